Source: an optimization exercise on an open RTL-to-GDS flow (aim: small area, a short achievable clock period and few clock cycles per item). Production flows keep margins and buffers that such runs may drop.
Only simulation tests tie the RTL to the original design; equivalence was not proved.
The runs stand in the order in which they began. Some may have run side by side, so a run need not build on the results above it, and the first need not be the original design.
Some runs may be left out. An edit can pass the tests and still lose a function that they never use.
No activity file was given, so power comes from the tool's default toggle rates.

**flow/config.mk**
```make
export PLATFORM = sky130hd
export DESIGN_NAME = sdram_cache
export DESIGN_NICKNAME = sdram_cache
export VERILOG_FILES = /design/flow/design.v
export SDC_FILE = /design/flow/constraint.sdc
export NUM_CORES = 4
export LEC_CHECK = 0
export CAP_MARGIN = 20
export CORE_MARGIN = 2
export CORE_UTILIZATION = 25
export PLACE_DENSITY = 0.4
export SLEW_MARGIN = 20
```
**flow/constraint.sdc**
```tcl
create_clock -name core_clock -period 10.0 [get_ports {ui_clk}]
set_input_delay 2.0000 -clock core_clock [delete_from_list [all_inputs] [get_ports {ui_clk}]]
set_output_delay 2.0000 -clock core_clock [all_outputs]
set_load 0.01 [all_outputs]
```
**flow/design.v**
```verilog
`timescale 1ns/1ps
`default_nettype none
module sdram_cache (
    input  wire                               ui_clk,
    input  wire                               arst_n,
    input  wire                               calib_done,
    input  wire [28-1:0] sd_addr,
    input  wire                               sd_cs,
    input  wire                               sd_l,
    input  wire                               sd_u,
    input  wire                               sd_we,
    input  wire [15:0]      sd_wr,
    input  wire                               sd_big_r,
    output wire  [15:0]                       sd_rd,     
    output wire  [47:0]                       sd_rd48,   
    output wire                               sd_ready,
    output wire  [28-1:0]  app_addr,
    output wire  [2:0]   app_cmd,
    output wire                               app_en,
    output wire  [16*8-1:0] app_wdf_data,
    output wire                               app_wdf_wren,
    input  wire                               app_rdy,
    input  wire                               app_wdf_rdy,
    input  wire [16*8-1:0] app_rd_data,
    input  wire                               app_rd_data_valid
);
    localparam int NE = 8;
    localparam int TW = 24;
    logic [TW-1:0]  tag  [NE];
    logic [127:0]   data [NE];
    logic [NE-1:0]  valid;
    logic [NE-1:0]  dirty;
    logic [NE-1:0]  ref_b;       
    logic           rdy_q;       
    logic           busy;        
    logic           waiting;     
    logic           pend_wr;     
    logic [TW-1:0]  r_tag;
    logic [3:0]     r_off;
    logic           r_we, r_l, r_u, r_big;
    logic [15:0]    r_wr;
    logic [NE-1:0]  selA, selB;  
    logic           missA, missB;
    logic [NE-1:0]  vict;        
    logic           en_q, rd_cmd_q, wren_q, wb_pend;
    logic [TW-1:0]  addr_q;
    wire [TW-1:0] tagA  = sd_addr[27:4];
    wire [TW-1:0] tagB  = tagA + 1'b1;
    wire [3:0]    off   = sd_addr[3:0];
    wire          rdbig = sd_big_r & ~sd_we;
    wire          needA = sd_l | (sd_u & (off != 4'd15)) | (rdbig & (off <= 4'd13));
    wire          needB = (sd_u & (off == 4'd15)) | (rdbig & (off >= 4'd9));
    logic [NE-1:0] hA, hB;
    always_comb begin
        for (int e = 0; e < NE; e++) begin
            hA[e] = valid[e] && (tag[e] == tagA);
            hB[e] = valid[e] && (tag[e] == tagB);
        end
    end
    wire okA    = !needA || (|hA);
    wire okB    = !needB || (|hB);
    wire hit    = okA && okB;
    wire accept = rdy_q && sd_cs;
    logic [NE-1:0] victim;       
    always_comb begin
        victim = '0;
        for (int e = NE-1; e >= 0; e--) begin
            if (!ref_b[e]) victim = NE'(1) << e;
        end
    end
    wire [TW-1:0] r_tag_p1  = r_tag + 1'b1;
    wire [TW-1:0] fill_tag  = missA ? r_tag : r_tag_p1;
    wire          issue     = busy && !waiting && !en_q && !wren_q;
    wire          rd_arrive = busy && waiting && app_rd_data_valid;
    wire          fill_now  = rd_arrive && !wren_q;  
    wire          fill_more = missA && missB;
    logic          vict_dirty;
    logic [TW-1:0] vict_tag;
    always_comb begin
        vict_dirty = 1'b0;
        vict_tag   = '0;
        for (int e = 0; e < NE; e++) begin
            vict_dirty = vict_dirty | (victim[e] & valid[e] & dirty[e]);
            vict_tag   = vict_tag | ({TW{vict[e]}} & tag[e]);
        end
    end
    wire [NE-1:0] touch = (accept ? ((needA ? hA : '0) | (needB ? hB : '0)) : '0) |
                          (fill_now ? vict : '0);
    wire [NE-1:0] ref_or = ref_b | touch;
    logic [15:0] wA, wB;
    logic [7:0]  wbyte [16];
    always_comb begin
        for (int p = 0; p < 16; p++) begin
            wA[p] = (r_l && (r_off == 4'(p))) ||
                    (r_u && (r_off != 4'd15) && (r_off + 4'd1 == 4'(p)));
            wB[p] = (p == 0) && r_u && (r_off == 4'd15);
            wbyte[p] = fill_now ? app_rd_data[p*8 +: 8] :
                       (r_off == 4'(p)) ? r_wr[7:0] : r_wr[15:8];
        end
    end
    wire wr_inA = |wA;
    wire wr_inB = |wB;
    always_ff @(posedge ui_clk or negedge arst_n) begin
        if (!arst_n) begin
            rdy_q   <= 1'b0;
            busy    <= 1'b0;
            waiting <= 1'b0;
            pend_wr <= 1'b0;
            missA   <= 1'b0;
            missB   <= 1'b0;
            valid   <= '0;
            dirty   <= '0;
            ref_b   <= '0;
            en_q    <= 1'b0;
            wren_q  <= 1'b0;
            wb_pend <= 1'b0;
        end else begin
            pend_wr <= 1'b0;
            if (!rdy_q && !busy && calib_done) rdy_q <= 1'b1;  
            ref_b <= (&ref_or) ? touch : ref_or;
            if (accept) begin
                if (hit) begin
                    pend_wr <= sd_we;
                end else begin
                    rdy_q <= 1'b0;
                    busy  <= 1'b1;
                    missA <= needA && !(|hA);
                    missB <= needB && !(|hB);
                end
            end
            if (issue) begin
                waiting <= 1'b1;
                en_q    <= 1'b1;
                if (vict_dirty) begin
                    wren_q  <= 1'b1;
                    wb_pend <= 1'b1;
                end
            end else if (en_q && app_rdy) begin
                if (wb_pend) wb_pend <= 1'b0;  
                else         en_q    <= 1'b0;
            end
            if (wren_q && app_wdf_rdy) wren_q <= 1'b0;
            if (rd_arrive) begin
                waiting <= 1'b0;             
            end
            if (fill_now) begin
                if (missA) missA <= 1'b0;
                else       missB <= 1'b0;
                if (!fill_more) begin
                    busy    <= 1'b0;
                    rdy_q   <= 1'b1;
                    pend_wr <= r_we;
                end
            end
            for (int e = 0; e < NE; e++) begin
                if (fill_now && vict[e]) begin
                    valid[e] <= 1'b1;
                    dirty[e] <= 1'b0;
                end else if (pend_wr && ((selA[e] && wr_inA) || (selB[e] && wr_inB))) begin
                    dirty[e] <= 1'b1;
                end
            end
        end
    end
    always_ff @(posedge ui_clk) begin
        if (accept) begin
            r_tag <= tagA;
            r_off <= off;
            r_we  <= sd_we;
            r_l   <= sd_l;
            r_u   <= sd_u;
            r_big <= rdbig;
            r_wr  <= sd_wr;
            selA  <= hA;
            selB  <= hB;
        end
        if (fill_now) begin
            if (missA) selA <= vict;
            else       selB <= vict;
        end
        if (issue) begin
            vict     <= victim;
            addr_q   <= fill_tag;
            rd_cmd_q <= 1'b1;
        end else if (en_q && app_rdy && wb_pend) begin
            addr_q   <= vict_tag;
            rd_cmd_q <= 1'b0;
        end
    end
    always_ff @(posedge ui_clk) begin
        for (int e = 0; e < NE; e++) begin
            if (fill_now && vict[e]) tag[e] <= fill_tag;
            for (int p = 0; p < 16; p++) begin
                if ((fill_now && vict[e]) ||
                    (pend_wr && ((selA[e] && wA[p]) || (selB[e] && wB[p]))))
                    data[e][p*8 +: 8] <= wbyte[p];
            end
        end
    end
    wire [NE-1:0] selA_o = wren_q ? vict : selA;
    logic [127:0] lineA;
    logic [55:0]  lineB;
    always_comb begin
        lineA = '0;
        lineB = '0;
        for (int e = 0; e < NE; e++) begin
            lineA = lineA | ({128{selA_o[e]}} & data[e]);
            lineB = lineB | ({56{selB[e]}} & data[e][55:0]);
        end
    end
    wire [183:0] s0 = {lineB, lineA};
    wire [119:0] s1 = r_off[3] ? s0[183:64] : s0[119:0];
    wire [87:0]  s2 = r_off[2] ? s1[119:32] : s1[87:0];
    wire [71:0]  s3 = r_off[1] ? s2[87:16]  : s2[71:0];
    wire [63:0]  s4 = r_off[0] ? s3[71:8]   : s3[63:0];
    wire [7:0] lanes = {{6{r_big}}, r_u, r_l};
    logic [63:0] rd_out;
    always_comb begin
        for (int k = 0; k < 8; k++) rd_out[k*8 +: 8] = lanes[k] ? s4[k*8 +: 8] : 8'h00;
    end
    assign {sd_rd48, sd_rd} = rd_out;
    assign sd_ready     = rdy_q;
    assign app_en       = en_q;
    assign app_cmd      = {2'b00, rd_cmd_q};
    assign app_addr     = {1'b0, addr_q, 3'b000};
    assign app_wdf_wren = wren_q;
    assign app_wdf_data = lineA;
endmodule
`default_nettype wire
```
**flow/run.sh**
```bash
#!/bin/bash
# synth_recipe.tcl (not shown) runs the flow's synth.tcl, then flattens the netlist and writes it again
# the make line also repeats each setting of config.mk as NAME=value (left out here)
make -C /OpenROAD-flow-scripts/flow DESIGN_CONFIG=/design/flow/config.mk WORK_HOME=/design/flow/orfs CLKGATE_MAP_FILE= SYNTH_SCRIPT=/design/flow/synth_recipe.tcl finish
```
==> out/qor.yml, run 1 <==
clock_network:
  cts_resized: 0
  clk_pin_slew_ns: 0.06
  clockBufferDepth: 3
  cts_root_buf: "clkbuf_16"
  clock-sinks: 1346
  cts_tree: "built"
  cts_setup_buffers: 0
  clk_latency_ns: 0.82
  cts-buffers-inserted: 154
  htreeDepth: 4
  hold_buffers: 0
cells_and_area:
  nets: 5808
  seq_area_sq_um: 40100
  drive_above_1_share: 0.110
  fin_util: 0.308
  synthToLayoutAreaGrowth_pct: 22.2
  multi_input_area_sq_um: 23100
  fill_cells: 25848
power:
  irDropWorstVdd_v: 0.000272
  p_leak_uw: 0.0250
  power.share.switching: 0.463
  switching_power_uw: 13200
  seq_power_share: 0.299
  clockPowerShare: 0.201
  p_int_uw: 15300
  p_per_area_nw_per_um2: 361
  pwr-share-comb: 0.500
floorplanning:
  dieWidth_um: 513
  rows: 186
  initial_core_util: 0.252
  num_io_pins: 409
  fp.dieH_um: 513
  die-area_sq_um: 263000
  coreArea_sq_um: 257000
route:
  via_per_inst: 5.78
  vias: 52851
  drt-total-wl_mm: 359
  dr.pass1.iters: 8
  ant_nets: 0
  route.detailed.drc: 0
  drt_iter0_drc: 7308
  wl_per_cell_um: 39.2
status:
  status: "no timing/DRC/antenna violations"
yosys:
  synth_xor_area_frac: 0.0464
  ys_seq_elements: 1346
  synth_flop_cell: "edfxtp_1"
  syn_area_per_cell_sq_um: 12.5
  synth_top_cell_by_area: "edfxtp_1"
  ys_seq_area_frac: 0.619
  synth_cell_types: 93
  synth_adder_area_share: 0.000386
  yosys_warnings: 4
  syn_inst: 5187
  synth.cell_area_sq_um: 64800
  synth_compound_area_frac: 0.172
  synthMuxAreaShare: 0.0424
  synth_comb_area_leader: "compound AO/OA/AOI/OAI gates"
  synth_edf_count: 1296
  synth_top_cells_by_area: "edfxtp_1, a22oi_1, mux2i_1"
  yosys.area_share.simple: 0.0920
  synth_top_cell_area_share: 0.601
  async_flop_share: 0.0245
global_route:
  grt_use_total: 0.262
  antenna_found_initial: 25
  grt_pass1_vias: 50129
  grt_max_degree: 134
  grt_pass1_wl_mm: 471
  overflow: 0
sta:
  layout_min_cycle_time_ns: 8.55
  tightest_slew_ns: 1.31
  fin_worst_skew_ns: 0.0537
  slew_headroom: 0.122
  slew_violations: 0
  setup_viol: 0
  fin_setup_tns_ns: 0
  rsz0062_at_grt: "no"
  max_freq_mhz: 117
  period_share: 0.855
  hold_violations: 0
hold_path:
  timing.hold.worst.class: "reg2reg"
  worstHoldStart: "r_we"
  holdPathStages: 2
  min_to: "pend_wr"
setup_path:
  cp-end-kind: "primary output"
  start_kind: "register"
  worst_r2r_path_depth: 8
  crit_required_ns: 8.00
  timing.rr.end: "data[5][67]"
  worstReg2RegStart: "r_off[2]"
  critPathMaxFanout: 53
  ff2ff_setup_slack_ns: 4.85
  crit_arrival_ns: 6.55
  criticalPathCategory: "reg2out"
placement:
  port_buffers: 402
  dpl.hpwl_mm: 246
  gp_congestion: 0.989
run:
  drv_cap: 0
-- state kept, by name, summed over array words and instances, names as in the netlist, 4 cells and up --
name and flops:
addr_q 24, r_wr 16, selA 8, ref_b 8
valid 8, selB 8, r_off 4, vict 8
r_tag 24, data 1024, dirty 8, tag 192
-- per-stage QoR --
step | instances | instance area (sq um) | total power, uW | hold WS, ns | setup WS (ns)
final | 9147 | 79100 | 28500 | 0.462 | 1.45
after global routing | 9136 | 79100 | 29200 | 0.494 | 1.44
after CTS | 9131 | 79000 | 28500 | 0.470 | 1.55
after detailed placement | 8847 | 73900 | 22700 | 0.444 | 2.05
after global placement | 8845 | 73900 | 22700 | 0.450 | 2.05
after floorplan | 5192 | 64800 | 14000 | 0.424 | 4.52
-- cells in the mapped netlist, types with 28 or more instances --
master	instances
a21oi_1	124
a221oi_1	106
a22o_1	61
a22oi_1	693
a31oi_1	38
and2_1	28
buf_1	105
clkbuf_1	291
dfrtp_1	33
edfxtp_1	1296
inv_1	40
mux2_2	45
mux2i_1	208
nand2_1	311
nand3_1	105
nand4_1	223
nor2_1	265
nor3_1	50
nor4_1	52
o21a_1	30
o21ai_0	352
xnor2_1	159
xor2_1	159
-- worst max-delay path, stage by stage, from the launching register on --
cell             delay, ns
dfrtp_1               0.90
mux2_8                0.69
buf_4                 0.67
a22oi_1               0.19
nand4_1               0.32
mux2i_1               0.25
nor2_1                0.17
nor2_1                0.06
a221oi_1              0.31
a21oi_1               0.19
nor3_1                1.12
clkdlybuf4s50_1       0.73
-- power by group through the flow --
| stage | Sequential [uW] | Clock, uW | Combinational [uW] |
|---|---|---|---|
| 3_3_place_gp | 8630 | 0 | 14100 |
| 3_5_place_dp | 8620 | 0 | 14100 |
| 6_report | 8530 | 5740 | 14300 |
| 2_1_floorplan | 8270 | 0 | 5770 |
| 5_1_grt | 8600 | 6060 | 14600 |
| 4_1_cts | 8520 | 5840 | 14100 |
-- routing by layer --
metal,part of all wire,up-vias,global-route usage
li1,-,21495,-
met2,0.46,3283,0.418
met1,0.40,27385,0.338
met3,0.082,676,0.0512
met5,0.00023,-,0
met4,0.058,12,0.133
-- worst max-delay path by stage --
stage,startpoint,to
after floorplan,sd_addr[4],ref_b[5]
after global placement,sd_addr[5],ref_b[5]
after detailed placement,sd_addr[4],ref_b[5]
final,wren_q,sd_rd[2]
after global routing,wren_q,sd_rd[3]
after CTS,wren_q,sd_rd[4]
-- layout by cell type, fill, tap and decap left out, types with 16 or more instances in the layout --
cell	instances
edfxtp_1	1296
a22oi_1	693
clkdlybuf4s50_1	401
o21ai_0	323
nand2_1	310
buf_4	282
nor2_1	263
nand4_1	223
mux2i_1	207
xnor2_1	159
xor2_1	158
clkbuf_16	156
a21oi_1	124
a221oi_1	106
nand3_1	105
a22o_1	61
nor4_1	49
nor3_1	42
inv_1	38
a31oi_1	38
mux2_2	37
clkbuf_1	37
clkinv_1	35
dfrtp_1	33
o21a_1	30
o21ai_1	29
and2_1	28
and3_1	25
nand2b_1	23
clkinv_2	22
nor2b_1	20
a21o_1	20
a211oi_1	20
o211ai_1	16
-- cell families after synthesis --
group | Yosys count
flip-flops | 1346
XOR/XNOR | 328
buffers and inverters | 467
multiplexers | 260
other | 1
AND/OR/NAND/NOR | 1185
adder cells (fa/ha/maj) | 2
AO/OA/AOI/OAI | 1598
-- layout make-up --
class / count / share of cell area
Inverter: 45 / 0.00217
Clock buffer: 198 / 0.0520
Sequential cell: 1346 / 0.507
Timing Repair Buffer: 697 / 0.0802
Tap cell: 3384 / 0.0535
Antenna cell: 12 / 0.000380
Clock inverter: 86 / 0.0128
Multi-Input combinational cell: 3379 / 0.292
Testbench counts, summed over its fixed seeds: cycles 37,319, requests 16,000.
==> run 2, diff against run 1 <==
==> flow/design.v (replaced) <==
`timescale 1ns/1ps
`default_nettype none
module sdram_cache (
    input  wire                               ui_clk,
    input  wire                               arst_n,
    input  wire                               calib_done,
    input  wire [28-1:0] sd_addr,
    input  wire                               sd_cs,
    input  wire                               sd_l,
    input  wire                               sd_u,
    input  wire                               sd_we,
    input  wire [15:0]      sd_wr,
    input  wire                               sd_big_r,
    output wire  [15:0]                       sd_rd,     
    output wire  [47:0]                       sd_rd48,   
    output wire                               sd_ready,
    output wire  [28-1:0]  app_addr,
    output wire  [2:0]   app_cmd,
    output wire                               app_en,
    output wire  [16*8-1:0] app_wdf_data,
    output wire                               app_wdf_wren,
    input  wire                               app_rdy,
    input  wire                               app_wdf_rdy,
    input  wire [16*8-1:0] app_rd_data,
    input  wire                               app_rd_data_valid
);
    localparam int NE = 8;
    localparam int TW = 24;
    logic [TW-1:0]  tag  [NE];
    logic [127:0]   data [NE];
    logic [NE-1:0]  valid;       
    logic [NE-1:0]  pend;        
    logic [NE-1:0]  dirty;
    logic [NE-1:0]  ref_b;       
    logic [NE-1:0]  pfu;         
    logic           rdy_q;       
    logic           busy;        
    logic           pend_wr;     
    logic [TW-1:0]  r_tag;
    logic [3:0]     r_off;
    logic           r_we, r_l, r_u, r_big, r_needA, r_needB;
    logic [15:0]    r_wr;
    logic [NE-1:0]  selA, selB;  
    logic [NE-1:0]  q0, q1;
    logic [1:0]     qn;
    logic           en_q, rd_cmd_q, wren_q, wb_pend;
    logic [TW-1:0]  addr_q;
    logic [NE-1:0]  vict;        
    logic [15:0] wA, wB;
    logic [7:0]  wbyte [16];
    logic        cpu_wr;
    always_comb begin
        for (int p = 0; p < 16; p++) begin
            wA[p] = (r_l && (r_off == 4'(p))) ||
                    (r_u && (r_off != 4'd15) && (r_off + 4'd1 == 4'(p)));
            wB[p] = (p == 0) && r_u && (r_off == 4'd15);
            wbyte[p] = !cpu_wr ? app_rd_data[p*8 +: 8] :
                       (r_off == 4'(p)) ? r_wr[7:0] : r_wr[15:8];
        end
    end
    wire wr_inA = |wA;
    wire wr_inB = |wB;
    assign cpu_wr = pend_wr && (wr_inA || wr_inB);
    wire          accept = rdy_q && sd_cs;
    wire          rdbig  = sd_big_r & ~sd_we;
    wire [3:0]    off    = sd_addr[3:0];
    wire [TW-1:0] cA     = rdy_q ? sd_addr[27:4] : r_tag;   
    wire [TW-1:0] cB     = cA + 1'b1;
    wire          needA  = busy ? r_needA :
                           (sd_l | (sd_u & (off != 4'd15)) | (rdbig & (off <= 4'd13)));
    wire          needB  = busy ? r_needB :
                           ((sd_u & (off == 4'd15)) | (rdbig & (off >= 4'd9)));
    wire          look   = accept || busy;
    wire          fill_v   = app_rd_data_valid && (qn != 2'd0);
    wire [NE-1:0] fill_e   = fill_v ? q0 : '0;
    wire          fill_ok  = !(wren_q && ((q0 & selA) != '0)) && !cpu_wr;
    wire [NE-1:0] fill_now = fill_ok ? fill_e : '0;
    wire [NE-1:0] have     = valid | fill_now;
    logic [NE-1:0] mA, mB;
    always_comb begin
        for (int e = 0; e < NE; e++) begin
            mA[e] = (tag[e] == cA);
            mB[e] = (tag[e] == cB);
        end
    end
    wire [NE-1:0] hA = mA & have;
    wire [NE-1:0] hB = mB & have;
    wire          okA    = !needA || (|hA);
    wire          okB    = !needB || (|hB);
    wire          lostA  = needA && !(|hA) && !(|(mA & pend & ~fill_now));
    wire          lostB  = needB && !(|hB) && !(|(mB & pend & ~fill_now));
    wire          done   = look && okA && okB && !wren_q;
    wire          nextin = |(mB & (have | pend));    
    wire          pfhit  = needA && |(hA & pfu);    
    wire [NE-1:0] touch  = done ? ((needA ? hA : '0) | (needB ? hB : '0)) : '0;
    wire [NE-1:0] wr_e = pend_wr ? (selA | selB) : '0;
    wire [NE-1:0] cand = ~pend & ~touch & ~wr_e & ~(look ? (hA | hB) : '0);
    wire [NE-1:0] cand_nr = cand & ~ref_b;
    wire [NE-1:0] cand_cl = cand_nr & ~(valid & dirty);
    function automatic [NE-1:0] first1(input [NE-1:0] v);
        first1 = '0;
        for (int e = NE-1; e >= 0; e--) if (v[e]) first1 = NE'(1) << e;
    endfunction
    wire [NE-1:0] dvict = first1((cand_nr != '0) ? cand_nr : cand);
    wire [NE-1:0] pvict = first1(cand_cl);
    wire          dvict_dirty = |(dvict & valid & dirty);
    wire          port_free = !en_q && !wren_q && (qn != 2'd2);
    wire          d_issue   = look && (lostA || lostB) && port_free;
    wire          p_issue   = done && pfhit && !nextin && port_free &&
                              (cand_cl != '0);
    wire          issue     = d_issue || p_issue;
    wire [NE-1:0] ivict     = d_issue ? dvict : pvict;
    wire [TW-1:0] itag      = (d_issue && lostA) ? cA : cB;
    wire [NE-1:0] touch_all = touch | (issue ? ivict : '0);
    wire [NE-1:0] ref_or    = ref_b | touch_all;
    always_ff @(posedge ui_clk or negedge arst_n) begin
        if (!arst_n) begin
            rdy_q   <= 1'b0;
            busy    <= 1'b0;
            pend_wr <= 1'b0;
            valid   <= '0;
            pend    <= '0;
            dirty   <= '0;
            ref_b   <= '0;
            pfu     <= '0;
            qn      <= '0;
            en_q    <= 1'b0;
            wren_q  <= 1'b0;
            wb_pend <= 1'b0;
        end else begin
            pend_wr <= 1'b0;
            if (!rdy_q && !busy && calib_done) rdy_q <= 1'b1;  
            ref_b <= (&ref_or) ? touch_all : ref_or;
            if (look) begin
                if (done) begin
                    busy    <= 1'b0;
                    rdy_q   <= 1'b1;
                    pend_wr <= busy ? r_we : sd_we;
                end else begin
                    busy    <= 1'b1;
                    rdy_q   <= 1'b0;
                end
            end
            if (issue) begin
                en_q <= 1'b1;
                if (d_issue && dvict_dirty) begin
                    wren_q  <= 1'b1;
                    wb_pend <= 1'b1;
                end
            end else if (en_q && app_rdy) begin
                if (wb_pend) wb_pend <= 1'b0;
                else         en_q    <= 1'b0;
            end
            if (wren_q && app_wdf_rdy) wren_q <= 1'b0;
            case ({issue, fill_v})
                2'b10: qn <= qn + 2'd1;
                2'b01: qn <= qn - 2'd1;
                default: ;
            endcase
            for (int e = 0; e < NE; e++) begin
                if (issue && ivict[e]) begin
                    valid[e] <= 1'b0;
                    pend[e]  <= 1'b1;
                    pfu[e]   <= 1'b1;
                end else if (fill_e[e]) begin
                    valid[e] <= fill_ok;    
                    pend[e]  <= 1'b0;
                    dirty[e] <= 1'b0;
                end else begin
                    if (done && needA && hA[e]) pfu[e] <= 1'b0;
                    if (pend_wr && ((selA[e] && wr_inA) || (selB[e] && wr_inB))) dirty[e] <= 1'b1;
                end
            end
        end
    end
    logic [TW-1:0] vict_tag;
    always_comb begin
        vict_tag = '0;
        for (int e = 0; e < NE; e++) vict_tag = vict_tag | ({TW{vict[e]}} & tag[e]);
    end
    wire rd_taken = en_q && app_rdy && rd_cmd_q;
    always_ff @(posedge ui_clk) begin
        if (accept) begin
            r_tag   <= cA;
            r_off   <= off;
            r_we    <= sd_we;
            r_l     <= sd_l;
            r_u     <= sd_u;
            r_big   <= rdbig;
            r_wr    <= sd_wr;
            r_needA <= needA;
            r_needB <= needB;
        end
        if (done) begin
            selA <= hA;
            selB <= hB;
        end else if (d_issue && dvict_dirty) begin
            selA <= dvict;   
        end
        if (issue) begin
            if (qn == 2'd0 || (qn == 2'd1 && fill_v)) q0 <= ivict;
            else                                       q1 <= ivict;
        end
        if (fill_v && !(issue && qn == 2'd1)) q0 <= q1;
        if (fill_v && issue && qn == 2'd2) q1 <= ivict;
        if (issue) begin
            vict     <= ivict;
            addr_q   <= itag;
            rd_cmd_q <= 1'b1;
        end else if (rd_taken && wb_pend) begin
            addr_q   <= vict_tag;
            rd_cmd_q <= 1'b0;
        end
    end
    always_ff @(posedge ui_clk) begin
        for (int e = 0; e < NE; e++) begin
            if (rd_taken && vict[e]) tag[e] <= addr_q;
            for (int p = 0; p < 16; p++) begin
                if (fill_now[e] ||
                    (pend_wr && ((selA[e] && wA[p]) || (selB[e] && wB[p]))))
                    data[e][p*8 +: 8] <= wbyte[p];
            end
        end
    end
    logic [127:0] lineA;
    logic [55:0]  lineB;
    always_comb begin
        lineA = '0;
        lineB = '0;
        for (int e = 0; e < NE; e++) begin
            lineA = lineA | ({128{selA[e]}} & data[e]);
            lineB = lineB | ({56{selB[e]}} & data[e][55:0]);
        end
    end
    wire [183:0] s0 = {lineB, lineA};
    wire [119:0] s1 = r_off[3] ? s0[183:64] : s0[119:0];
    wire [87:0]  s2 = r_off[2] ? s1[119:32] : s1[87:0];
    wire [71:0]  s3 = r_off[1] ? s2[87:16]  : s2[71:0];
    wire [63:0]  s4 = r_off[0] ? s3[71:8]   : s3[63:0];
    wire [7:0] lanes = {{6{r_big}}, r_u, r_l};
    logic [63:0] rd_out;
    always_comb begin
        for (int k = 0; k < 8; k++) rd_out[k*8 +: 8] = lanes[k] ? s4[k*8 +: 8] : 8'h00;
    end
    assign {sd_rd48, sd_rd} = rd_out;
    assign sd_ready     = rdy_q;
    assign app_en       = en_q;
    assign app_cmd      = {2'b00, rd_cmd_q};
    assign app_addr     = {1'b0, addr_q, 3'b000};
    assign app_wdf_wren = wren_q;
    assign app_wdf_data = lineA;
endmodule
`default_nettype wire
--- a/flow/config.mk
+++ b/flow/config.mk
@@ -9,4 +9,5 @@
 export CORE_MARGIN = 2
 export CORE_UTILIZATION = 25
 export PLACE_DENSITY = 0.4
+export SETUP_SLACK_MARGIN = 4
 export SLEW_MARGIN = 20
==> run 2 against run 1 <==
Power rose by 13%. Flip-flop and latch count rose by 33. Still clean. Core utilization rose by 3.3 points. Via count rose by 11%. Global-route usage rose by 1.6 points. Area after synthesis rose by 4.8%. Worst setup slack improved by 2.0 ns. Die area rose by 4.7%. First-iteration DRC count rose by 22%. Wire length rose by 12%. Critical path depth rose by 13. Design area rose by 17%. Highest routed layer unchanged.
==> out/qor.yml, run 2 <==
cells_and_area:
  drive_above_1_share: 0.255
  fin_area_sq_um: 92200
  nets: 6595
  largest_reg_flops: 1024
  final_cell_mix: "edfxtp_1, a22oi_1, buf_4, nand2_1, clkdlybuf4s50_1"
  largest-register: "data"
  fin_util: 0.341
  layout_commonest_cell: "edfxtp_1"
  synthToLayoutAreaGrowth_pct: 35.9
  reg_top3: "data x1024, tag x192"
clock_network:
  clk_pin_slew_ns: 0.06
  hold_buffers: 0
  clk_latency_ns: 0.85
  clockBufferDepth: 3
  clock-sinks: 1379
  cts_root_buf: "clkbuf_16"
  cts-buffers-inserted: 161
  htreeDepth: 4
  cts_tree: "built"
yosys:
  synth_top_cell_by_area: "edfxtp_1"
  synth_top_cells_by_area: "edfxtp_1, a22oi_1, xnor2_1"
  synth_edf_count: 1330
  yosysMostFrequentCell: "edfxtp_1"
  yosys_warnings: 4
  syn_inst: 5444
  ys_seq_area_frac: 0.607
  synth_top_cell_area_share: 0.589
  synth.cell_area_sq_um: 67900
  netlist_top_cells_count: "edfxtp_1, a22oi_1, nand2_1"
  synth_cell_types: 106
  async_flop_share: 0.0348
  ys_seq_elements: 1379
  syn_area_per_cell_sq_um: 12.5
  synth_flop_cell: "edfxtp_1"
setup_path:
  critPathMaxFanout: 7
  crit_arrival_ns: 7.23
  timing.rr.end: "ref_b[5]"
  worstReg2RegStart: "rdy_q"
  crit_required_ns: 10.68
  start_kind: "input port"
  ff2ff_setup_slack_ns: 3.68
  criticalPathCategory: "in2reg"
  cp-end-kind: "register"
  worst_r2r_path_depth: 23
sta:
  period_share: 0.655
  setup_viol: 0
  fin_worst_skew_ns: 0.0719
  hold_slack_ns: 0.457
  hold_violations: 0
  layout_min_cycle_time_ns: 6.55
  max_freq_mhz: 153
  tightest_slew_ns: 1.24
  slew_violations: 0
  slew_headroom: 0.164
  rsz0062_at_grt: "yes"
  fin_setup_tns_ns: 0
route:
  ant_nets: 0
  met2_length_mm: 176
  highest_layer: "met5"
  routed-wl-met3_mm: 36.4
  wl_per_cell_um: 39.7
  vias: 58539
  met1Wirelength_mm: 158
  drt-total-wl_mm: 402
  route.detailed.drc: 0
  drt_iter0_drc: 8951
  dr.pass1.iters: 6
  via_per_inst: 5.78
hold_path:
  timing.hold.worst.class: "reg2reg"
  holdPathStages: 2
  worstHoldStart: "rd_cmd_q"
  min_to: "rd_cmd_q"
floorplanning:
  rows: 191
  initial_core_util: 0.251
  fp.dieH_um: 525
  coreArea_sq_um: 270000
  dieWidth_um: 525
  num_io_pins: 409
  die-area_sq_um: 276000
global_route:
  antenna_found_initial: 18
  grt_max_degree: 133
  grt_pass1_wl_mm: 523
  grt_pass1_vias: 55756
  grt_use_total: 0.278
  overflow: 0
run:
  drv_cap: 0
placement:
  dpl.hpwl_mm: 256
  placed_area_sq_um: 77500
  gp_congestion: 0.968
  port_buffers: 402
power:
  clockPowerShare: 0.187
  seq_power_share: 0.296
  switching_power_uw: 14400
  p_int_uw: 17800
  irDropWorstVdd_v: 0.000196
  power.share.switching: 0.446
  p_per_area_nw_per_um2: 349
  p_leak_uw: 0.0316
  pwr-share-comb: 0.517
status:
  status: "no timing/DRC/antenna violations"
## run 2: worst max-delay path by stage
stage / start / to / cells after the start
floorplan: sd_addr[5] / q1[0] / 20
global placement: sd_addr[4] / ref_b[0] / 23
detailed placement: sd_addr[4] / ref_b[5] / 23
CTS: sd_addr[4] / ref_b[6] / 24
global route: sd_addr[11] / ref_b[6] / 23
finish: sd_addr[4] / ref_b[5] / 24
## run 2: logic make-up (layout without fill, tap and decap cells)
kind of cell             after synthesis  after routing  share of synthesized area
AO/OA/AOI/OAI                       1658           1658                      0.172
flip-flops                          1379           1379                      0.607
AND/OR/NAND/NOR                     1282           1286                     0.0945
buffers and inverters                490           1574                     0.0295
XOR/XNOR                             357            357                     0.0547
multiplexers                         271            271                     0.0419
adder cells (fa/ha/maj)                6              6                    0.00111
other                                  1             24                  0.0000553
## run 2: repair_timing
item,CTS,global route
setup buffers,358,75
pin swaps,186,88
hold endpoints to repair,0,0
setup endpoints to repair,318,199
resized for setup,800,272
cloned,46,6
## run 2: layer usage
metal	vias up	GRT usage
li1	23614	-
met1	30048	0.355
met2	3967	0.427
met3	906	0.0584
met4	4	0.178
met5	-	0
## run 2: through the flow
step	power, uW	worst slack, ns	std cells
after floorplan	15200	3.16	5449
after global placement	22000	0.736	9319
after detailed placement	22000	0.598	9323
after CTS	31100	3.46	10021
after global routing	32800	3.37	10114
final	32200	3.45	10125
## run 2: area by class of cell
| type | instances | area, sq um |
|---|---|---|
| tap | 3570 | 4470 |
| multi-input combinational | 3584 | 28400 |
| inverter | 74 | 318 |
| fill | 26700 | 178000 |
| antenna | 18 | 45.0 |
| clock inverter | 95 | 1020 |
| timing repair buffer | 1205 | 12500 |
| clock buffer | 199 | 4260 |
| sequential | 1379 | 41200 |
| timing repair inverter | 1 | 30.0 |
## run 2: worst max-delay path, cell delays in order
cell and delay [ns]:
buf_8 0.11, mux2i_4 0.16, inv_2 0.08, ha_4 0.18
nand4b_1 0.19, nand2_4 0.08, buf_12 0.14, buf_12 0.12
and3_4 0.19, xnor2_4 0.14, a2111oi_4 0.50, or4b_4 0.56
buf_6 0.15, nor4_4 0.36, nor3_2 0.09, or2_4 0.29
o41ai_4 0.40, and3_4 0.30, a2111oi_4 0.08, a221o_1 0.32
a211o_1 0.30, a211oi_4 0.22, buf_12 0.17, o211ai_1 0.08
## run 2: power groups by stage
stage / logic (uW) / registers [uW] / clock network (uW)
floorplan: 6040 / 9200 / 0
global placement: 12400 / 9630 / 0
detailed placement: 12400 / 9630 / 0
CTS: 15600 / 9500 / 6070
global route: 16800 / 9660 / 6290
finish: 16600 / 9540 / 6010
Testbench counts for the RTL of run 2, summed over its fixed seeds: cycles 32,828, requests 16,000.
==> run 3, diff against run 2 <==
--- a/flow/design.v
+++ b/flow/design.v
@@ -92,27 +92,32 @@
     wire          done   = look && okA && okB && !wren_q;
     wire          nextin = |(mB & (have | pend));    
     wire          pfhit  = needA && |(hA & pfu);    
-    wire [NE-1:0] touch  = done ? ((needA ? hA : '0) | (needB ? hB : '0)) : '0;
-    wire [NE-1:0] wr_e = pend_wr ? (selA | selB) : '0;
-    wire [NE-1:0] cand = ~pend & ~touch & ~wr_e & ~(look ? (hA | hB) : '0);
-    wire [NE-1:0] cand_nr = cand & ~ref_b;
-    wire [NE-1:0] cand_cl = cand_nr & ~(valid & dirty);
+    wire [NE-1:0] hits   = (needA ? hA : '0) | (needB ? hB : '0);
+    wire [NE-1:0] touch  = look ? hits : '0;
+    wire [NE-1:0] wr_e  = pend_wr ? (selA | selB) : '0;
+    wire [NE-1:0] cbase = ~ref_b & ~pend & ~wr_e;
+    wire [NE-1:0] cclean = cbase & ~(valid & dirty);
     function automatic [NE-1:0] first1(input [NE-1:0] v);
         first1 = '0;
         for (int e = NE-1; e >= 0; e--) if (v[e]) first1 = NE'(1) << e;
     endfunction
-    wire [NE-1:0] dvict = first1((cand_nr != '0) ? cand_nr : cand);
-    wire [NE-1:0] pvict = first1(cand_cl);
-    wire          dvict_dirty = |(dvict & valid & dirty);
+    wire [NE-1:0] c1 = first1(cbase);
+    wire [NE-1:0] c2 = first1(cbase & ~c1);
+    wire          c1_dirty = |(c1 & valid & dirty);
+    wire          c2_dirty = |(c2 & valid & dirty);
+    wire          c1_hit   = |(c1 & hits);
+    wire [NE-1:0] dvict    = c1_hit ? c2 : c1;
+    wire          dvict_dirty = c1_hit ? c2_dirty : c1_dirty;
+    wire [NE-1:0] pvict    = first1(cclean);
     wire          port_free = !en_q && !wren_q && (qn != 2'd2);
-    wire          d_issue   = look && (lostA || lostB) && port_free;
+    wire          d_issue   = look && (lostA || lostB) && port_free && (dvict != '0);
     wire          p_issue   = done && pfhit && !nextin && port_free &&
-                              (cand_cl != '0);
+                              (pvict != '0) && !(|(pvict & (hA | hB)));
     wire          issue     = d_issue || p_issue;
     wire [NE-1:0] ivict     = d_issue ? dvict : pvict;
     wire [TW-1:0] itag      = (d_issue && lostA) ? cA : cB;
     wire [NE-1:0] touch_all = touch | (issue ? ivict : '0);
-    wire [NE-1:0] ref_or    = ref_b | touch_all;
+    wire          ref_full  = &(ref_b | pend | touch);
     always_ff @(posedge ui_clk or negedge arst_n) begin
         if (!arst_n) begin
             rdy_q   <= 1'b0;
@@ -130,7 +135,7 @@
         end else begin
             pend_wr <= 1'b0;
             if (!rdy_q && !busy && calib_done) rdy_q <= 1'b1;  
-            ref_b <= (&ref_or) ? touch_all : ref_or;
+            ref_b <= ref_full ? touch_all : (ref_b | touch_all);
             if (look) begin
                 if (done) begin
                     busy    <= 1'b0;
--- a/flow/config.mk
+++ b/flow/config.mk
@@ -7,7 +7,7 @@
 export LEC_CHECK = 0
 export CAP_MARGIN = 20
 export CORE_MARGIN = 2
-export CORE_UTILIZATION = 25
-export PLACE_DENSITY = 0.4
+export CORE_UTILIZATION = 40
+export PLACE_DENSITY = 0.55
 export SETUP_SLACK_MARGIN = 4
 export SLEW_MARGIN = 20
==> run 3 against run 2 <==
Core utilization grew 17 points. Critical path depth shrank 13. Synthesized cell count increased by 3.9%. Via count rose by 5.3%. Die area decreased by 35%. Count of clock-buffer cells in the layout down 10. Area after synthesis is 3.2% higher. Wire length down 6.8%. Sequential share of layout area increased by 1.3 points. Clock power shrank 7.8%. First-iteration DRC count increased by 21%. Worst setup slack improved by 0.38 ns. Critical path type is now reg2out.
==> out/qor.yml, run 3 <==
status:
  status: "no timing/DRC/antenna violations"
global_route:
  grt_pass1_wl_mm: 491
  overflow: 0
  grt_max_degree: 190
  grt_pass1_vias: 57181
  antenna_found_initial: 15
  grt_use_total: 0.400
setup_path:
  crit_path_start: "selA[2]"
  start_kind: "register"
  crit_chain: "buf_4, buf_16, a22oi_1, nand4_1, buf_4, buf_4, o221ai_2, a21oi_2, o21ai_0, a21oi_1, clkdlybuf4s50_1"
  worstReg2RegStart: "selA[2]"
  cpPeakStageDelay_ns: 0.60
  criticalPathCategory: "reg2out"
  cpMaxStageDelayCell: "clkdlybuf4s50_1"
  crit_arrival_ns: 4.17
  cp_common_cell: "buf_4"
  cp-end-kind: "primary output"
  crit_required_ns: 8.00
  critPathMaxFanout: 20
hold_path:
  timing.hold.worst.class: "reg2reg"
  worstHoldStart: "rd_cmd_q"
route:
  vias: 61622
  wl_per_cell_um: 42.0
  dr.pass1.iters: 7
  drt-total-wl_mm: 374
  drt_iter0_drc: 10837
  route.detailed.drc: 0
  ant_nets: 0
  via_per_inst: 6.92
yosys:
  netlist_top_cells_count: "edfxtp_1, a22oi_1, nand2_1"
  synth_top_cell_area_share: 0.570
  ys_seq_area_frac: 0.588
  ys_seq_elements: 1379
  yosys_warnings: 4
  syn_area_per_cell_sq_um: 12.4
  yosysMostFrequentCell: "edfxtp_1"
  syn_inst: 5658
  synth.cell_area_sq_um: 70100
  async_flop_share: 0.0348
  synth_top_cell_by_area: "edfxtp_1"
  synth_top_cells_by_area: "edfxtp_1, a22oi_1, mux2i_1"
  synth_edf_count: 1330
  synth_cell_types: 122
  synth_flop_cell: "edfxtp_1"
power:
  p_per_area_nw_per_um2: 352
  irDropWorstVdd_v: 0.000180
  p_leak_uw: 0.0313
clock_network:
  htreeDepth: 4
  cts_root_buf: "clkbuf_16"
  clk_pin_slew_ns: 0.06
  cts-buffers-inserted: 152
  clock-sinks: 1379
  clk_latency_ns: 0.83
  clockBufferDepth: 3
  cts_tree: "built"
  hold_buffers: 0
cells_and_area:
  fill_cells: 15043
  largest_reg_flops: 1024
  fin_util: 0.515
  nets: 6645
  final_cell_mix: "edfxtp_1, a22oi_1, buf_4, nand2_1, clkdlybuf4s50_1"
  synthToLayoutAreaGrowth_pct: 27.8
  reg_top3: "data x1024, tag x192"
  drive_above_1_share: 0.211
  largest-register: "data"
  layout_commonest_cell: "edfxtp_1"
floorplanning:
  initial_core_util: 0.403
  fp.dieH_um: 422
  dieWidth_um: 422
  rows: 153
  coreArea_sq_um: 174000
  num_io_pins: 409
  die-area_sq_um: 178000
placement:
  dpl.hpwl_mm: 246
  gp_congestion: 1.10
  port_buffers: 402
sta:
  fin_setup_tns_ns: 0
  fin_worst_skew_ns: 0.0659
  period_share: 0.617
  rsz0062_at_grt: "yes"
  slew_headroom: 0.158
  max_freq_mhz: 162
  layout_min_cycle_time_ns: 6.17
  slew_violations: 0
  setup_viol: 0
  tightest_slew_ns: 1.25
  hold_violations: 0
run:
  drv_cap: 0
run 3: changes by cell type in the layout (fill, tap and decap cells not counted), sizes merged, moves of 14 or more:
cell	delta
inv	-21
buf	-134
xnor2	-14
and2	+25
a21oi	+25
o21a	-18
clkdlybuf4s50	+32
a32oi	+14
mux2i	+35
dlymetal6s2s	+20
a211oi	-18
xnor3	+24
nor3	+27
dlygate4sd2	-34
run 3: path summary, 6_finish.rpt:
| check | to | slack, ns | cells past startpoint |
|---|---|---|---|
| max | sd_rd[3] | 3.83 | 11 |
| max in group asynchronous | rdy_q | 8.12 | 2 |
| min | rd_cmd_q | 0.47 | 2 |
| min in group asynchronous | qn[0] | 1.33 | 2 |
| max reg2reg | addr_q[12] | 3.99 | 18 |
| min reg2reg | rd_cmd_q | 0.47 | 2 |
run 3: kinds of logic (layout without fill, tap and decap cells):
logic type               Yosys count  after routing  synth area share
XOR/XNOR                         369            369            0.0597
AO/OA/AOI/OAI                   1710           1710             0.171
adder cells (fa/ha/maj)            7              7           0.00121
AND/OR/NAND/NOR                 1386           1387             0.103
flip-flops                      1379           1379             0.588
buffers and inverters            495           1404            0.0294
other                              1             17         0.0000535
multiplexers                     311            311            0.0474
run 3: repair_timing:
item | 4_1_cts | 5_1_grt
pin swaps | 109 | 65
cloned | 22 | 14
gates resized for setup | 440 | 257
setup buffers | 252 | 97
setup endpoints to repair | 240 | 201
run 3: report_power, final:
part           internal, uW  switching [uW]
clock network          3120            2420
registers              8680            1140
logic                  5600           10500
run 3: final cells by class:
cell class / count / area (sq um) / area share
well taps: 2325 / 2910 / 0.0325
clock buffers: 189 / 4050 / 0.0452
flip-flops and latches: 1379 / 41200 / 0.460
multi-input cells: 3790 / 29500 / 0.329
diodes: 11 / 27.5 / 0.000307
clock inverters: 82 / 781 / 0.00872
inverters: 58 / 241 / 0.00270
repair buffers: 1075 / 10900 / 0.122
run 3: per-stage QoR:
step | instance area, sq um | instances | power (uW) | hold slack (ns) | worst slack (ns)
2_1_floorplan | 70200 | 5663 | 16200 | 0.431 | 3.88
3_3_place_gp | 77600 | 8237 | 22700 | 0.458 | 0.706
3_5_place_dp | 77700 | 8240 | 22700 | 0.464 | 0.926
4_1_cts | 87500 | 8785 | 30100 | 0.476 | 3.83
5_1_grt | 89500 | 8898 | 32000 | 0.506 | 3.85
6_report | 89600 | 8909 | 31500 | 0.469 | 3.83
run 3: worst max-delay path: cells and delay by family (launching register included):
family / cells / cell delay [ns]
DFF: 1 / 0.41
AOI/OAI and AO/OA: 5 / 1.32
and+or+nand+nor: 1 / 0.12
buffers and inverters: 5 / 1.46
run 3: per-layer routing:
metal | track usage | vias up | share of wire
met1 | 0.509 | 30860 | 0.36
met5 | 0.00161 | - | 0.00020
li1 | - | 24215 | -
met2 | 0.592 | 5228 | 0.42
met3 | 0.115 | 1309 | 0.13
met4 | 0.265 | 10 | 0.087
Testbench counts for the RTL of run 3, summed over its fixed seeds: cycles 33,412, requests 16,000.
==> run 4, diff against run 3 <==
--- a/flow/design.v
+++ b/flow/design.v
@@ -24,7 +24,7 @@
     input  wire [16*8-1:0] app_rd_data,
     input  wire                               app_rd_data_valid
 );
-    localparam int NE = 8;
+    localparam int NE = 10;
     localparam int TW = 24;
     logic [TW-1:0]  tag  [NE];
     logic [127:0]   data [NE];
==> run 4 against run 3 <==
Power up 18%. Synthesized cell count increased by 12%. Critical path depth grew 7. Count of clock-buffer cells in the layout increased by 33. First-iteration DRC count grew 11%. Area after synthesis rose by 18%. Die area increased by 18%. Sequential share of layout area grew 1.4 points. Non-clock buffer count rose by 254. Largest cell class unchanged.
==> out/qor.yml, run 4 <==
cells_and_area:
  fin_area_sq_um: 107000
  multi_input_area_sq_um: 33600
  synthToLayoutAreaGrowth_pct: 30.3
  nets: 7557
  final_cell_mix: "edfxtp_1, buf_4, a22oi_1, nand2_1, clkdlybuf4s50_1"
  layout.cells.non_filler: 10227
  reg_top3: "data x1280, tag x240"
  seq_area_sq_um: 50800
  drive_above_1_share: 0.256
  fill_cells: 17380
  largest_reg_flops: 1280
  layout_commonest_cell: "edfxtp_1"
  largest-register: "data"
clock_network:
  hold_buffers: 0
  htreeDepth: 4
  clock-sinks: 1703
  cts-buffers-inserted: 180
  cts_tree: "built"
  clk_latency_ns: 0.90
  clockBufferDepth: 3
  cts_root_buf: "clkbuf_16"
  clk_pin_slew_ns: 0.06
yosys:
  synth_cell_types: 105
  synth_top_cell_area_share: 0.599
  yosys_warnings: 4
  async_flop_share: 0.0341
  synth_flop_cell: "edfxtp_1"
  ys_seq_area_frac: 0.616
  synth_top_cell_by_area: "edfxtp_1"
  synth.cell_area_sq_um: 82500
  netlist_top_cells_count: "edfxtp_1, a22oi_1, nand2_1"
  synth_edf_count: 1644
  syn_area_per_cell_sq_um: 13.0
  ys_seq_elements: 1703
  syn_inst: 6326
  yosysMostFrequentCell: "edfxtp_1"
  synth_top_cells_by_area: "edfxtp_1, a22oi_1, xnor2_1"
power:
  power.share.switching: 0.439
  p_int_uw: 20800
  clockPowerShare: 0.186
  irDropWorstVdd_v: 0.000213
  switching_power_uw: 16300
  pwr-share-comb: 0.501
  p_leak_uw: 0.0376
  seq_power_share: 0.313
  p_per_area_nw_per_um2: 345
floorplanning:
  coreArea_sq_um: 205000
  die-area_sq_um: 210000
  initial_core_util: 0.403
  num_io_pins: 409
  dieWidth_um: 458
  fp.dieH_um: 458
  rows: 166
sta:
  fin_setup_tns_ns: 0
  slew_headroom: 0.0628
  tightest_slew_ns: 1.39
  fin_worst_skew_ns: 0.0806
  rsz0062_at_grt: "yes"
  layout_min_cycle_time_ns: 6.63
  period_share: 0.663
  hold_violations: 0
  setup_viol: 0
  slew_violations: 0
  max_freq_mhz: 151
setup_path:
  critPathMaxFanout: 13
  start_kind: "input port"
  crit_required_ns: 10.62
  ff2ff_setup_slack_ns: 3.56
  worst_r2r_path_depth: 19
  crit_path_start: "sd_addr[26]"
  cp-end-kind: "register"
  endpoint: "q0[4]"
  worstReg2RegStart: "rdy_q"
  criticalPathCategory: "in2reg"
  crit_arrival_ns: 7.25
  timing.rr.end: "q0[4]"
global_route:
  grt_busiest_layer: "met2"
  grt_max_degree: 175
  use_met3: 0.135
  grt_pass1_wl_mm: 580
  use_met1: 0.503
  grt_pass1_vias: 65211
  antenna_found_initial: 26
  overflow: 0
  met2_usage: 0.603
  grt_use_total: 0.406
route:
  ant_nets: 0
  drt-total-wl_mm: 443
  drt_iter0_drc: 12010
  wl_per_cell_um: 43.3
  via_per_inst: 6.90
  vias: 70578
  route.detailed.drc: 0
  dr.pass1.iters: 8
status:
  status: "no timing/DRC/antenna violations"
run:
  drv_cap: 0
placement:
  placed_area_sq_um: 91700
  dpl.hpwl_mm: 292
  dp_cells: 9337
  port_buffers: 402
  gp_congestion: 1.05
hold_path:
  timing.hold.worst.class: "reg2reg"
run 4: cell types whose count changed after synthesis, moves of 28 or more:
cell	previous run	this run
and2_1	90	36
a22oi_1	710	469
nor2b_1	15	57
a22o_1	59	247
nand3_1	71	104
a221oi_1	124	307
o21ai_0	344	372
a21oi_1	145	110
xnor2_1	260	329
edfxtp_1	1330	1644
clkbuf_1	319	351
a211oi_1	13	57
inv_1	45	79
run 4: how the worst min path moves through the flow:
stage | from | end | slack [ns] | depth (start not counted)
detailed placement | rd_cmd_q | rd_cmd_q | 0.45 | 2
floorplan | rd_cmd_q | rd_cmd_q | 0.43 | 2
finish | rd_cmd_q | rd_cmd_q | 0.47 | 2
global route | rd_cmd_q | rd_cmd_q | 0.49 | 2
global placement | rd_cmd_q | rd_cmd_q | 0.46 | 2
CTS | rd_cmd_q | rd_cmd_q | 0.46 | 2
run 4: kinds of logic after synthesis:
| family | Yosys count | share of synthesized area |
|---|---|---|
| adder cells (fa/ha/maj) | 7 | 0.00103 |
| other | 1 | 0.0000455 |
| multiplexers | 318 | 0.0409 |
| AND/OR/NAND/NOR | 1372 | 0.0852 |
| XOR/XNOR | 443 | 0.0581 |
| buffers and inverters | 572 | 0.0281 |
| flip-flops | 1703 | 0.616 |
| AO/OA/AOI/OAI | 1910 | 0.170 |
run 4: timing repair:
item	4_1_cts	5_1_grt
setup buffers	332	152
endpoints found under the setup margin	265	260
gates cloned	41	7
gates resized for setup	828	406
pin swaps	201	170
run 4: per-layer routing:
metal / vias up / wire [um]
met5: - / 75
met4: 12 / 37700
met3: 1500 / 55600
met2: 6078 / 190000
met1: 35388 / 159000
li1: 27600 / -
run 4: through the flow:
stage / hold WS (ns) / setup slack [ns] / utilization / total power [uW]
finish: 0.472 / 3.37 / 0.525 / 37100
global route: 0.487 / 3.33 / 0.524 / 37600
CTS: 0.463 / 3.52 / 0.510 / 35300
detailed placement: 0.454 / 0.431 / 0.448 / 25800
global placement: 0.456 / 0.0323 / 0.447 / 25800
floorplan: 0.431 / 2.80 / - / 18400
run 4: power groups by stage:
stage               logic, uW  clock network [uW]  registers, uW
CTS                     16900                6920          11500
finish                  18600                6900          11600
global placement        14100                   0          11700
floorplan                7240                   0          11200
detailed placement      14100                   0          11700
global route            18700                7190          11700
run 4: critical path: stages:
cell	delay [ns]
clkdlybuf4s50_1	0.43
mux2i_2	0.35
buf_6	0.33
xnor2_1	0.30
nor4_4	0.53
nand3_1	0.36
nor4_2	0.48
a22oi_1	0.15
o2111ai_1	0.19
o2111ai_1	0.23
nor4_1	0.27
buf_4	0.17
nand4_1	0.15
or3_4	0.41
nor2b_4	0.19
o21a_1	0.25
buf_6	0.15
mux2_4	0.30
run 4: layout make-up:
type	count	share of cell area
Sequential cell	1703	0.473
Multi-Input combinational cell	4062	0.313
Timing Repair Buffer	1329	0.122
Clock buffer	222	0.0436
Tap cell	2688	0.0313
Clock inverter	112	0.0122
Inverter	92	0.00392
Antenna cell	19	0.000443
Testbench counts for the RTL of run 4, summed over its fixed seeds: cycles 29,508, requests 16,000.
==> run 5, diff against run 4 <==
--- a/flow/design.v
+++ b/flow/design.v
@@ -24,7 +24,7 @@
     input  wire [16*8-1:0] app_rd_data,
     input  wire                               app_rd_data_valid
 );
-    localparam int NE = 10;
+    localparam int NE = 8;
     localparam int TW = 24;
     logic [TW-1:0]  tag  [NE];
     logic [127:0]   data [NE];
@@ -65,7 +65,7 @@
     wire          rdbig  = sd_big_r & ~sd_we;
     wire [3:0]    off    = sd_addr[3:0];
     wire [TW-1:0] cA     = rdy_q ? sd_addr[27:4] : r_tag;   
-    wire [TW-1:0] cB     = cA + 1'b1;
+    wire [TW-1:0] cB     = cA + 1'b1;    
     wire          needA  = busy ? r_needA :
                            (sd_l | (sd_u & (off != 4'd15)) | (rdbig & (off <= 4'd13)));
     wire          needB  = busy ? r_needB :
@@ -79,8 +79,11 @@
     logic [NE-1:0] mA, mB;
     always_comb begin
         for (int e = 0; e < NE; e++) begin
-            mA[e] = (tag[e] == cA);
-            mB[e] = (tag[e] == cB);
+            logic [TW-1:0] d;
+            d     = tag[e] ^ cA;
+            mA[e] = (d == '0);
+            mB[e] = d[0];
+            for (int j = 0; j < TW-1; j++) mB[e] = mB[e] & (d[j+1] == (cA[j] & d[j]));
         end
     end
     wire [NE-1:0] hA = mA & have;
@@ -115,7 +118,7 @@
                               (pvict != '0) && !(|(pvict & (hA | hB)));
     wire          issue     = d_issue || p_issue;
     wire [NE-1:0] ivict     = d_issue ? dvict : pvict;
-    wire [TW-1:0] itag      = (d_issue && lostA) ? cA : cB;
+    wire [TW-1:0] itag      = lostA ? cA : cB;    
     wire [NE-1:0] touch_all = touch | (issue ? ivict : '0);
     wire          ref_full  = &(ref_b | pend | touch);
     always_ff @(posedge ui_clk or negedge arst_n) begin
==> flow/flow/run.sh (new file) <==
#!/bin/bash
# The standard layout (standard.sh, all ORFS steps unchanged), with two
# options passed to ORFS: every port still gets its own buffer, but a buf_2
# rather than the delay cell buffer_ports picks by default, and clock tree
# synthesis adds no dummy loads.
set -euo pipefail
export BUFFER_PORTS_ARGS="-buffer_cell sky130_fd_sc_hd__buf_2"
export CTS_ARGS="-sink_clustering_enable -repair_clock_nets -dont_use_dummy_load"
bash standard.sh > standard.log 2>&1
==> flow/standard.sh (new file) <==
#!/bin/bash
# synth_recipe.tcl (not shown) runs the flow's synth.tcl, then flattens the netlist and writes it again
# the make line also repeats each setting of config.mk as NAME=value (left out here)
make -C /OpenROAD-flow-scripts/flow DESIGN_CONFIG=/design/flow/config.mk WORK_HOME=/design/flow/orfs CLKGATE_MAP_FILE= SYNTH_SCRIPT=/design/flow/synth_recipe.tcl "${@:-finish}"
removed: flow/run.sh
==> run 5 against run 4 <==
Clock skew increased by 0.0063 ns. Via count decreased by 21%. Global-route usage decreased by 3.6 points. Largest cell class unchanged. Worst setup slack better by 0.56 ns. Register-to-register slack better by 0.67 ns. Design area is 26% lower. Power down 26%. Synthesized cell count shrank 14%. Core utilization down 5.2 points. Die area shrank 18%. Hold slack better by 0.00098 ns. Critical endpoint is now sd_rd[0]. Clock power is about 30% lower.
==> out/qor.yml, run 5 <==
status:
  status: "no timing/DRC/antenna violations"
setup_path:
  start_kind: "register"
  crit_arrival_ns: 4.07
  crit_required_ns: 8.00
  cpMaxStageDelayCell: "mux4_2"
  ff2ff_setup_slack_ns: 4.23
  cpPeakStageDelay_ns: 0.57
  critPathMaxFanout: 29
  crit_chain: "buf_12, bufbuf_16, a22oi_1, nand4_1, o21ai_2, mux4_2, nor2_1, a31oi_2, nor3_4, buf_2"
  cp-end-kind: "primary output"
  crit_path_start: "selA[4]"
  criticalPathCategory: "reg2out"
  worstReg2RegStart: "rdy_q"
yosys:
  syn_inst: 5435
  synth.cell_area_sq_um: 67700
  syn_area_per_cell_sq_um: 12.5
  synth_flop_cell: "edfxtp_1"
  synthMuxAreaShare: 0.0460
  synth_top_cell_area_share: 0.590
  synth_cell_types: 87
  yosys.area_share.simple: 0.0926
  synth_edf_count: 1330
  ys_seq_area_frac: 0.608
  synth_xor_area_frac: 0.0292
  yosysMostFrequentCell: "edfxtp_1"
  synth_top_cells_by_area: "edfxtp_1, a22oi_1, ha_1"
  netlist_top_cells_count: "edfxtp_1, a22oi_1, o21ai_0"
  yosys_warnings: 4
  synth_top_cell_by_area: "edfxtp_1"
  synth_adder_area_share: 0.0351
  synth_compound_area_frac: 0.153
  synth_comb_area_leader: "compound AO/OA/AOI/OAI gates"
  ys_seq_elements: 1379
  async_flop_share: 0.0348
power:
  power_uw: 27300
  seq_power_share: 0.344
  p_per_area_nw_per_um2: 343
  p_int_uw: 15200
  p_leak_uw: 0.0283
  switching_power_uw: 12100
  irDropWorstVdd_v: 0.000222
  power.share.switching: 0.443
  clockPowerShare: 0.176
  pwr-share-comb: 0.480
global_route:
  antenna_found_initial: 23
  grt_use_total: 0.370
  grt_pass1_wl_mm: 441
  grt_max_degree: 84
  overflow: 0
  grt_pass1_vias: 52036
floorplanning:
  dieWidth_um: 416
  fp.dieH_um: 416
  initial_core_util: 0.402
  rows: 151
  die-area_sq_um: 173000
  coreArea_sq_um: 169000
  num_io_pins: 409
sta:
  slew_violations: 0
  max_freq_mhz: 165
  rsz0062_at_grt: "yes"
  setup_viol: 0
  fin_setup_tns_ns: 0
  slew_headroom: 0.165
  hold_violations: 0
  period_share: 0.607
  tightest_slew_ns: 1.24
  layout_min_cycle_time_ns: 6.07
  fin_worst_skew_ns: 0.0869
clock_network:
  clock-sinks: 1379
  htreeDepth: 4
  hold_buffers: 0
  cts_tree: "built"
  clk_latency_ns: 0.85
  clk_pin_slew_ns: 0.05
  cts_root_buf: "clkbuf_16"
  clockBufferDepth: 3
  cts-buffers-inserted: 152
cells_and_area:
  drive_above_1_share: 0.195
  fill_cells: 15111
  layout_commonest_cell: "edfxtp_1"
  fin_area_sq_um: 79800
  seq_area_sq_um: 41200
  nets: 6354
  multi_input_area_sq_um: 25300
  largest-register: "data"
  final_cell_mix: "edfxtp_1, a22oi_1, buf_2, nand2_1, nor2_1"
  reg_top3: "data x1024, tag x192"
  largest_reg_flops: 1024
  synthToLayoutAreaGrowth_pct: 17.8
route:
  route.detailed.drc: 0
  drt_iter0_drc: 9679
  vias: 56093
  drt-total-wl_mm: 336
  via_per_inst: 6.83
  ant_nets: 0
  dr.pass1.iters: 10
  wl_per_cell_um: 40.9
placement:
  placed_area_sq_um: 73400
  dpl.hpwl_mm: 216
  gp_congestion: 1.00
  port_buffers: 402
run:
  drv_cap: 0
hold_path:
  timing.hold.worst.class: "reg2reg"
  worstHoldStart: "rd_cmd_q"
run 5: changes by cell type after synthesis, sizes merged, moves of 78 or more:
cell | previous run | this run
nor2 | 214 | 326
edfxtp | 1644 | 1330
mux2i | 285 | 207
inv | 88 | 270
ha | 6 | 190
a22o | 247 | 44
nand2 | 449 | 350
a22oi | 471 | 735
a221oi | 308 | 118
xnor2 | 329 | 178
clkbuf | 351 | 261
run 5: final cells by class:
class | count | share of cell area
multi-input combinational | 3425 | 0.317
timing repair buffer | 752 | 0.0715
clock buffer | 152 | 0.0477
tap | 2218 | 0.0348
antenna | 17 | 0.000533
sequential | 1379 | 0.516
inverter | 271 | 0.0131
run 5: worst paths after layout:
path,end,cells past startpoint
max,sd_rd[0],10
min,rd_cmd_q,2
max reg2reg,valid[3],17
min reg2reg,rd_cmd_q,2
max in group asynchronous,pend_wr,2
min in group asynchronous,dirty[3],2
run 5: cells by family (layout without fill, tap and decap cells):
family | after synthesis | in the layout
muxes | 280 | 280
and+or+nand+nor | 1258 | 1258
other | 1 | 23
xor gates and xnor gates | 219 | 219
AOI/OAI and AO/OA | 1472 | 1472
adders and majority gates | 190 | 190
buffers and inverters | 636 | 1175
DFF | 1379 | 1379
run 5: critical path, delay by kind of cell (launching register included):
family,cells,cell delay [ns]
AO/OA/AOI/OAI,3,0.39
buffers and inverters,3,1.00
flip-flops,1,0.40
multiplexers,1,0.57
AND/OR/NAND/NOR,3,0.82
run 5: timing repair:
item | in CTS | in global routing
endpoints found under the setup margin | 193 | 150
gates resized for setup | 162 | 87
setup buffers | 65 | 23
cloned | 15 | 13
pin swaps | 22 | 14
run 5: power groups by stage:
stage                     registers, uW  logic, uW  clock network, uW
after CTS                          9370      12100               4820
after global routing               9540      13300               5020
after detailed placement           9520      11200                  0
after global placement             9480      11200                  0
final                              9400      13100               4820
after floorplan                    9190       6210                  0
run 5: per-layer routing:
| layer | wire length, um | GRT usage |
|---|---|---|
| met1 | 122000 | 0.476 |
| met2 | 141000 | 0.542 |
| met3 | 42900 | 0.104 |
| met4 | 29500 | 0.254 |
| met5 | 65 | 0 |
run 5: through the flow:
step	cells	setup slack (ns)	utilization	hold slack [ns]
6_report	8214	3.93	0.473	0.473
5_1_grt	8202	3.86	0.473	0.497
4_1_cts	8161	3.92	0.468	0.476
3_5_place_dp	7929	2.24	0.435	0.456
3_3_place_gp	7929	2.38	0.435	0.463
2_1_floorplan	5440	4.02	-	0.431
Testbench counts for the RTL of run 5, summed over its fixed seeds: cycles 33,412, requests 16,000.
==> run 6, diff against run 5 <==
==> flow/run.sh (new file) <==
#!/bin/bash
# synth_recipe.tcl (not shown) runs the flow's synth.tcl, then flattens the netlist and writes it again
# the make line also repeats each setting of config.mk as NAME=value (left out here)
make -C /OpenROAD-flow-scripts/flow DESIGN_CONFIG=/design/flow/config.mk WORK_HOME=/design/flow/orfs CLKGATE_MAP_FILE= SYNTH_SCRIPT=/design/flow/synth_recipe.tcl finish
removed: flow/flow/run.sh
removed: flow/standard.sh
==> run 6 against run 5 <==
Still clean on timing, DRC and antenna. Hold slack got worse by 0.0066 ns. Via count rose by 4.0%. Area after synthesis unchanged. Final cell count is 4.5% higher. First-iteration DRC count increased by 5.4%. Worst setup slack lost 0.12 ns. Sequential power hardly changed. Global-route usage up 1.2 points. Largest power group unchanged.
==> out/qor.yml, run 6 <==
yosys:
  yosysMostFrequentCell: "edfxtp_1"
  syn_area_per_cell_sq_um: 12.5
  synth_edf_count: 1330
  ys_seq_elements: 1379
  syn_inst: 5435
  synth_cell_types: 87
  synth_top_cell_area_share: 0.590
  netlist_top_cells_count: "edfxtp_1, a22oi_1, o21ai_0"
  synth_top_cell_by_area: "edfxtp_1"
  yosys_warnings: 4
  synth_top_cells_by_area: "edfxtp_1, a22oi_1, ha_1"
  synth_flop_cell: "edfxtp_1"
  async_flop_share: 0.0348
  ys_seq_area_frac: 0.608
  synth.cell_area_sq_um: 67700
cells_and_area:
  synthToLayoutAreaGrowth_pct: 27.9
  final_cell_mix: "edfxtp_1, a22oi_1, buf_4, nand2_1, clkdlybuf4s50_1"
  largest-register: "data"
  reg_top3: "data x1024, tag x192"
  nets: 6581
  drive_above_1_share: 0.189
  layout_commonest_cell: "edfxtp_1"
  largest_reg_flops: 1024
  fin_area_sq_um: 86600
route:
  dr.pass1.iters: 7
  vias: 58326
  via_per_inst: 6.80
  ant_nets: 0
  drt-total-wl_mm: 342
  drt_iter0_drc: 10205
  route.detailed.drc: 0
  wl_per_cell_um: 39.9
clock_network:
  hold_buffers: 0
  cts-buffers-inserted: 151
  clk_latency_ns: 0.84
  cts_root_buf: "clkbuf_16"
  clock-sinks: 1379
  cts_tree: "built"
  htreeDepth: 4
  clockBufferDepth: 3
  clk_pin_slew_ns: 0.06
sta:
  hold_violations: 0
  slew_violations: 0
  period_share: 0.619
  tightest_slew_ns: 1.26
  rsz0062_at_grt: "yes"
  fin_worst_skew_ns: 0.0498
  setup_viol: 0
  max_freq_mhz: 161
  fin_setup_tns_ns: 0
  slew_headroom: 0.153
  layout_min_cycle_time_ns: 6.19
status:
  status: "no timing/DRC/antenna violations"
floorplanning:
  die-area_sq_um: 173000
  coreArea_sq_um: 169000
  fp.dieH_um: 416
  num_io_pins: 409
  initial_core_util: 0.402
  rows: 151
  dieWidth_um: 416
setup_path:
  crit_arrival_ns: 4.19
  critPathMaxFanout: 37
  crit_required_ns: 8.00
  cp-end-kind: "primary output"
  criticalPathCategory: "reg2out"
  worst_r2r_path_depth: 19
  start_kind: "register"
global_route:
  overflow: 0
  grt_pass1_wl_mm: 456
  grt_pass1_vias: 54160
  grt_use_total: 0.382
  antenna_found_initial: 30
  grt_max_degree: 176
placement:
  port_buffers: 402
  gp_congestion: 1.03
  dpl.hpwl_mm: 215
  placed_area_sq_um: 75500
power:
  irDropWorstVdd_v: 0.000212
  p_leak_uw: 0.0311
  power_uw: 29900
  p_per_area_nw_per_um2: 345
run:
  drv_cap: 0
hold_path:
  timing.hold.worst.class: "reg2reg"
  holdPathStages: 2
run 6: cell counts after synthesis:
Identical to the previous run, type by type.
run 6: area by class of cell:
type                       count  area (sq um)
fill                       14525         82100
sequential                  1379         41200
timing repair buffer         980         10300
clock inverter                91          1100
clock buffer                 187          3980
antenna                       30          75.1
tap                         2218          2780
inverter                     271          1090
multi-input combinational   3425         26200
run 6: report_power, final:
| group | total, uW | switching [uW] | internal, uW |
|---|---|---|---|
| sequential | 9400 | 828 | 8570 |
| combinational | 14800 | 9600 | 5160 |
| clock | 5740 | 2500 | 3240 |
run 6: timing repair:
action,in CTS,in global routing
pin swaps,85,95
cloned,36,7
resized for setup,407,203
setup buffers,170,116
endpoints found under the setup margin,217,156
run 6: logic make-up (layout without fill, tap and decap cells):
logic type | count (synthesis) | count (layout) | synth area share
xor+xnor | 219 | 219 | 0.0292
fa+ha+maj | 190 | 190 | 0.0351
flops | 1379 | 1379 | 0.608
buf+inv | 636 | 1529 | 0.0368
compound gates | 1472 | 1472 | 0.153
simple gates | 1258 | 1258 | 0.0926
mux | 280 | 280 | 0.0460
other cells | 1 | 36 | 0.0000554
run 6: layer usage:
metal,track usage,vias up,routed length [um]
met1,0.484,29064,123000
li1,-,22962,-
met4,0.282,14,31600
met3,0.122,1258,45300
met5,0,-,93
met2,0.548,5028,143000
run 6: worst max-delay path, stage by stage (launching register included):
cell and delay (ns):
edfxtp_1 0.42, buf_6 0.48, buf_6 0.39, a22oi_1 0.15
nand2_1 0.08, a221oi_1 0.07, a221oi_2 0.38, and2_1 0.19
a211oi_1 0.05, a211oi_1 0.47, clkdlybuf4s50_1 0.64
run 6: metrics by stage:
stage | utilization | setup WS (ns) | std cells | hold slack [ns]
global route | 0.513 | 3.80 | 8559 | 0.514
global placement | 0.447 | 2.15 | 7940 | 0.466
CTS | 0.501 | 3.80 | 8426 | 0.471
floorplan | - | 4.02 | 5440 | 0.431
finish | 0.513 | 3.81 | 8581 | 0.466
detailed placement | 0.447 | 2.07 | 7942 | 0.453
run 6: worst paths after layout:
check	start	endpoint	slack, ns
max	selB[2]	sd_rd48[40]	3.81
min	rd_cmd_q	rd_cmd_q	0.47
max reg2reg	rdy_q	q0[0]	4.38
min reg2reg	rd_cmd_q	rd_cmd_q	0.47
max in group asynchronous	arst_n	rdy_q	8.17
min in group asynchronous	arst_n	wb_pend	1.29
==> run 7, diff against run 6 <==
--- a/flow/design.v
+++ b/flow/design.v
@@ -40,7 +40,10 @@
     logic [3:0]     r_off;
     logic           r_we, r_l, r_u, r_big, r_needA, r_needB;
     logic [15:0]    r_wr;
-    logic [NE-1:0]  selA, selB;  
+    logic [NE-1:0]  selAg [4];
+    logic [NE-1:0]  selBg [2];
+    wire  [NE-1:0]  selA = selAg[0] | selAg[1] | selAg[2] | selAg[3];
+    wire  [NE-1:0]  selB = selBg[0] | selBg[1];
     logic [NE-1:0]  q0, q1;
     logic [1:0]     qn;
     logic           en_q, rd_cmd_q, wren_q, wb_pend;
@@ -71,9 +74,12 @@
     wire          needB  = busy ? r_needB :
                            ((sd_u & (off == 4'd15)) | (rdbig & (off >= 4'd9)));
     wire          look   = accept || busy;
+    wire [3:0]    aoff   = busy ? r_off : off;
+    wire [3:0]    use_ag = {aoff >= 4'd5, aoff <= 4'd11 && aoff >= 4'd1, aoff <= 4'd7, aoff <= 4'd3};
+    wire [1:0]    use_bg = {aoff >= 4'd13, aoff >= 4'd9};
     wire          fill_v   = app_rd_data_valid && (qn != 2'd0);
     wire [NE-1:0] fill_e   = fill_v ? q0 : '0;
-    wire          fill_ok  = !(wren_q && ((q0 & selA) != '0)) && !cpu_wr;
+    wire          fill_ok  = !(wren_q && ((q0 & selAg[0]) != '0)) && !cpu_wr;
     wire [NE-1:0] fill_now = fill_ok ? fill_e : '0;
     wire [NE-1:0] have     = valid | fill_now;
     logic [NE-1:0] mA, mB;
@@ -113,7 +119,8 @@
     wire          dvict_dirty = c1_hit ? c2_dirty : c1_dirty;
     wire [NE-1:0] pvict    = first1(cclean);
     wire          port_free = !en_q && !wren_q && (qn != 2'd2);
-    wire          d_issue   = look && (lostA || lostB) && port_free && (dvict != '0);
+    wire          pf_busy   = busy && needA && !lostA && !lostB && !(|hA) && !nextin;
+    wire          d_issue   = look && (lostA || lostB || pf_busy) && port_free && (dvict != '0);
     wire          p_issue   = done && pfhit && !nextin && port_free &&
                               (pvict != '0) && !(|(pvict & (hA | hB)));
     wire          issue     = d_issue || p_issue;
@@ -200,10 +207,10 @@
             r_needB <= needB;
         end
         if (done) begin
-            selA <= hA;
-            selB <= hB;
+            for (int g = 0; g < 4; g++) selAg[g] <= use_ag[g] ? hA : '0;
+            for (int g = 0; g < 2; g++) selBg[g] <= use_bg[g] ? hB : '0;
         end else if (d_issue && dvict_dirty) begin
-            selA <= dvict;   
+            for (int g = 0; g < 4; g++) selAg[g] <= dvict;   
         end
         if (issue) begin
             if (qn == 2'd0 || (qn == 2'd1 && fill_v)) q0 <= ivict;
@@ -225,7 +232,7 @@
             if (rd_taken && vict[e]) tag[e] <= addr_q;
             for (int p = 0; p < 16; p++) begin
                 if (fill_now[e] ||
-                    (pend_wr && ((selA[e] && wA[p]) || (selB[e] && wB[p]))))
+                    (pend_wr && ((selAg[p/4][e] && wA[p]) || (selBg[0][e] && wB[p]))))
                     data[e][p*8 +: 8] <= wbyte[p];
             end
         end
@@ -236,8 +243,10 @@
         lineA = '0;
         lineB = '0;
         for (int e = 0; e < NE; e++) begin
-            lineA = lineA | ({128{selA[e]}} & data[e]);
-            lineB = lineB | ({56{selB[e]}} & data[e][55:0]);
+            for (int g = 0; g < 4; g++)
+                lineA[g*32 +: 32] = lineA[g*32 +: 32] | ({32{selAg[g][e]}} & data[e][g*32 +: 32]);
+            lineB[31:0]  = lineB[31:0]  | ({32{selBg[0][e]}} & data[e][31:0]);
+            lineB[55:32] = lineB[55:32] | ({24{selBg[1][e]}} & data[e][55:32]);
         end
     end
     wire [183:0] s0 = {lineB, lineA};
==> flow/flow/run.sh (new file) <==
#!/bin/bash
# The standard layout (standard.sh, all ORFS steps unchanged), with two
# options passed to ORFS: every port still gets its own buffer, but a buf_2
# rather than the delay cell buffer_ports picks by default, and clock tree
# synthesis adds no dummy loads.
set -euo pipefail
export BUFFER_PORTS_ARGS="-buffer_cell sky130_fd_sc_hd__buf_2"
export CTS_ARGS="-sink_clustering_enable -repair_clock_nets -dont_use_dummy_load"
bash standard.sh > standard.log 2>&1
==> flow/standard.sh (new file) <==
#!/bin/bash
# synth_recipe.tcl (not shown) runs the flow's synth.tcl, then flattens the netlist and writes it again
# the make line also repeats each setting of config.mk as NAME=value (left out here)
make -C /OpenROAD-flow-scripts/flow DESIGN_CONFIG=/design/flow/config.mk WORK_HOME=/design/flow/orfs CLKGATE_MAP_FILE= SYNTH_SCRIPT=/design/flow/synth_recipe.tcl "${@:-finish}"
removed: flow/run.sh
==> run 7 against run 6 <==
First-iteration DRC count shrank 16%. Flip-flop and latch count grew 32. Sequential share of layout area grew 4.6 points. Sequential power grew 3.0%. Critical path type unchanged. Largest cell class unchanged. Count of clock-buffer cells in the layout shrank 33.
==> out/qor.yml, run 7 <==
floorplanning:
  num_io_pins: 409
  fp.dieH_um: 420
  coreArea_sq_um: 172000
  initial_core_util: 0.403
  rows: 152
  dieWidth_um: 420
  die-area_sq_um: 177000
setup_path:
  ff2ff_setup_slack_ns: 4.11
  criticalPathCategory: "reg2out"
  critPathMaxFanout: 35
  crit_arrival_ns: 4.12
  cp-end-kind: "primary output"
  crit_required_ns: 8.00
  start_kind: "register"
yosys:
  netlist_top_cells_count: "edfxtp_1, a22oi_1, nand2_1"
  synth_top_cells_by_area: "edfxtp_1, a22oi_1, ha_1"
  yosys_warnings: 6
  ys_seq_area_frac: 0.608
  syn_inst: 5639
  synth.cell_area_sq_um: 69300
  synth_top_cell_area_share: 0.590
  synth_cell_types: 88
  synth_edf_count: 1362
  synth_flop_cell: "edfxtp_1"
  ys_seq_elements: 1411
  async_flop_share: 0.0340
  synth_top_cell_by_area: "edfxtp_1"
  yosysMostFrequentCell: "edfxtp_1"
  syn_area_per_cell_sq_um: 12.3
route:
  wl_per_cell_um: 37.6
  dr.pass1.iters: 7
  via_per_inst: 6.60
  ant_nets: 0
  drt-total-wl_mm: 320
  route.detailed.drc: 0
  drt_iter0_drc: 8600
  vias: 56066
clock_network:
  clk_latency_ns: 0.83
  hold_buffers: 0
  cts_tree: "built"
  clk_pin_slew_ns: 0.06
  cts-buffers-inserted: 154
  htreeDepth: 4
  clock-sinks: 1411
  cts_root_buf: "clkbuf_16"
  clockBufferDepth: 3
cells_and_area:
  drive_above_1_share: 0.187
  fin_util: 0.470
  largest_reg_flops: 1024
  nets: 6549
  final_cell_mix: "edfxtp_1, a22oi_1, nand2_1, buf_2, o21ai_0"
  reg_top3: "data x1024, tag x192, selAg x32"
  layout_commonest_cell: "edfxtp_1"
  largest-register: "data"
  fill_cells: 15554
  synthToLayoutAreaGrowth_pct: 16.6
power:
  irDropWorstVdd_v: 0.000297
  power_uw: 26800
  p_leak_uw: 0.0286
  p_per_area_nw_per_um2: 331
sta:
  setup_viol: 0
  rsz0062_at_grt: "yes"
  fin_setup_tns_ns: 0
  max_freq_mhz: 163
  period_share: 0.612
  slew_violations: 0
  tightest_slew_ns: 1.25
  layout_min_cycle_time_ns: 6.12
  fin_worst_skew_ns: 0.0968
  slew_headroom: 0.156
  hold_violations: 0
global_route:
  grt_pass1_wl_mm: 431
  grt_pass1_vias: 52754
  overflow: 0
  grt_max_degree: 87
  antenna_found_initial: 17
  grt_use_total: 0.353
status:
  status: "no timing/DRC/antenna violations"
hold_path:
  timing.hold.worst.class: "reg2reg"
placement:
  gp_congestion: 1.03
  dpl.hpwl_mm: 219
  port_buffers: 402
run:
  drv_cap: 0
run 7: cell types whose count changed in the layout (fill, tap and decap cells not counted), moves of 31 or more:
cell	previous run	this run
dlymetal6s2s_1	31	0
edfxtp_1	1330	1362
o21ai_0	265	355
mux2_2	21	59
nand2_1	345	430
nor2_1	293	233
a21oi_1	42	88
clkdlybuf4s50_1	334	0
buf_16	38	1
buf_2	4	402
buf_4	441	311
mux2_4	40	5
run 7: worst paths after layout:
| check | cells after the start | to | startpoint |
|---|---|---|---|
| max in group asynchronous | 2 | pend_wr | arst_n |
| setup / recovery | 10 | sd_rd[7] | selAg[0][5] |
| min in group asynchronous | 2 | pend[1] | arst_n |
| hold reg to reg | 2 | rd_cmd_q | rd_cmd_q |
| setup reg to reg | 17 | q0[7] | rdy_q |
| hold / removal | 2 | rd_cmd_q | rd_cmd_q |
run 7: area by class of cell:
type,count,area [sq um],share of cell area
timing repair buffer,773,5340,0.0661
antenna,13,32.5,0.000403
multi-input combinational,3571,25500,0.316
sequential,1411,42100,0.521
tap,2310,2890,0.0358
inverter,265,1040,0.0129
clock buffer,154,3850,0.0477
run 7: power breakdown:
group | internal, uW | leakage, uW | switching (uW) | total (uW)
Combinational | 3680 | 0.0135 | 8570 | 12200
Sequential | 8790 | 0.0131 | 884 | 9680
Clock | 2680 | 0.00190 | 2180 | 4860
run 7: layer usage:
layer | up-vias | track usage | routed length [um]
met1 | 27954 | 0.448 | 117000
li1 | 23051 | - | -
met5 | - | 0 | 34
met4 | 6 | 0.232 | 25300
met2 | 4139 | 0.527 | 139000
met3 | 916 | 0.0995 | 38200
run 7: what timing repair did:
action	4_1_cts	5_1_grt
setup endpoints to repair	266	205
resized for setup	104	88
pin swaps	27	15
gates cloned	3	0
setup buffers	105	18
run 7: logic make-up (layout without fill, tap and decap cells):
group,after synthesis,count (layout),share of synthesized area
AOI/OAI and AO/OA,1603,1603,0.161
DFF,1411,1411,0.608
and+or+nand+nor,1293,1294,0.0929
buffers and inverters,663,1192,0.0373
muxes,252,252,0.0378
xor gates and xnor gates,226,226,0.0286
adders and majority gates,190,190,0.0343
other,1,19,0.0000541
run 7: worst max-delay path: stages (launching register included):
cell and delay, ns:
edfxtp_1 0.52, buf_6 0.48, a22oi_1 0.18, nand4_1 0.31, mux2i_1 0.12, nor2_1 0.20
a21oi_1 0.09, a22oi_1 0.37, nor2_1 0.09, a2111oi_1 0.64, buf_2 0.25
run 7: metrics by stage:
step | cell area (sq um) | worst slack (ns) | hold slack (ns) | instances
3_3_place_gp | 74600 | 2.26 | 0.446 | 8203
6_report | 80800 | 3.88 | 0.458 | 8497
2_1_floorplan | 69400 | 4.01 | 0.431 | 5644
5_1_grt | 80800 | 3.95 | 0.502 | 8488
3_5_place_dp | 74600 | 2.21 | 0.449 | 8203
4_1_cts | 80100 | 4.00 | 0.464 | 8465
Testbench counts for the RTL of run 7, summed over its fixed seeds: cycles 31,795, requests 16,000.
==> run 8, diff against run 7 <==
--- a/flow/config.mk
+++ b/flow/config.mk
@@ -9,5 +9,5 @@
 export CORE_MARGIN = 2
 export CORE_UTILIZATION = 40
 export PLACE_DENSITY = 0.55
-export SETUP_SLACK_MARGIN = 4
+export SETUP_SLACK_MARGIN = 4.5
 export SLEW_MARGIN = 20
==> run 8 against run 7 <==
Clock skew shrank 0.027 ns. Count of clock-buffer cells in the layout shrank 2. Area after synthesis unchanged. Critical endpoint is now q0[6]. Largest cell class unchanged. Highest routed layer unchanged.
==> out/qor.yml, run 8 <==
clock_network:
  clk_latency_ns: 0.81
  hold_buffers: 0
  clk_pin_slew_ns: 0.05
  clock-sinks: 1411
  cts_root_buf: "clkbuf_16"
  cts_tree: "built"
  htreeDepth: 4
  cts-buffers-inserted: 152
  clockBufferDepth: 3
hold_path:
  min_to: "rd_cmd_q"
  worstHoldStart: "rd_cmd_q"
  timing.hold.worst.class: "reg2reg"
  holdPathStages: 2
yosys:
  synth_edf_count: 1362
  synth_cell_types: 88
  synth_flop_cell: "edfxtp_1"
  synth_top_cell_by_area: "edfxtp_1"
  ys_seq_elements: 1411
  yosysMostFrequentCell: "edfxtp_1"
  yosys_warnings: 6
  synth_top_cell_area_share: 0.590
  syn_area_per_cell_sq_um: 12.3
  async_flop_share: 0.0340
  synth_top_cells_by_area: "edfxtp_1, a22oi_1, ha_1"
  syn_inst: 5639
  synth.cell_area_sq_um: 69300
  netlist_top_cells_count: "edfxtp_1, a22oi_1, nand2_1"
  ys_seq_area_frac: 0.608
cells_and_area:
  drive_above_1_share: 0.244
  synthToLayoutAreaGrowth_pct: 21.6
  layout_commonest_cell: "edfxtp_1"
  final_cell_mix: "edfxtp_1, a22oi_1, nand2_1, buf_2, buf_4"
  largest-register: "data"
  largest_reg_flops: 1024
  nets: 6650
  fin_area_sq_um: 84300
  reg_top3: "data x1024, tag x192, selAg x32"
floorplanning:
  num_io_pins: 409
  dieWidth_um: 420
  fp.dieH_um: 420
  coreArea_sq_um: 172000
  rows: 152
  die-area_sq_um: 177000
  initial_core_util: 0.403
route:
  drt-total-wl_mm: 326
  route.detailed.drc: 0
  vias: 56801
  drt_iter0_drc: 8824
  dr.pass1.iters: 8
  via_per_inst: 6.61
  wl_per_cell_um: 37.9
  ant_nets: 0
global_route:
  grt_pass1_vias: 53372
  antenna_found_initial: 26
  grt_use_total: 0.356
  overflow: 0
  grt_max_degree: 84
  grt_pass1_wl_mm: 434
power:
  p_leak_uw: 0.0299
  p_per_area_nw_per_um2: 334
  irDropWorstVdd_v: 0.000233
run:
  drv_cap: 0
setup_path:
  crit_arrival_ns: 6.19
  criticalPathCategory: "in2reg"
  ff2ff_setup_slack_ns: 4.52
  worst_r2r_path_depth: 16
  timing.rr.end: "q0[6]"
  crit_required_ns: 10.52
  cp-end-kind: "register"
  critPathMaxFanout: 12
  crit_path_start: "sd_addr[6]"
  worstReg2RegStart: "rdy_q"
  start_kind: "input port"
sta:
  hold_slack_ns: 0.469
  hold_violations: 0
  layout_min_cycle_time_ns: 5.67
  fin_setup_tns_ns: 0
  period_share: 0.567
  slew_violations: 0
  tightest_slew_ns: 1.26
  slew_headroom: 0.151
  max_freq_mhz: 176
  rsz0062_at_grt: "yes"
  fin_worst_skew_ns: 0.0696
  setup_viol: 0
placement:
  dpl.hpwl_mm: 222
  placed_area_sq_um: 75000
  gp_congestion: 1.03
  port_buffers: 402
status:
  status: "no timing/DRC/antenna violations"
run 8: how the worst max path moves through the flow:
| stage | endpoint | slack [ns] | depth (start not counted) |
|---|---|---|---|
| floorplan | q0[0] | 4.27 | 14 |
| global placement | addr_q[21] | 2.57 | 16 |
| detailed placement | addr_q[21] | 2.38 | 16 |
| CTS | sd_rd48[45] | 4.43 | 13 |
| global route | q0[6] | 4.28 | 15 |
| finish | q0[6] | 4.33 | 15 |
run 8: layout make-up:
type | instances | area (sq um)
fill | 15304 | 87700
timing repair inverter | 1 | 6.26
inverter | 265 | 1150
sequential | 1411 | 42100
clock buffer | 152 | 3800
timing repair buffer | 868 | 6650
antenna | 13 | 32.5
tap | 2310 | 2890
multi-input combinational | 3578 | 27600
run 8: routing by layer:
metal	wire length [um]	global-route usage
met1	120000	0.451
met2	143000	0.540
met3	36800	0.0951
met4	25200	0.229
met5	84	0
run 8: power breakdown:
| group | internal (uW) | leakage (uW) | switching (uW) | total (uW) |
|---|---|---|---|---|
| logic | 4480 | 0.0148 | 9110 | 13600 |
| registers | 8800 | 0.0131 | 930 | 9730 |
| clock network | 2650 | 0.00187 | 2170 | 4820 |
| total | 15900 | 0.0299 | 12200 | 28100 |
run 8: critical path, cell delays in order:
cell and delay [ns]:
buf_2 0.10, mux2_4 0.39, ha_1 0.39, nand4_1 0.14, nor4_1 0.51, nand3_1 0.34, nor2_2 0.38, a2bb2oi_4 0.12
o2111ai_4 0.25, a2111oi_4 0.10, mux2i_2 0.24, a221o_4 0.54, buf_12 0.19, mux2i_4 0.20, mux2_4 0.27
run 8: cells by family after synthesis:
logic type / after synthesis / synth area share
AOI/OAI and AO/OA: 1603 / 0.161
DFF: 1411 / 0.608
and+or+nand+nor: 1293 / 0.0929
buffers and inverters: 663 / 0.0373
muxes: 252 / 0.0378
xor gates and xnor gates: 226 / 0.0286
adders and majority gates: 190 / 0.0343
other: 1 / 0.0000541
run 8: what timing repair did:
action	4_1_cts	5_1_grt
gates cloned	12	7
setup endpoints to repair	290	239
gates resized for setup	402	281
pin swaps	71	66
setup buffers	135	82
run 8: stage by stage:
stage | worst slack, ns | total power, uW | util | instances
2_1_floorplan | 4.27 | 15700 | - | 5644
3_3_place_gp | 2.57 | 21000 | 0.436 | 8195
3_5_place_dp | 2.38 | 21000 | 0.436 | 8196
4_1_cts | 4.43 | 26900 | 0.477 | 8495
5_1_grt | 4.28 | 28900 | 0.490 | 8593
6_report | 4.33 | 28100 | 0.490 | 8598
==> run 9, diff against run 8 <==
--- a/flow/config.mk
+++ b/flow/config.mk
@@ -7,7 +7,7 @@
 export LEC_CHECK = 0
 export CAP_MARGIN = 20
 export CORE_MARGIN = 2
-export CORE_UTILIZATION = 40
-export PLACE_DENSITY = 0.55
-export SETUP_SLACK_MARGIN = 4.5
+export CORE_UTILIZATION = 55
+export PLACE_DENSITY = 0.7
+export SETUP_SLACK_MARGIN = 4
 export SLEW_MARGIN = 20
==> run 9 against run 8 <==
Hold slack got worse by 0.00086 ns. Worst setup slack got worse by 0.48 ns. Power down 6.4%. Synthesized cell count unchanged. Clock power down 4%. Sequential power grew 0.4%. Critical path depth is 3 lower. First-iteration DRC count rose by 19%. Design area fell by 5.9%. Final cell count shrank 9.4%. Critical path type is now reg2out. Critical endpoint is now sd_rd48[31]. Highest routed layer unchanged.
==> out/qor.yml, run 9 <==
status:
  status: "no timing/DRC/antenna violations"
sta:
  max_freq_mhz: 163
  setup_viol: 0
  rsz0062_at_grt: "yes"
  fin_setup_tns_ns: 0
  hold_violations: 0
  slew_headroom: 0.147
  layout_min_cycle_time_ns: 6.14
  fin_worst_skew_ns: 0.0932
  tightest_slew_ns: 1.27
  period_share: 0.614
  slew_violations: 0
yosys:
  netlist_top_cells_count: "edfxtp_1, a22oi_1, nand2_1"
  synth.cell_area_sq_um: 69300
  synth_cell_types: 88
  synth_edf_count: 1362
  synth_top_cells_by_area: "edfxtp_1, a22oi_1, ha_1"
  synth_top_cell_by_area: "edfxtp_1"
  ys_seq_elements: 1411
  ys_seq_area_frac: 0.608
  syn_area_per_cell_sq_um: 12.3
  synth_flop_cell: "edfxtp_1"
  synth_top_cell_area_share: 0.590
  syn_inst: 5639
  yosysMostFrequentCell: "edfxtp_1"
  yosys_warnings: 6
  async_flop_share: 0.0340
clock_network:
  cts_root_buf: "clkbuf_16"
  hold_buffers: 0
  clk_latency_ns: 0.82
  clockBufferDepth: 3
  clk_pin_slew_ns: 0.06
  clock-sinks: 1411
  htreeDepth: 4
  cts_tree: "built"
  cts-buffers-inserted: 145
power:
  irDropWorstVdd_v: 0.000458
  p_leak_uw: 0.0281
  p_per_area_nw_per_um2: 332
  power_uw: 26300
floorplanning:
  rows: 130
  num_io_pins: 409
  initial_core_util: 0.553
  dieWidth_um: 359
  fp.dieH_um: 359
  coreArea_sq_um: 125000
  die-area_sq_um: 129000
placement:
  port_buffers: 402
  dp_cells: 7516
  gp_congestion: 1.09
  dpl.hpwl_mm: 204
route:
  vias: 56805
  ant_nets: 0
  drt_iter0_drc: 10485
  drt-total-wl_mm: 298
  via_per_inst: 7.29
  dr.pass1.iters: 7
  wl_per_cell_um: 38.2
  route.detailed.drc: 0
global_route:
  overflow: 0
  grt_max_degree: 108
  antenna_found_initial: 17
  grt_use_total: 0.450
  grt_pass1_vias: 52865
  grt_pass1_wl_mm: 407
cells_and_area:
  drive_above_1_share: 0.183
  fill_cells: 9631
  final_cell_mix: "edfxtp_1, a22oi_1, nand2_1, buf_2, o21ai_0"
  nets: 6499
  seq_area_sq_um: 42100
  multi_input_area_sq_um: 25600
  synthToLayoutAreaGrowth_pct: 14.4
  largest_reg_flops: 1024
  layout_commonest_cell: "edfxtp_1"
  layout.cells.non_filler: 7791
  reg_top3: "data x1024, tag x192, selAg x32"
  largest-register: "data"
setup_path:
  cp_common_cell: "a221oi_1"
  criticalPathCategory: "reg2out"
  crit_chain: "buf_4, a22o_1, a221oi_1, a31oi_4, nor2_1, a221oi_1, inv_1, a21oi_1, nand2_1, o21ai_0, and2_1, buf_2"
  start_kind: "register"
  cp-end-kind: "primary output"
  crit_arrival_ns: 4.14
  cpMaxStageDelayCell: "nor2_1"
  cpPeakStageDelay_ns: 0.60
  crit_required_ns: 8.00
  critPathMaxFanout: 35
run:
  drv_cap: 0
hold_path:
  timing.hold.worst.class: "reg2reg"
[run 9: final cells by class]
| class | count | share of cell area |
|---|---|---|
| Sequential cell | 1411 | 0.531 |
| Multi-Input combinational cell | 3570 | 0.322 |
| Timing Repair Buffer | 733 | 0.0607 |
| Clock buffer | 145 | 0.0458 |
| Tap cell | 1650 | 0.0260 |
| Inverter | 265 | 0.0132 |
| Antenna cell | 17 | 0.000537 |
[run 9: worst paths after layout]
path | from | to | slack, ns | cells past startpoint
worst min-delay path | rd_cmd_q | rd_cmd_q | 0.47 | 2
max in group asynchronous | arst_n | rdy_q | 8.16 | 2
worst min register to register | rd_cmd_q | rd_cmd_q | 0.47 | 2
worst max-delay path | selBg[0][5] | sd_rd48[31] | 3.86 | 12
min in group asynchronous | arst_n | qn[1] | 1.31 | 2
worst max register to register | rdy_q | q0[7] | 4.20 | 19
[run 9: cell families after synthesis]
group,count (synthesis),synth area share
muxes,252,0.0378
and+or+nand+nor,1293,0.0929
xor gates and xnor gates,226,0.0286
buffers and inverters,663,0.0373
adders and majority gates,190,0.0343
DFF,1411,0.608
other,1,0.0000541
AOI/OAI and AO/OA,1603,0.161
[run 9: worst max-delay path: cells and delay by family (launching register included)]
family / cells / cell delay, ns
compound gates: 6 / 1.28
buf+inv: 3 / 0.69
flops: 1 / 0.37
simple gates: 3 / 0.91
[run 9: where the power goes]
part	internal, uW	switching [uW]	leakage, uW
logic	3560	8400	0.0132
clock network	2530	2090	0.00179
registers	8800	960	0.0131
[run 9: what timing repair did]
item	4_1_cts	5_1_grt
resized for setup	90	100
hold endpoints to repair	0	0
setup buffers	78	34
endpoints found under the setup margin	262	198
gates cloned	0	0
pin swaps	18	27
[run 9: metal layers]
layer | global-route usage | wire [um] | share of wire | vias to the layer above
met5 | 0 | 286 | 0.00096 | -
met4 | 0.276 | 22500 | 0.076 | 18
met3 | 0.185 | 47400 | 0.16 | 1038
met2 | 0.651 | 126000 | 0.42 | 5153
met1 | 0.564 | 102000 | 0.34 | 27647
li1 | - | - | - | 22949
[run 9: stage by stage]
| step | hold slack, ns | utilization | setup slack [ns] | area (sq um) |
|---|---|---|---|---|
| final | 0.468 | 0.633 | 3.86 | 79300 |
| after global routing | 0.499 | 0.633 | 3.90 | 79200 |
| after CTS | 0.464 | 0.626 | 3.98 | 78400 |
| after detailed placement | 0.454 | 0.587 | 2.31 | 73600 |
| after global placement | 0.451 | 0.587 | 2.46 | 73600 |
| after floorplan | 0.431 | - | 4.01 | 69400 |
==> run 10, diff against run 9 <==
--- a/flow/config.mk
+++ b/flow/config.mk
@@ -7,7 +7,8 @@
 export LEC_CHECK = 0
 export CAP_MARGIN = 20
 export CORE_MARGIN = 2
-export CORE_UTILIZATION = 55
-export PLACE_DENSITY = 0.7
+export CORE_UTILIZATION = 40
+export PLACE_DENSITY = 0.55
 export SETUP_SLACK_MARGIN = 4
 export SLEW_MARGIN = 20
+export TNS_END_PERCENT = 30
==> run 10 against run 9 <==
Power increased by 1.4%. Final cell count increased by 8.9%. Maximum frequency decreased by 0.41%. Global-route usage decreased by 9.9 points. First-iteration DRC count decreased by 14%. Sequential share of layout area decreased by 0.78 points. Still clean. Wire length increased by 6.9%. Largest cell class unchanged. Critical path depth decreased by 3. Combinational power about the same. Non-clock buffer count increased by 27. Design area increased by 1.5%.
==> out/qor.yml, run 10 <==
clock_network:
  clk_latency_ns: 0.83
  clock-sinks: 1411
  clk_pin_slew_ns: 0.06
  cts_tree: "built"
  hold_buffers: 0
  cts-buffers-inserted: 155
  clockBufferDepth: 3
  htreeDepth: 4
  cts_root_buf: "clkbuf_16"
cells_and_area:
  nets: 6536
  largest_reg_flops: 1024
  layout.cells.non_filler: 8488
  layout_commonest_cell: "edfxtp_1"
  synthToLayoutAreaGrowth_pct: 16.1
  fin_area_sq_um: 80400
  reg_top3: "data x1024, tag x192, selAg x32"
  fin_util: 0.468
  final_cell_mix: "edfxtp_1, a22oi_1, nand2_1, buf_2, o21ai_0"
  multi_input_area_sq_um: 25300
  fill_cells: 15656
  drive_above_1_share: 0.184
  seq_area_sq_um: 42100
  largest-register: "data"
sta:
  max_freq_mhz: 162
  fin_setup_tns_ns: 0
  hold_violations: 0
  slew_headroom: 0.111
  fin_worst_skew_ns: 0.0894
  rsz0062_at_grt: "yes"
  period_share: 0.617
  layout_min_cycle_time_ns: 6.17
  setup_viol: 0
  tightest_slew_ns: 1.33
  slew_violations: 0
  hold_slack_ns: 0.465
yosys:
  synth_top_cell_area_share: 0.590
  netlist_top_cells_count: "edfxtp_1, a22oi_1, nand2_1"
  ys_seq_area_frac: 0.608
  synth.cell_area_sq_um: 69300
  synth_top_cells_by_area: "edfxtp_1, a22oi_1, ha_1"
  yosys_warnings: 6
  synth_flop_cell: "edfxtp_1"
  async_flop_share: 0.0340
  synth_cell_types: 88
  yosysMostFrequentCell: "edfxtp_1"
  syn_inst: 5639
  synth_top_cell_by_area: "edfxtp_1"
  syn_area_per_cell_sq_um: 12.3
  ys_seq_elements: 1411
  synth_edf_count: 1362
setup_path:
  criticalPathCategory: "reg2out"
  crit_arrival_ns: 4.17
  crit_chain: "clkbuf_8, a22oi_1, nand4_1, mux2i_1, o21ai_0, a2bb2oi_1, o21ai_0, nor3_1, buf_2"
  cpPeakStageDelay_ns: 0.61
  cp_common_cell: "o21ai_0"
  cpMaxStageDelayCell: "nand4_1"
  crit_required_ns: 8.00
  cp_top_family: "compound AO/OA/AOI/OAI gates"
  critPathMaxFanout: 34
  cp-end-kind: "primary output"
  start_kind: "register"
  critPathBufInv: 2
global_route:
  grt_pass1_vias: 52916
  grt_use_total: 0.351
  antenna_found_initial: 19
  overflow: 0
  grt_pass1_wl_mm: 430
  grt_max_degree: 199
placement:
  port_buffers: 402
  dpl.hpwl_mm: 219
  dp_cells: 8207
  gp_congestion: 1.04
  placed_area_sq_um: 74600
power:
  p_per_area_nw_per_um2: 332
  p_leak_uw: 0.0285
  irDropWorstVdd_v: 0.000521
status:
  status: "no timing/DRC/antenna violations"
route:
  ant_nets: 0
  drt_iter0_drc: 8983
  drt-total-wl_mm: 318
  vias: 56312
  via_per_inst: 6.63
  wl_per_cell_um: 37.5
  route.detailed.drc: 0
  dr.pass1.iters: 9
run:
  drv_cap: 0
floorplanning:
  num_io_pins: 409
  fp.dieH_um: 420
  coreArea_sq_um: 172000
  dieWidth_um: 420
  initial_core_util: 0.403
  die-area_sq_um: 177000
  rows: 152
hold_path:
  timing.hold.worst.class: "reg2reg"
[run 10: cells by family after synthesis]
logic type,after synthesis,share of synthesized area
XOR/XNOR,226,0.0286
buffers and inverters,663,0.0373
adder cells (fa/ha/maj),190,0.0343
AO/OA/AOI/OAI,1603,0.161
flip-flops,1411,0.608
AND/OR/NAND/NOR,1293,0.0929
other,1,0.0000541
multiplexers,252,0.0378
[run 10: path summary, 6_finish.rpt]
path | start | to | slack, ns | depth (start not counted)
max | selAg[2][3] | sd_rd[2] | 3.83 | 9
min | rd_cmd_q | rd_cmd_q | 0.47 | 2
max reg2reg | rdy_q | addr_q[2] | 4.05 | 17
min reg2reg | rd_cmd_q | rd_cmd_q | 0.47 | 2
max in group asynchronous | arst_n | pend[5] | 8.14 | 2
min in group asynchronous | arst_n | qn[0] | 1.32 | 2
[run 10: metrics by stage]
step | setup slack [ns] | total power (uW)
2_1_floorplan | 3.93 | 15600
3_3_place_gp | 2.33 | 20800
3_5_place_dp | 2.25 | 20900
4_1_cts | 3.89 | 26200
5_1_grt | 3.85 | 27400
6_report | 3.83 | 26700
[run 10: metal layers]
layer	routed length [um]	up-vias	part of all wire	GRT usage
met5	33	-	0.00010	0
met4	21900	6	0.069	0.201
met3	36400	864	0.11	0.0898
met2	141000	4062	0.44	0.535
met1	119000	28345	0.37	0.455
li1	-	23035	-	-
[run 10: cell type report]
cell class	instances	share of cell area
Sequential cell	1411	0.524
Timing Repair Buffer	760	0.0638
Multi-Input combinational cell	3570	0.315
Inverter	265	0.0128
Clock buffer	155	0.0482
Antenna cell	17	0.000529
Tap cell	2310	0.0359
[run 10: power breakdown]
part / total, uW / leakage [uW] / switching [uW] / internal [uW]
Combinational: 12200 / 0.0134 / 8620 / 3600
Clock: 4870 / 0.00191 / 2170 / 2700
Sequential: 9620 / 0.0131 / 830 / 8790
[run 10: worst min-delay path: stages (launching register included)]
cell	delay (ns)
dfxtp_1	0.32
nand2_1	0.06
nand2_1	0.04
[run 10: repair_timing]
action	CTS	global route
setup buffers	85	17
pin swaps	23	19
setup endpoints to repair	257	186
gates resized for setup	95	68
cloned	3	0
==> run 11, diff against run 10 <==
--- a/flow/design.v
+++ b/flow/design.v
@@ -44,7 +44,7 @@
     logic [NE-1:0]  selBg [2];
     wire  [NE-1:0]  selA = selAg[0] | selAg[1] | selAg[2] | selAg[3];
     wire  [NE-1:0]  selB = selBg[0] | selBg[1];
-    logic [NE-1:0]  q0, q1;
+    logic [NE-1:0]  q0, q1, q2;
     logic [1:0]     qn;
     logic           en_q, rd_cmd_q, wren_q, wb_pend;
     logic [TW-1:0]  addr_q;
@@ -118,7 +118,7 @@
     wire [NE-1:0] dvict    = c1_hit ? c2 : c1;
     wire          dvict_dirty = c1_hit ? c2_dirty : c1_dirty;
     wire [NE-1:0] pvict    = first1(cclean);
-    wire          port_free = !en_q && !wren_q && (qn != 2'd2);
+    wire          port_free = !en_q && !wren_q && (qn != 2'd3);
     wire          pf_busy   = busy && needA && !lostA && !lostB && !(|hA) && !nextin;
     wire          d_issue   = look && (lostA || lostB || pf_busy) && port_free && (dvict != '0);
     wire          p_issue   = done && pfhit && !nextin && port_free &&
@@ -182,7 +182,7 @@
                     pend[e]  <= 1'b0;
                     dirty[e] <= 1'b0;
                 end else begin
-                    if (done && needA && hA[e]) pfu[e] <= 1'b0;
+                    if (done && needA && hA[e] && (p_issue || nextin)) pfu[e] <= 1'b0;
                     if (pend_wr && ((selA[e] && wr_inA) || (selB[e] && wr_inB))) dirty[e] <= 1'b1;
                 end
             end
@@ -213,11 +213,14 @@
             for (int g = 0; g < 4; g++) selAg[g] <= dvict;   
         end
         if (issue) begin
-            if (qn == 2'd0 || (qn == 2'd1 && fill_v)) q0 <= ivict;
-            else                                       q1 <= ivict;
+            case (qn - (fill_v ? 2'd1 : 2'd0))
+                2'd0:    q0 <= ivict;
+                2'd1:    q1 <= ivict;
+                default: q2 <= ivict;
+            endcase
         end
         if (fill_v && !(issue && qn == 2'd1)) q0 <= q1;
-        if (fill_v && issue && qn == 2'd2) q1 <= ivict;
+        if (fill_v && !(issue && qn == 2'd2)) q1 <= q2;
         if (issue) begin
             vict     <= ivict;
             addr_q   <= itag;
--- a/flow/config.mk
+++ b/flow/config.mk
@@ -9,6 +9,5 @@
 export CORE_MARGIN = 2
 export CORE_UTILIZATION = 40
 export PLACE_DENSITY = 0.55
-export SETUP_SLACK_MARGIN = 4
+export SETUP_SLACK_MARGIN = 5
 export SLEW_MARGIN = 20
-export TNS_END_PERCENT = 30
==> run 11 against run 10 <==
Still clean on timing, DRC and antenna. Worst setup slack improved by 0.56 ns. Final cell count is 4.7% higher. Design area increased by 12%. Sequential share of layout area down 5.3 points. Combinational power up 32%. Sequential power rose by 0.4%. Power is 15% higher. Synthesized cell count is 0.59% lower. Maximum frequency rose by 10%. Register-to-register slack improved by 0.65 ns. Via count is 5.0% higher. Critical endpoint is now sd_rd48[13].
==> out/qor.yml, run 11 <==
status:
  status: "no timing/DRC/antenna violations"
setup_path:
  crit_path_start: "selAg[1][1]"
  crit_required_ns: 8.00
  crit_chain: "buf_4, buf_12, a22oi_1, nand4_1, o21ai_0, mux2i_1, mux2i_1, nor2_1, nor2_1, nor2_1, buf_2"
  cpPeakStageDelay_ns: 0.53
  crit_arrival_ns: 3.61
  critPathMaxFanout: 18
  cp_common_cell: "nor2_1"
  cpMaxStageDelayCell: "o21ai_0"
  criticalPathCategory: "reg2out"
  cp_top_family: "compound AO/OA/AOI/OAI gates"
  start_kind: "register"
  ff2ff_setup_slack_ns: 4.70
  critPathBufInv: 3
  worstReg2RegStart: "rdy_q"
  cp-end-kind: "primary output"
hold_path:
  worstHoldStart: "pfu[7]"
  timing.hold.worst.class: "reg2reg"
global_route:
  grt_pass1_wl_mm: 445
  grt_pass1_vias: 54839
  grt_use_total: 0.365
  overflow: 0
  antenna_found_initial: 26
  grt_max_degree: 129
run:
  drv_cap: 0
yosys:
  async_flop_share: 0.0338
  netlist_top_cells_count: "edfxtp_1, a22oi_1, nand2_1"
  synth.cell_area_sq_um: 69300
  yosysMostFrequentCell: "edfxtp_1"
  synth_flop_cell: "edfxtp_1"
  yosys_warnings: 6
  synth_cell_types: 95
  syn_area_per_cell_sq_um: 12.4
  synth_top_cells_by_area: "edfxtp_1, a22oi_1, ha_1"
  synth_edf_count: 1370
  synth_top_cell_by_area: "edfxtp_1"
  ys_seq_elements: 1419
  ys_seq_area_frac: 0.611
  synth_top_cell_area_share: 0.593
  syn_inst: 5606
floorplanning:
  rows: 152
  fp.dieH_um: 420
  coreArea_sq_um: 172000
  initial_core_util: 0.403
  die-area_sq_um: 177000
  dieWidth_um: 420
  num_io_pins: 409
sta:
  hold_violations: 0
  fin_setup_tns_ns: 0
  period_share: 0.561
  rsz0062_at_grt: "yes"
  setup_viol: 0
  fin_worst_skew_ns: 0.0737
  max_freq_mhz: 178
  slew_violations: 0
  layout_min_cycle_time_ns: 5.61
  tightest_slew_ns: 1.26
  slew_headroom: 0.149
cells_and_area:
  layout_commonest_cell: "edfxtp_1"
  seq_area_sq_um: 42400
  reg_top3: "data x1024, tag x192, selAg x32"
  synthToLayoutAreaGrowth_pct: 29.9
  fill_cells: 14691
  fin_area_sq_um: 90100
  largest_reg_flops: 1024
  drive_above_1_share: 0.318
  nets: 6933
  multi_input_area_sq_um: 29400
  final_cell_mix: "edfxtp_1, a22oi_1, buf_4, buf_2, nand2_1"
  largest-register: "data"
power:
  power_uw: 30600
  irDropWorstVdd_v: 0.000259
  p_leak_uw: 0.0325
  p_per_area_nw_per_um2: 340
clock_network:
  htreeDepth: 4
  clk_pin_slew_ns: 0.05
  cts_root_buf: "clkbuf_16"
  clock-sinks: 1419
  clockBufferDepth: 3
  clk_latency_ns: 0.83
  cts_tree: "built"
  cts-buffers-inserted: 154
placement:
  placed_area_sq_um: 75300
  port_buffers: 402
  dpl.hpwl_mm: 215
  gp_congestion: 1.01
route:
  ant_nets: 0
  drt-total-wl_mm: 338
  vias: 59152
  route.detailed.drc: 0
  via_per_inst: 6.66
  dr.pass1.iters: 13
  drt_iter0_drc: 9745
  wl_per_cell_um: 38.1
-- run 11: cell count changes after synthesis, sizes merged, moves of 27 or more --
cell / change
o21ai: -32
xor2: +50
and2: -27
nor2: +111
nand2: -46
clkbuf: -29
xnor2: -57
nor4: -38
-- run 11: where the power goes --
group          total (uW)  switching, uW  internal, uW
clock network        4890           2200          2690
registers            9660            868          8790
logic               16100          10100          5940
-- run 11: stage by stage --
stage | util | hold slack, ns | cells | setup WS (ns)
floorplan | - | 0.431 | 5611 | 4.29
global placement | 0.438 | 0.479 | 8194 | 2.77
detailed placement | 0.438 | 0.483 | 8194 | 2.61
CTS | 0.505 | 0.492 | 8701 | 4.58
global route | 0.524 | 0.518 | 8876 | 4.37
finish | 0.524 | 0.485 | 8888 | 4.39
-- run 11: cell families after synthesis --
logic type               after synthesis  synth area share
AO/OA/AOI/OAI                       1581             0.159
XOR/XNOR                             226            0.0301
adder cells (fa/ha/maj)              193            0.0348
buffers and inverters                653            0.0368
flip-flops                          1419             0.611
multiplexers                         243            0.0371
other                                  1         0.0000541
AND/OR/NAND/NOR                     1290            0.0910
-- run 11: layer usage --
metal,vias up,global-route usage,share of wire
met3,1015,0.116,0.14
met1,29524,0.469,0.36
met5,-,0,0.00028
li1,23802,-,-
met2,4797,0.534,0.43
met4,14,0.225,0.074
-- run 11: layout make-up --
class / count / share of cell area
sequential: 1419 / 0.470
multi-input combinational: 3554 / 0.326
timing repair buffer: 1162 / 0.115
clock buffer: 154 / 0.0428
tap: 2310 / 0.0321
inverter: 265 / 0.0123
antenna: 22 / 0.000611
timing repair inverter: 2 / 0.0000972
-- run 11: worst paths after layout --
path / to / depth (start not counted)
max: sd_rd48[13] / 11
min in group asynchronous: pfu[4] / 2
max in group asynchronous: pend_wr / 2
min: pfu[7] / 2
min reg2reg: pfu[7] / 2
max reg2reg: ref_b[4] / 18
-- run 11: tightest hold or removal path, stage by stage, from the launching register on --
cell     delay [ns]
dfrtp_1        0.34
o21ai_1        0.07
nand2_1        0.05
-- run 11: what timing repair did --
action	in CTS	in global routing
hold buffers	0	0
endpoints found under the setup margin	312	291
cloned	44	16
setup buffers	309	145
pin swaps	211	190
gates resized for setup	885	323
Testbench counts for the RTL of run 11, summed over its fixed seeds: cycles 31,195, requests 16,000.
==> run 12, diff against run 11 <==
--- a/flow/config.mk
+++ b/flow/config.mk
@@ -7,7 +7,7 @@
 export LEC_CHECK = 0
 export CAP_MARGIN = 20
 export CORE_MARGIN = 2
-export CORE_UTILIZATION = 40
-export PLACE_DENSITY = 0.55
-export SETUP_SLACK_MARGIN = 5
+export CORE_UTILIZATION = 50
+export PLACE_DENSITY = 0.65
+export SETUP_SLACK_MARGIN = 4.5
 export SLEW_MARGIN = 20
==> run 12 against run 11 <==
Still clean on timing, DRC and antenna. Via count shrank 1.8%. Maximum frequency shrank 1.2%. Power shrank 8.8%. Flip-flop and latch count is the same. Register-to-register slack lost 0.05 ns. Core utilization grew 8.0 points. Worst setup slack lost 0.070 ns. Clock power shrank 3%.
==> out/qor.yml, run 12 <==
cells_and_area:
  multi_input_area_sq_um: 26900
  layout_commonest_cell: "edfxtp_1"
  reg_top3: "data x1024, tag x192, selAg x32"
  nets: 6597
  largest_reg_flops: 1024
  largest-register: "data"
  seq_area_sq_um: 42400
  synthToLayoutAreaGrowth_pct: 19.6
  final_cell_mix: "edfxtp_1, a22oi_1, buf_2, nand2_1"
  drive_above_1_share: 0.230
  fill_cells: 10926
  layout.cells.non_filler: 8025
  fin_util: 0.603
clock_network:
  cts_root_buf: "clkbuf_16"
  htreeDepth: 4
  clock-sinks: 1419
  cts_tree: "built"
  clk_pin_slew_ns: 0.06
  clk_latency_ns: 0.83
  clockBufferDepth: 3
  cts-buffers-inserted: 148
  hold_buffers: 0
yosys:
  ys_seq_area_frac: 0.611
  ys_seq_elements: 1419
  synth_top_cell_area_share: 0.593
  synth_edf_count: 1370
  syn_area_per_cell_sq_um: 12.4
  synth_flop_cell: "edfxtp_1"
  netlist_top_cells_count: "edfxtp_1, a22oi_1, nand2_1"
  yosysMostFrequentCell: "edfxtp_1"
  syn_inst: 5606
  synth_top_cell_by_area: "edfxtp_1"
  synth.cell_area_sq_um: 69300
  synth_cell_types: 95
  synth_top_cells_by_area: "edfxtp_1, a22oi_1, ha_1"
  async_flop_share: 0.0338
  yosys_warnings: 6
setup_path:
  start_kind: "register"
  crit_arrival_ns: 3.68
  cp_top_family: "compound AO/OA/AOI/OAI gates"
  crit_chain: "buf_12, buf_4, a22oi_1, nand4_1, buf_6, nor2_2, a31oi_4, nor2_2, a221oi_2, inv_1, a21oi_2, nor2_1, a211oi_2, buf_2"
  crit_required_ns: 8.00
  cpMaxStageDelayCell: "a211oi_2"
  cp_common_cell: "nor2_2"
  critPathMaxFanout: 12
  cp-end-kind: "primary output"
  cpPeakStageDelay_ns: 0.43
  critPathBufInv: 5
  criticalPathCategory: "reg2out"
placement:
  gp_congestion: 1.06
  dp_slack_ns: 2.27
  dp_cells: 7630
  port_buffers: 402
  dpl.hpwl_mm: 203
route:
  dr.pass1.iters: 12
  drt-total-wl_mm: 312
  via_per_inst: 7.23
  ant_nets: 0
  wl_per_cell_um: 38.8
  drt_iter0_drc: 11801
  vias: 58058
  route.detailed.drc: 0
floorplanning:
  rows: 136
  dieWidth_um: 376
  fp.dieH_um: 376
  initial_core_util: 0.504
  num_io_pins: 409
  die-area_sq_um: 142000
  coreArea_sq_um: 137000
sta:
  fin_worst_skew_ns: 0.0805
  slew_headroom: 0.103
  hold_slack_ns: 0.463
  rsz0062_at_grt: "yes"
  max_freq_mhz: 176
  hold_violations: 0
  tightest_slew_ns: 1.34
  layout_setup_ws_ns: 4.32
  period_share: 0.568
  slew_violations: 0
  layout_min_cycle_time_ns: 5.68
  setup_viol: 0
  fin_setup_tns_ns: 0
global_route:
  grt_max_degree: 91
  grt_pass1_vias: 52455
  grt_busiest_layer: "met2"
  grt_pass1_wl_mm: 408
  antenna_found_initial: 16
  overflow: 0
  met2_usage: 0.569
  grt_use_total: 0.413
  use_met1: 0.549
  use_met3: 0.169
hold_path:
  timing.hold.worst.class: "reg2reg"
power:
  p_leak_uw: 0.0297
  irDropWorstVdd_v: 0.000274
  p_per_area_nw_per_um2: 336
status:
  status: "no timing/DRC/antenna violations"
run:
  drv_cap: 0
run 12: where the power goes:
group | internal [uW] | switching (uW)
clock network | 2580 | 2130
registers | 8810 | 848
logic | 4370 | 9170
total | 15800 | 12100
run 12: through the flow:
step	area [sq um]	total power, uW
final	83000	27900
after global routing	82900	28400
after CTS	80100	26100
after detailed placement	74300	20700
after global placement	74300	20600
after floorplan	70000	15700
run 12: path summary, 6_finish.rpt:
kind,cells after the start,endpoint,startpoint,slack [ns]
max,14,sd_rd48[36],selAg[2][5],4.32
min,2,rd_cmd_q,rd_cmd_q,0.46
max reg2reg,19,q1[2],rdy_q,4.65
min reg2reg,2,rd_cmd_q,rd_cmd_q,0.46
max in group asynchronous,2,rdy_q,arst_n,8.05
min in group asynchronous,2,dirty[2],arst_n,1.36
run 12: repair_timing:
action / 4_1_cts / 5_1_grt
pin swaps: 51 / 77
endpoints found under the hold margin: 0 / 0
setup endpoints to repair: 303 / 231
gates resized for setup: 265 / 275
cloned: 8 / 29
setup buffers: 80 / 116
run 12: cell families (layout without fill, tap and decap cells):
| group | after synthesis | after routing | share of synthesized area |
|---|---|---|---|
| adder cells (fa/ha/maj) | 193 | 193 | 0.0348 |
| flip-flops | 1419 | 1419 | 0.611 |
| XOR/XNOR | 226 | 226 | 0.0301 |
| buffers and inverters | 653 | 1257 | 0.0368 |
| AND/OR/NAND/NOR | 1290 | 1290 | 0.0910 |
| AO/OA/AOI/OAI | 1581 | 1582 | 0.159 |
| multiplexers | 243 | 247 | 0.0371 |
| other | 1 | 17 | 0.0000541 |
run 12: cell type report:
| cell class | instances | area share |
|---|---|---|
| flip-flops and latches | 1419 | 0.511 |
| multi-input cells | 3544 | 0.324 |
| repair buffers | 843 | 0.0808 |
| clock buffers | 148 | 0.0446 |
| well taps | 1794 | 0.0271 |
| inverters | 265 | 0.0128 |
| diodes | 11 | 0.000332 |
| repair inverters | 1 | 0.0000754 |
run 12: worst register-to-register path, delay by kind of cell, from the launching register on:
family,cells,cell delay [ns]
muxes,3,1.05
buffers and inverters,6,1.23
adders and majority gates,1,0.35
and+or+nand+nor,5,0.99
AOI/OAI and AO/OA,3,0.53
xor gates and xnor gates,1,0.33
DFF,1,0.68
run 12: metal layers:
metal | share of wire | vias up
met1 | 0.35 | 28305
met4 | 0.072 | 26
met2 | 0.40 | 5438
met5 | 0.0012 | -
li1 | - | 23107
met3 | 0.17 | 1182
==> run 13, diff against run 12 <==
--- a/flow/config.mk
+++ b/flow/config.mk
@@ -7,7 +7,7 @@
 export LEC_CHECK = 0
 export CAP_MARGIN = 20
 export CORE_MARGIN = 2
-export CORE_UTILIZATION = 50
-export PLACE_DENSITY = 0.65
+export CORE_UTILIZATION = 55
+export PLACE_DENSITY = 0.7
 export SETUP_SLACK_MARGIN = 4.5
 export SLEW_MARGIN = 20
==> run 13 against run 12 <==
Wire length decreased by 3.4%. Power down 0.99%. Final cell count down 1.9%. Still clean. Clock skew rose by 0.0083 ns. First-iteration DRC count is essentially flat. Global-route usage is 3.3 points higher. Area after synthesis did not move. Largest cell class unchanged. Count of clock-buffer cells in the layout down 1. Worst setup slack gained 0.055 ns. Critical path depth is 3 lower. Non-clock buffer count shrank 11. Sequential share of layout area up 0.45 points.
==> out/qor.yml, run 13 <==
yosys:
  yosys_warnings: 6
  synth_top_cell_by_area: "edfxtp_1"
  ys_seq_elements: 1419
  synth_top_cells_by_area: "edfxtp_1, a22oi_1, ha_1"
  synth_edf_count: 1370
  syn_inst: 5606
  async_flop_share: 0.0338
  yosysMostFrequentCell: "edfxtp_1"
  synth_cell_types: 95
  syn_area_per_cell_sq_um: 12.4
  netlist_top_cells_count: "edfxtp_1, a22oi_1, nand2_1"
  synth_top_cell_area_share: 0.593
  synth_flop_cell: "edfxtp_1"
  synth.cell_area_sq_um: 69300
  ys_seq_area_frac: 0.611
setup_path:
  cp-end-kind: "primary output"
  crit_chain: "buf_4, buf_12, a22oi_1, nand4_1, buf_6, nor2_1, a31oi_1, mux2_4, o21ai_1, a211oi_1, buf_2"
  worstReg2RegStart: "rdy_q"
  cpPeakStageDelay_ns: 0.54
  criticalPathCategory: "reg2out"
  ff2ff_setup_slack_ns: 4.60
  crit_path_start: "selAg[2][7]"
  crit_arrival_ns: 3.62
  cpMaxStageDelayCell: "a31oi_1"
  critPathBufInv: 4
  critPathMaxFanout: 14
  cp_top_family: "compound AO/OA/AOI/OAI gates"
  crit_required_ns: 8.00
  start_kind: "register"
clock_network:
  hold_buffers: 0
  clk_latency_ns: 0.80
  clockBufferDepth: 3
  cts_root_buf: "clkbuf_16"
  htreeDepth: 4
  clock-sinks: 1419
  clk_pin_slew_ns: 0.06
  cts_tree: "built"
  cts-buffers-inserted: 147
placement:
  dpl.hpwl_mm: 198
  gp_congestion: 1.06
  port_buffers: 402
  dp_cells: 7474
  dp_slack_ns: 2.72
cells_and_area:
  seq_area_sq_um: 42400
  largest-register: "data"
  drive_above_1_share: 0.224
  nets: 6586
  largest_reg_flops: 1024
  fin_util: 0.656
  fill_cells: 9272
  final_cell_mix: "edfxtp_1, a22oi_1, buf_2, nand2_1, nor2_1"
  layout_commonest_cell: "edfxtp_1"
  layout.cells.non_filler: 7876
  synthToLayoutAreaGrowth_pct: 18.6
  reg_top3: "data x1024, tag x192, selAg x32"
  multi_input_area_sq_um: 26700
global_route:
  grt_use_total: 0.446
  overflow: 0
  antenna_found_initial: 18
  grt_pass1_wl_mm: 406
  grt_max_degree: 77
  grt_pass1_vias: 53134
floorplanning:
  die-area_sq_um: 129000
  fp.dieH_um: 359
  initial_core_util: 0.553
  num_io_pins: 409
  coreArea_sq_um: 125000
  rows: 130
  dieWidth_um: 359
route:
  wl_per_cell_um: 38.2
  vias: 58087
  drt_iter0_drc: 11810
  dr.pass1.iters: 11
  via_per_inst: 7.38
  drt-total-wl_mm: 301
  route.detailed.drc: 0
  ant_nets: 0
sta:
  hold_slack_ns: 0.463
  tightest_slew_ns: 1.28
  max_freq_mhz: 178
  setup_viol: 0
  slew_headroom: 0.144
  hold_violations: 0
  layout_setup_ws_ns: 4.38
  period_share: 0.562
  fin_worst_skew_ns: 0.0888
  layout_min_cycle_time_ns: 5.62
  rsz0062_at_grt: "yes"
  slew_violations: 0
  fin_setup_tns_ns: 0
hold_path:
  timing.hold.worst.class: "reg2reg"
  worstHoldStart: "rd_cmd_q"
status:
  status: "no timing/DRC/antenna violations"
power:
  p_per_area_nw_per_um2: 336
  p_leak_uw: 0.0295
  irDropWorstVdd_v: 0.000271
run:
  drv_cap: 0
-- run 13: worst paths after layout --
check | to | cells past startpoint
worst max-delay path | sd_rd48[37] | 11
worst min-delay path | rd_cmd_q | 2
worst max register to register | dirty[1] | 17
worst min register to register | rd_cmd_q | 2
max in group asynchronous | rdy_q | 2
min in group asynchronous | wren_q | 2
-- run 13: layout make-up --
class                      instances  area share
timing repair buffer             832      0.0765
sequential                      1419       0.515
timing repair inverter             1   0.0000761
inverter                         265      0.0129
clock buffer                     147      0.0447
multi-input combinational       3545       0.325
tap                             1650      0.0251
antenna                           17    0.000517
-- run 13: what timing repair did --
action	4_1_cts	5_1_grt
pin swaps	58	47
setup buffers	133	77
endpoints found under the setup margin	301	241
cloned	10	14
resized for setup	281	188
-- run 13: worst min-delay path: stages, from the launching register on --
cell and delay, ns:
dfxtp_1 0.32, nand2_1 0.06, nand2_1 0.05
-- run 13: per-layer routing --
| metal | vias up | track usage | wire, um |
|---|---|---|---|
| met1 | 28116 | 0.581 | 104000 |
| met5 | - | 0.00296 | 465 |
| li1 | 23060 | - | - |
| met4 | 30 | 0.262 | 21600 |
| met3 | 1160 | 0.193 | 51600 |
| met2 | 5721 | 0.620 | 123000 |
-- run 13: power breakdown --
group | internal, uW | leakage (uW) | total, uW | switching (uW)
Sequential | 8810 | 0.0132 | 9670 | 861
Combinational | 4260 | 0.0145 | 13300 | 9030
Clock | 2570 | 0.00181 | 4670 | 2110
-- run 13: logic make-up after synthesis --
kind of cell    after synthesis  synth area share
mux                         243            0.0371
buf+inv                     653            0.0368
other cells                   1         0.0000541
simple gates               1290            0.0910
flops                      1419             0.611
compound gates             1581             0.159
fa+ha+maj                   193            0.0348
xor+xnor                    226            0.0301
-- run 13: per-stage QoR --
step | power (uW) | area, sq um
after global placement | 20500 | 74000
after floorplan | 15700 | 70000
after detailed placement | 20600 | 74000
after CTS | 26200 | 80500
final | 27600 | 82200
after global routing | 28200 | 82200
==> run 14, diff against run 13 <==
==> flow/config.mk (replaced) <==
export PLATFORM = sky130hd
export DESIGN_NAME = sdram_cache
export DESIGN_NICKNAME = sdram_cache
export VERILOG_FILES = /design/flow/design.v
export SDC_FILE = /design/flow/constraint.sdc
export NUM_CORES = 4
export LEC_CHECK = 0
export CAP_MARGIN = 10
export CORE_MARGIN = 2
export CORE_UTILIZATION = 50
export PLACE_DENSITY = 0.65
export SETUP_SLACK_MARGIN = 4.5
export SLEW_MARGIN = 10
==> run 14 against run 13 <==
Synthesized cell count unchanged. First-iteration DRC count down 6.9%. Critical path depth down 2. Design area up 0.31%. Count of clock-buffer cells in the layout up 2. Worst setup slack worse by 0.0081 ns. Register-to-register slack better by 0.07 ns. Final cell count up 1.6%. Combinational power about the same. Flip-flop and latch count unchanged. Non-clock buffer count down 17. Highest routed layer unchanged.
==> out/qor.yml, run 14 <==
placement:
  gp_congestion: 1.06
  dp_slack_ns: 2.22
  dpl.hpwl_mm: 203
  placed_area_sq_um: 74300
  port_buffers: 402
cells_and_area:
  fill_cells: 10954
  reg_top3: "data x1024, tag x192, selAg x32"
  fin_util: 0.600
  synthToLayoutAreaGrowth_pct: 19.0
  multi_input_area_sq_um: 26800
  fin_area_sq_um: 82500
  largest_reg_flops: 1024
  largest-register: "data"
  layout_commonest_cell: "edfxtp_1"
  final_cell_mix: "edfxtp_1, a22oi_1, buf_2, nand2_1, nor2_1"
  drive_above_1_share: 0.224
  nets: 6568
  seq_area_sq_um: 42400
yosys:
  synth_top_cell_area_share: 0.593
  netlist_top_cells_count: "edfxtp_1, a22oi_1, nand2_1"
  ys_seq_area_frac: 0.611
  synth_top_cells_by_area: "edfxtp_1, a22oi_1, ha_1"
  yosys_warnings: 6
  yosysMostFrequentCell: "edfxtp_1"
  synth.cell_area_sq_um: 69300
  synth_cell_types: 95
  synth_top_cell_by_area: "edfxtp_1"
  async_flop_share: 0.0338
  synth_flop_cell: "edfxtp_1"
  syn_inst: 5606
  ys_seq_elements: 1419
  syn_area_per_cell_sq_um: 12.4
  synth_edf_count: 1370
route:
  drt-total-wl_mm: 306
  drt_iter0_drc: 10999
  dr.pass1.iters: 10
  route.detailed.drc: 0
  vias: 57604
  via_per_inst: 7.20
  wl_per_cell_um: 38.2
  ant_nets: 0
clock_network:
  cts-buffers-inserted: 149
  hold_buffers: 0
  htreeDepth: 4
  clock-sinks: 1419
  cts_tree: "built"
  clk_pin_slew_ns: 0.05
  cts_root_buf: "clkbuf_16"
  clk_latency_ns: 0.80
  clockBufferDepth: 3
setup_path:
  cp-end-kind: "primary output"
  worst_r2r_path_depth: 20
  criticalPathCategory: "reg2out"
  timing.rr.end: "q1[4]"
  crit_path_start: "selAg[1][3]"
  cpMaxStageDelayCell: "o21ai_0"
  crit_chain: "buf_12, a22oi_1, nand4_1, o21ai_0, mux2i_1, mux2_2, nor2_1, a211oi_4, buf_2"
  critPathMaxFanout: 34
  worstReg2RegStart: "rdy_q"
  endpoint: "sd_rd48[29]"
  start_kind: "register"
  ff2ff_setup_slack_ns: 4.67
  crit_required_ns: 8.00
  crit_arrival_ns: 3.63
  cpPeakStageDelay_ns: 0.65
hold_path:
  timing.hold.worst.class: "reg2reg"
power:
  pwr-share-comb: 0.478
  p_per_area_nw_per_um2: 334
  power.share.switching: 0.433
  switching_power_uw: 11900
  power_uw: 27600
  clockPowerShare: 0.171
  irDropWorstVdd_v: 0.000241
  seq_power_share: 0.350
  p_leak_uw: 0.0294
  p_int_uw: 15600
sta:
  fin_worst_skew_ns: 0.0777
  setup_viol: 0
  tightest_slew_ns: 1.30
  layout_min_cycle_time_ns: 5.63
  slew_violations: 0
  hold_violations: 0
  fin_setup_tns_ns: 0
  period_share: 0.563
  max_freq_mhz: 178
  layout_setup_ws_ns: 4.37
  rsz0062_at_grt: "yes"
  slew_headroom: 0.132
global_route:
  antenna_found_initial: 20
  overflow: 0
  grt_max_degree: 91
  grt_pass1_wl_mm: 410
  grt_use_total: 0.416
  grt_pass1_vias: 52623
floorplanning:
  dieWidth_um: 376
  num_io_pins: 409
  die-area_sq_um: 142000
  initial_core_util: 0.504
  rows: 136
  coreArea_sq_um: 137000
  fp.dieH_um: 376
run:
  drv_cap: 0
status:
  status: "no timing/DRC/antenna violations"
-- run 14: stage by stage --
stage | hold WS, ns | instances
finish | 0.475 | 8002
global route | 0.506 | 7990
CTS | 0.476 | 7887
detailed placement | 0.450 | 7630
global placement | 0.451 | 7630
floorplan | 0.431 | 5611
-- run 14: worst max-delay path, delay by kind of cell, from the launching register on --
kind / cells / cell delay (ns)
AND/OR/NAND/NOR: 2 / 0.44
multiplexers: 2 / 0.56
flip-flops: 1 / 0.43
AO/OA/AOI/OAI: 3 / 0.98
buffers and inverters: 2 / 0.41
-- run 14: worst min path at each step --
stage | from | endpoint | slack [ns] | cells after the start
after global routing | rd_cmd_q | rd_cmd_q | 0.51 | 2
after global placement | rd_cmd_q | rd_cmd_q | 0.45 | 2
after detailed placement | rd_cmd_q | rd_cmd_q | 0.45 | 2
final | rd_cmd_q | rd_cmd_q | 0.48 | 2
after floorplan | rd_cmd_q | rd_cmd_q | 0.43 | 2
after CTS | rd_cmd_q | rd_cmd_q | 0.48 | 2
-- run 14: final cells by class --
class / count / area share
Antenna cell: 17 / 0.000516
Clock buffer: 149 / 0.0452
Inverter: 265 / 0.0129
Multi-Input combinational cell: 3541 / 0.324
Sequential cell: 1419 / 0.514
Tap cell: 1794 / 0.0272
Timing Repair Buffer: 815 / 0.0760
Timing Repair inverter: 2 / 0.000152
-- run 14: power by group through the flow --
| stage | Combinational (uW) | Clock, uW | Sequential, uW |
|---|---|---|---|
| floorplan | 6300 | 0 | 9390 |
| detailed placement | 11000 | 0 | 9710 |
| global route | 13400 | 4930 | 9760 |
| finish | 13200 | 4720 | 9650 |
| global placement | 10900 | 0 | 9650 |
| CTS | 11900 | 4720 | 9610 |
-- run 14: metal layers --
layer	track usage	part of all wire
met1	0.555	0.36
met2	0.577	0.41
met3	0.168	0.16
met4	0.225	0.067
met5	0.00480	0.00056
-- run 14: timing repair --
| action | in CTS | in global routing |
|---|---|---|
| cloned | 11 | 11 |
| resized for setup | 294 | 228 |
| pin swaps | 65 | 80 |
| setup buffers | 97 | 87 |
| setup endpoints to repair | 304 | 223 |
-- run 14: kinds of logic (layout without fill, tap and decap cells) --
| group | after synthesis | count (layout) | synth area share |
|---|---|---|---|
| XOR/XNOR | 226 | 226 | 0.0301 |
| AO/OA/AOI/OAI | 1581 | 1582 | 0.159 |
| flip-flops | 1419 | 1419 | 0.611 |
| multiplexers | 243 | 244 | 0.0371 |
| other | 1 | 23 | 0.0000541 |
| AND/OR/NAND/NOR | 1290 | 1290 | 0.0910 |
| buffers and inverters | 653 | 1231 | 0.0368 |
| adder cells (fa/ha/maj) | 193 | 193 | 0.0348 |

## afterwards: timing with drivers on the ports
Ports are ideal in the flow. The routed layouts listed here were re-timed in OpenROAD.
Step 1: set_driving_cell puts a clkbuf_16 on ui_clk and a buf_2 on each other input, an assumption about the parent block.
Step 2 adds t to the input delays and takes it off the output delays; t is the mean of the earliest and latest rising clock arrival at the registers after step 1. Input paths then give back, and output paths get back, about the clock's delay inside the block.
a / b / c = ideal / step 1 / step 2; a / b = the first two.
run | t (ns) | setup slack, ns | worst hold slack (ns) | clock arrival spread, ns
run 1 | 0.888 | 1.448 / 1.352 / 1.856 | 0.462 / 0.462 / 0.462 | 0.064 / 0.064
run 2 | 0.915 | 3.452 / 3.509 / 2.593 | 0.457 / 0.457 / 0.457 | 0.078 / 0.079
run 3 | 0.883 | 3.829 / 3.743 / 3.065 | 0.469 / 0.469 / 0.469 | 0.066 / 0.066
run 4 | 0.956 | 3.367 / 3.438 / 2.483 | 0.472 / 0.472 / 0.472 | 0.080 / 0.081
run 5 | 0.897 | 3.926 / 3.833 / 3.208 | 0.473 / 0.473 / 0.473 | 0.089 / 0.088
run 6 | 0.904 | 3.806 / 3.721 / 3.105 | 0.466 / 0.466 / 0.466 | 0.058 / 0.058
run 7 | 0.871 | 3.879 / 3.790 / 3.227 | 0.458 / 0.458 / 0.458 | 0.097 / 0.097
run 8 | 0.863 | 4.332 / 4.318 / 3.520 | 0.469 / 0.469 / 0.469 | 0.071 / 0.071
run 9 | 0.857 | 3.856 / 3.775 / 3.193 | 0.468 / 0.468 / 0.468 | 0.094 / 0.094
run 10 | 0.882 | 3.831 / 3.735 / 3.183 | 0.465 / 0.465 / 0.465 | 0.094 / 0.094
run 11 | 0.889 | 4.395 / 4.304 / 3.676 | 0.485 / 0.485 / 0.485 | 0.078 / 0.078
run 12 | 0.860 | 4.325 / 4.247 / 3.697 | 0.463 / 0.463 / 0.463 | 0.098 / 0.099
run 13 | 0.842 | 4.380 / 4.296 / 3.651 | 0.463 / 0.463 / 0.463 | 0.089 / 0.089
run 14 | 0.837 | 4.372 / 4.296 / 3.701 | 0.475 / 0.475 / 0.475 | 0.079 / 0.078
After both steps every run listed still meets setup and hold. For run 4, which loses most, drivers alone change the setup slack by +0.071 ns; drivers and shift together by -0.884 ns.
